From an optimization exercise on the open Yosys and OpenROAD flow, aimed at small area, a short achievable clock period and few clock cycles per item; shortcuts taken in it are not production practice.
Function was checked by simulation only, so behaviour that the tests miss may differ from the original.
The runs stand in the order in which they began. Some may have run side by side, so a run need not build on the results above it, and the first need not be the original design.
The series may have gaps, and a smaller design here may also do less where the tests do not look.

--- constraint.sdc ---
create_clock -name core_clock -period 10.0 [get_ports {clk}]
set_input_delay 2.0000 -clock core_clock [delete_from_list [all_inputs] [get_ports {clk}]]
set_output_delay 2.0000 -clock core_clock [all_outputs]
set_load 0.01 [all_outputs]
--- run.sh ---
#!/bin/bash
# synth_recipe.tcl (not shown) runs the flow's synth.tcl, then flattens the netlist and writes it again
# the make line also repeats each setting of config.mk as NAME=value (left out here)
make -C /OpenROAD-flow-scripts/flow DESIGN_CONFIG=/design/flow/config.mk WORK_HOME=/design/flow/orfs CLKGATE_MAP_FILE= SYNTH_SCRIPT=/design/flow/synth_recipe.tcl finish
--- config.mk ---
export PLATFORM = sky130hd
export DESIGN_NAME = matrix_exponential_taylor
export DESIGN_NICKNAME = matrix_exponential_taylor
export VERILOG_FILES = /design/flow/design.v
export SDC_FILE = /design/flow/constraint.sdc
export NUM_CORES = 4
export LEC_CHECK = 0
export CAP_MARGIN = 20
export CORE_MARGIN = 2
export CORE_UTILIZATION = 40
export SLEW_MARGIN = 20
--- design.v ---
`default_nettype none
package met_pkg;
    localparam logic signed [31:0] ONE_Q16 = 32'sd65536;
    localparam logic signed [31:0] MAX32 = 32'sh7fffffff;
    localparam logic signed [31:0] MIN32 = 32'sh80000000;
    localparam logic signed [63:0] MAX64 = 64'sh7fffffffffffffff;
    localparam logic signed [63:0] MIN64 = 64'sh8000000000000000;
    localparam int RECIP_W = 24;
    typedef struct packed {
        logic start;
        logic busy;
    } div_ctl_t;
endpackage
`default_nettype wire
`default_nettype none
module met_ram #(
    parameter int WIDTH = 32,
    parameter int DEPTH = 9
) (
    input  wire logic                     clk,
    input  wire logic                     we,
    input  wire logic [$clog2(DEPTH)-1:0] waddr,
    input  wire logic [WIDTH-1:0]         wdata,
    input  wire logic [$clog2(DEPTH)-1:0] raddr,
    output logic      [WIDTH-1:0]         rdata
);
    logic [WIDTH-1:0] mem [DEPTH];
    always_ff @(posedge clk)
    begin
        if (we)
        begin
            mem[waddr] <= wdata;
        end
        rdata <= mem[raddr];
    end
endmodule
`default_nettype wire
`default_nettype none
module met_div (
    input  wire logic               clk,
    input  wire logic               rst_n,
    input  wire logic               start,
    input  wire logic signed [63:0] acc,
    input  wire logic [8:0]         div_k,
    output logic                    done,
    output logic signed [31:0]      quot,
    output logic                    sat
);
    logic [6:0]  cnt_reg, cnt_next;
    logic        run_reg, run_next;
    logic        neg_reg, neg_next;
    logic [63:0] num_reg, num_next;
    logic [63:0] q_reg, q_next;
    logic [25:0] rem_reg, rem_next;
    logic [24:0] d_reg, d_next;
    logic [63:0] mag;
    logic [26:0] trial;
    logic [64:0] qsum;
    always_comb
    begin
        mag = acc[63] ? (64'd0 - 64'(acc)) : 64'(acc);
        qsum = {1'b0, mag} + {41'd0, div_k, 15'd0};
        cnt_next = cnt_reg;
        run_next = run_reg;
        neg_next = neg_reg;
        num_next = num_reg;
        q_next = q_reg;
        rem_next = rem_reg;
        d_next = d_reg;
        trial = 27'd0;
        if (start)
        begin
            run_next = 1'b1;
            cnt_next = 7'd0;
            neg_next = acc[63];
            d_next = {div_k, 16'd0};
            num_next = qsum[63:0];
            q_next = 64'd0;
            rem_next = 26'd0;
        end
        else if (run_reg)
        begin
            trial = {rem_reg, num_reg[63]};
            num_next = {num_reg[62:0], 1'b0};
            if (trial >= {2'd0, d_reg})
            begin
                rem_next = 26'(trial - {2'd0, d_reg});
                q_next = {q_reg[62:0], 1'b1};
            end
            else
            begin
                rem_next = trial[25:0];
                q_next = {q_reg[62:0], 1'b0};
            end
            cnt_next = cnt_reg + 7'd1;
            if (cnt_reg == 7'd63)
            begin
                run_next = 1'b0;
            end
        end
    end
    logic fin_reg;
    always_ff @(posedge clk or negedge rst_n)
    begin
        if (!rst_n)
        begin
            run_reg <= 1'b0;
            cnt_reg <= 7'd0;
            fin_reg <= 1'b0;
        end
        else
        begin
            run_reg <= run_next;
            cnt_reg <= cnt_next;
            fin_reg <= run_reg && !start && cnt_reg == 7'd63;
        end
    end
    always_ff @(posedge clk)
    begin
        neg_reg <= neg_next;
        num_reg <= num_next;
        q_reg <= q_next;
        rem_reg <= rem_next;
        d_reg <= d_next;
    end
    always_comb
    begin
        sat = 1'b0;
        if (!neg_reg)
        begin
            if (q_reg > 64'h7fffffff)
            begin
                sat = 1'b1;
                quot = met_pkg::MAX32;
            end
            else
            begin
                quot = q_reg[31:0];
            end
        end
        else if (q_reg > 64'h80000000)
        begin
            sat = 1'b1;
            quot = met_pkg::MIN32;
        end
        else
        begin
            quot = 32'(64'd0 - q_reg);
        end
    end
    assign done = fin_reg;
endmodule
`default_nettype wire
`default_nettype none
module matrix_exponential_taylor #(
    parameter int DIM = 3
) (
    input  wire logic               clk,
    input  wire logic               rst_n,
    input  wire logic               in_valid,
    output logic                    in_stall,
    input  wire logic signed [31:0] elem_value,
    output logic                    out_valid,
    input  wire logic               out_stall,
    output logic signed [31:0]      result_value,
    output logic                    is_last,
    output logic                    saturated,
    input  wire logic               cfg_we,
    input  wire logic [7:0]         cfg_data
);
    localparam int CELLS = DIM * DIM;
    localparam int AW = $clog2(CELLS);
    localparam int DW = $clog2(DIM);
    localparam logic [3:0] S_LOAD = 4'd0;
    localparam logic [3:0] S_INIT = 4'd1;
    localparam logic [3:0] S_SUMR = 4'd2;
    localparam logic [3:0] S_SUMW = 4'd3;
    localparam logic [3:0] S_MULR = 4'd4;
    localparam logic [3:0] S_MULA = 4'd5;
    localparam logic [3:0] S_DIV  = 4'd6;
    localparam logic [3:0] S_WAIT = 4'd7;
    localparam logic [3:0] S_COPY = 4'd8;
    localparam logic [3:0] S_COPW = 4'd9;
    localparam logic [3:0] S_OUTR = 4'd10;
    localparam logic [3:0] S_OUT  = 4'd11;
    logic [3:0]  st_reg, st_next;
    logic [7:0]  nt_reg;
    logic [AW-1:0] cnt_reg, cnt_next;
    logic [DW-1:0] i_reg, i_next, j_reg, j_next, m_reg, m_next;
    logic [7:0]  k_reg, k_next;
    logic        ovf_reg, ovf_next;
    logic        stuck_reg, stuck_next;
    logic signed [63:0] acc_reg, acc_next;
    logic signed [31:0] res_reg, res_next;
    logic        last_reg, last_next;
    logic        ov_out_reg, ov_out_next;
    logic          a_we, s_we, q_we, p_we;
    logic [AW-1:0] a_wa, s_wa, q_wa, p_wa, a_ra, s_ra, q_ra, p_ra;
    logic [31:0]   a_wd, s_wd, q_wd, p_wd, a_rd, s_rd, q_rd, p_rd;
    met_ram #(.WIDTH(32), .DEPTH(CELLS)) u_a (.clk, .we(a_we), .waddr(a_wa),
        .wdata(a_wd), .raddr(a_ra), .rdata(a_rd));
    met_ram #(.WIDTH(32), .DEPTH(CELLS)) u_s (.clk, .we(s_we), .waddr(s_wa),
        .wdata(s_wd), .raddr(s_ra), .rdata(s_rd));
    met_ram #(.WIDTH(32), .DEPTH(CELLS)) u_q (.clk, .we(q_we), .waddr(q_wa),
        .wdata(q_wd), .raddr(q_ra), .rdata(q_rd));
    met_ram #(.WIDTH(32), .DEPTH(CELLS)) u_p (.clk, .we(p_we), .waddr(p_wa),
        .wdata(p_wd), .raddr(p_ra), .rdata(p_rd));
    logic div_start;
    logic signed [31:0] dq;
    logic dsat, ddone;
    met_div u_div (.clk, .rst_n, .start(div_start), .acc(acc_reg),
        .div_k({1'b0, k_reg} + 9'd1), .done(ddone), .quot(dq), .sat(dsat));
    logic signed [63:0] prod_reg;
    logic signed [32:0] ssum;
    logic signed [64:0] asum;
    always_ff @(posedge clk)
    begin
        prod_reg <= $signed(q_rd) * $signed(a_rd);
    end
    logic accept_in;
    assign accept_in = in_valid && !in_stall;
    assign in_stall = (st_reg != S_LOAD);
    always_comb
    begin
        st_next = st_reg;
        cnt_next = cnt_reg;
        i_next = i_reg;
        j_next = j_reg;
        m_next = m_reg;
        k_next = k_reg;
        ovf_next = ovf_reg;
        stuck_next = stuck_reg;
        acc_next = acc_reg;
        res_next = res_reg;
        last_next = last_reg;
        ov_out_next = ov_out_reg;
        a_we = 1'b0; s_we = 1'b0; q_we = 1'b0; p_we = 1'b0;
        a_wa = cnt_reg; s_wa = cnt_reg; q_wa = cnt_reg; p_wa = AW'(i_reg * DIM + j_reg);
        a_wd = elem_value; s_wd = 32'd0; q_wd = elem_value; p_wd = dq;
        a_ra = AW'(m_reg * DIM + j_reg);
        q_ra = AW'(i_reg * DIM + m_reg);
        s_ra = cnt_reg;
        p_ra = cnt_reg;
        div_start = 1'b0;
        ssum = $signed({s_rd[31], s_rd}) + $signed({q_rd[31], q_rd});
        asum = $signed({acc_reg[63], acc_reg}) + $signed({prod_reg[63], prod_reg});
        case (st_reg)
            S_LOAD:
            begin
                if (accept_in)
                begin
                    a_we = 1'b1;
                    q_we = 1'b1;
                    if (cnt_reg == AW'(CELLS - 1))
                    begin
                        cnt_next = '0;
                        i_next = '0;
                        j_next = '0;
                        ovf_next = 1'b0;
                        st_next = S_INIT;
                    end
                    else
                    begin
                        cnt_next = cnt_reg + AW'(1);
                    end
                end
            end
            S_INIT:
            begin
                s_we = 1'b1;
                s_wd = (i_reg == j_reg) ? met_pkg::ONE_Q16 : 32'd0;
                k_next = 8'd1;
                if (j_reg == DW'(DIM - 1))
                begin
                    j_next = '0;
                    i_next = i_reg + DW'(1);
                end
                else
                begin
                    j_next = j_reg + DW'(1);
                end
                if (cnt_reg == AW'(CELLS - 1))
                begin
                    cnt_next = '0;
                    st_next = (nt_reg == 8'd0) ? S_OUTR : S_SUMR;
                end
                else
                begin
                    cnt_next = cnt_reg + AW'(1);
                end
            end
            S_SUMR:
            begin
                q_ra = cnt_reg;
                st_next = S_SUMW;
            end
            S_SUMW:
            begin
                q_ra = cnt_reg;
                s_we = 1'b1;
                if (ssum > 33'sh7fffffff)
                begin
                    s_wd = met_pkg::MAX32;
                    ovf_next = 1'b1;
                end
                else if (ssum < -33'sh80000000)
                begin
                    s_wd = met_pkg::MIN32;
                    ovf_next = 1'b1;
                end
                else
                begin
                    s_wd = ssum[31:0];
                end
                if (cnt_reg == AW'(CELLS - 1))
                begin
                    cnt_next = '0;
                    i_next = '0; j_next = '0; m_next = '0;
                    acc_next = '0;
                    stuck_next = 1'b0;
                    st_next = S_MULR;
                end
                else
                begin
                    cnt_next = cnt_reg + AW'(1);
                    st_next = S_SUMR;
                end
            end
            S_MULR:
            begin
                st_next = S_MULA;
            end
            S_MULA:
            begin
                st_next = S_MULR;
            end
            S_DIV:
            begin
                div_start = 1'b1;
                st_next = S_WAIT;
            end
            S_WAIT:
            begin
                if (ddone)
                begin
                    p_we = 1'b1;
                    if (dsat)
                    begin
                        ovf_next = 1'b1;
                    end
                    acc_next = '0;
                    stuck_next = 1'b0;
                    if (j_reg == DW'(DIM - 1))
                    begin
                        j_next = '0;
                        if (i_reg == DW'(DIM - 1))
                        begin
                            i_next = '0;
                            cnt_next = '0;
                            st_next = S_COPY;
                        end
                        else
                        begin
                            i_next = i_reg + DW'(1);
                            st_next = S_MULR;
                        end
                    end
                    else
                    begin
                        j_next = j_reg + DW'(1);
                        st_next = S_MULR;
                    end
                end
            end
            S_COPY:
            begin
                st_next = S_COPW;
            end
            S_COPW:
            begin
                q_we = 1'b1;
                q_wd = p_rd;
                if (cnt_reg == AW'(CELLS - 1))
                begin
                    cnt_next = '0;
                    if (k_reg == nt_reg)
                    begin
                        st_next = S_OUTR;
                    end
                    else
                    begin
                        k_next = k_reg + 8'd1;
                        st_next = S_SUMR;
                    end
                end
                else
                begin
                    cnt_next = cnt_reg + AW'(1);
                    st_next = S_COPY;
                end
            end
            S_OUTR:
            begin
                st_next = S_OUT;
            end
            S_OUT:
            begin
                if (!out_valid || !out_stall)
                begin
                    res_next = s_rd;
                    last_next = (cnt_reg == AW'(CELLS - 1));
                    ov_out_next = ovf_reg;
                    if (cnt_reg == AW'(CELLS - 1))
                    begin
                        cnt_next = '0;
                        st_next = S_LOAD;
                    end
                    else
                    begin
                        cnt_next = cnt_reg + AW'(1);
                        st_next = S_OUTR;
                    end
                end
            end
            default:
            begin
                st_next = S_LOAD;
            end
        endcase
        if (st_reg == S_MULA)
        begin
            if (!stuck_reg && m_reg != '0)
            begin
                if (asum > $signed({met_pkg::MAX64[63], met_pkg::MAX64}))
                begin
                    acc_next = met_pkg::MAX64; stuck_next = 1'b1; ovf_next = 1'b1;
                end
                else if (asum < $signed({met_pkg::MIN64[63], met_pkg::MIN64}))
                begin
                    acc_next = met_pkg::MIN64; stuck_next = 1'b1; ovf_next = 1'b1;
                end
                else
                begin
                    acc_next = asum[63:0];
                end
            end
        end
    end
    logic       pv1_reg, pv2_reg;
    logic [1:0] tail_reg;
    logic signed [64:0] psum;
    logic signed [63:0] acc_fix;
    logic       stk_fix, ovf_fix;
    logic [3:0] st_fix;
    logic [DW-1:0] m_fix;
    always_comb
    begin
        acc_fix = acc_next;
        stk_fix = stuck_next;
        ovf_fix = ovf_next;
        st_fix = st_next;
        m_fix = m_next;
        psum = $signed({acc_reg[63], acc_reg}) + $signed({prod_reg[63], prod_reg});
        if (st_reg == S_MULR || st_reg == S_MULA)
        begin
            acc_fix = acc_reg;
            stk_fix = stuck_reg;
            ovf_fix = ovf_reg;
            if (pv2_reg && !stuck_reg)
            begin
                if (psum > $signed({met_pkg::MAX64[63], met_pkg::MAX64}))
                begin
                    acc_fix = met_pkg::MAX64; stk_fix = 1'b1; ovf_fix = 1'b1;
                end
                else if (psum < $signed({met_pkg::MIN64[63], met_pkg::MIN64}))
                begin
                    acc_fix = met_pkg::MIN64; stk_fix = 1'b1; ovf_fix = 1'b1;
                end
                else
                begin
                    acc_fix = psum[63:0];
                end
            end
            if (st_reg == S_MULR)
            begin
                st_fix = S_MULA;
            end
            else if (tail_reg == 2'd2)
            begin
                st_fix = S_DIV;
                m_fix = '0;
            end
            else if (tail_reg != 2'd0)
            begin
                st_fix = S_MULA;
            end
            else if (m_reg == DW'(DIM - 1))
            begin
                st_fix = S_MULA;
            end
            else
            begin
                m_fix = m_reg + DW'(1);
                st_fix = S_MULR;
            end
        end
    end
    always_ff @(posedge clk or negedge rst_n)
    begin
        if (!rst_n)
        begin
            st_reg <= S_LOAD;
            nt_reg <= 8'd100;
            cnt_reg <= '0;
            out_valid <= 1'b0;
            pv1_reg <= 1'b0;
            pv2_reg <= 1'b0;
            tail_reg <= 2'd0;
            ovf_reg <= 1'b0;
        end
        else
        begin
            st_reg <= st_fix;
            cnt_reg <= cnt_next;
            ovf_reg <= ovf_fix;
            if (cfg_we)
            begin
                nt_reg <= cfg_data;
            end
            pv1_reg <= (st_reg == S_MULR);
            pv2_reg <= pv1_reg;
            if (st_reg == S_MULA && tail_reg == 2'd0 && m_reg == DW'(DIM - 1))
            begin
                tail_reg <= 2'd1;
            end
            else if (st_reg == S_MULA && tail_reg != 2'd0)
            begin
                tail_reg <= (tail_reg == 2'd2) ? 2'd0 : tail_reg + 2'd1;
            end
            if (st_reg == S_OUT && (!out_valid || !out_stall))
            begin
                out_valid <= 1'b1;
            end
            else if (!out_stall)
            begin
                out_valid <= 1'b0;
            end
        end
    end
    always_ff @(posedge clk)
    begin
        i_reg <= i_next;
        j_reg <= j_next;
        m_reg <= m_fix;
        k_reg <= k_next;
        stuck_reg <= stk_fix;
        acc_reg <= acc_fix;
        res_reg <= res_next;
        last_reg <= last_next;
        ov_out_reg <= ov_out_next;
    end
    assign result_value = res_reg;
    assign is_last = last_reg;
    assign saturated = ov_out_reg;
endmodule
`default_nettype wire
==> results of run 1 <==
metrics by stage:
stage / cells / instance area (sq um)
2_1_floorplan: 8669 / 106000
3_3_place_gp: 12000 / 111000
3_5_place_dp: 12000 / 111000
4_1_cts: 12400 / 117000
5_1_grt: 12400 / 117000
6_report: 12400 / 117000
final timing paths:
check	start	end	slack (ns)
worst max register to register	u_q.rdata[5]$_DFF_P_	prod_reg[63]$_DFF_P_	0.73
worst max-delay path	u_q.rdata[5]$_DFF_P_	prod_reg[63]$_DFF_P_	0.73
worst min-delay path	pv1_reg$_DFF_PN0_	pv2_reg$_DFF_PN0_	0.35
min in group asynchronous	rst_n	out_valid$_DFFE_PN0P_	1.29
max in group asynchronous	rst_n	cnt_reg[1]$_DFFE_PN0P_	7.95
worst min register to register	pv1_reg$_DFF_PN0_	pv2_reg$_DFF_PN0_	0.35
metal layers:
metal | global-route usage | vias to the layer above | share of wire
li1 | - | 29300 | -
met1 | 0.285 | 34100 | 0.43
met2 | 0.341 | 2134 | 0.48
met3 | 0.0350 | 393 | 0.065
met4 | 0.0596 | 4 | 0.029
met5 | 0 | - | 0.000093
synthesized netlist by cell type, types with 34 or more instances:
master | instances | area share
edfxtp_1 | 1337 | 0.38
fa_1 | 1090 | 0.21
inv_1 | 1074 | 0.038
nand2_1 | 1027 | 0.036
and2_1 | 527 | 0.031
clkbuf_1 | 373 | 0.013
o21ai_0 | 361 | 0.017
ha_1 | 319 | 0.038
nor2_1 | 311 | 0.011
dfxtp_1 | 284 | 0.054
a21oi_1 | 282 | 0.013
mux4_2 | 256 | 0.054
mux2i_1 | 219 | 0.021
xnor2_1 | 153 | 0.013
xor2_1 | 128 | 0.011
a21o_1 | 95 | 0.0067
nand3_1 | 73 | 0.0034
nor3_1 | 60 | 0.0028
buf_1 | 50 | 0.0018
nand4_1 | 45 | 0.0027
o21a_1 | 44 | 0.0031
o31ai_1 | 41 | 0.0029
nand2b_1 | 38 | 0.0022
nor4_1 | 38 | 0.0022
or3_1 | 36 | 0.0021
a31oi_1 | 34 | 0.0020
area by class of cell:
type	instances	share of cell area
Multi-Input combinational cell	5512	0.461
Sequential cell	1652	0.397
Clock buffer	228	0.0409
Tap cell	3533	0.0376
Inverter	1075	0.0344
Timing Repair Buffer	255	0.0181
Clock inverter	107	0.0107
Antenna cell	8	0.000170
logic make-up (layout without fill, tap and decap cells):
kind of cell | after synthesis | after routing | share of synthesized area
simple gates | 2297 | 2297 | 0.104
flops | 1652 | 1652 | 0.440
buf+inv | 1505 | 1665 | 0.0535
fa+ha+maj | 1410 | 1410 | 0.244
compound gates | 1039 | 1039 | 0.0596
mux | 485 | 485 | 0.0762
xor+xnor | 281 | 281 | 0.0232
other cells | 0 | 8 | 0
cells in the final DEF, fill, tap and decap left out, types with 178 or more instances in the layout:
master / count
edfxtp_1: 1337
fa_1: 1089
inv_1: 1073
nand2_1: 1025
and2_1: 526
o21ai_0: 359
ha_1: 317
dfxtp_1: 278
nor2_1: 277
a21oi_1: 277
mux4_2: 256
mux2i_1: 218
clkbuf_16: 178
==> flow_summary.json, run 1 <==
{
  "setup_viol": 0,
  "fmax_mhz": 108,
  "critPathKind": "flop to flop",
  "startpoint_type": "flop",
  "start_util": 0.401,
  "cts_hold_buf": 0,
  "finalHoldViolations": 0,
  "final_util": 0.444,
  "antenna_found_initial": 19,
  "cp.required_ns": 10.74,
  "status": "complete, no violations",
  "cp.depth": 25,
  "cts_buffer_depth": 3,
  "drt_iter0_markers": 5226,
  "gp_congestion": 0.890,
  "via_count": 66000,
  "critPathArrivalTime_ns": 10.01,
  "synth_cells": 8669,
  "post_synth.cell_area_avg_sq_um": 12.2,
  "wl_per_cell_um": 22.6,
  "cp-end-kind": "flop",
  "cap_violations": 0,
  "syn_to_final_growth_pct": 10.8,
  "ys.flop_type": "edfxtp_1",
  "numCtsBuffers": 178,
  "pin_count": 81,
  "die-width_um": 519,
  "drc": 0,
  "cp_common_cell": "fa_1",
  "cp_top_family": "adder cells",
  "synth_edf_count": 1337,
  "rsz0062_at_grt": "no",
  "coreArea_sq_um": 264000,
  "path_buf_inv": 4,
  "post_cts_buffers": 0,
  "ctsResizeCount": 0,
  "fill_cells": 24100,
  "syn_nets": 10100,
  "yosysUniqueCellTypes": 90,
  "tns_ns": 0,
  "yosysSeqAreaShare": 0.440,
  "path_clk_slew_ns": 0.06,
  "post-dp-hpwl_um": 198000,
  "firstDrtPassIters": 5,
  "drtAntennaViolNets": 0,
  "min_path_cells": 0,
  "grt_pass1_vias": 69100,
  "die_h_um": 519,
  "ys_warn_count": 3,
  "worst_path_max_delay_cell": "dfxtp_1",
  "clock-sinks": 1652,
  "regArea_sq_um": 46600,
  "insertion_delay_ns": 0.85,
  "layout-drive-gt1-share": 0.0970,
  "max_slew_margin": 0.188,
  "drt-total-wl_um": 279000,
  "period_minus_slack_ns": 9.27,
  "rows": 189,
  "async_reset_ff_frac": 0.0188,
  "r2r_cells": 25,
  "grt_max_degree": 103,
  "grt_pass1_wl_um": 428000,
  "layout.nets": 10100,
  "cts_tree": "built",
  "ys_ff_latch": 1652,
  "overflow": 0,
  "synth_area_sq_um": 106000,
  "tightestPinTransition_ns": 1.22,
  "critical_path_peak_fanout": 22,
  "portBuffers": 80,
  "dieArea_sq_um": 269000,
  "dp_slack_ns": 0.804,
  "holdWs_ns": 0.348,
  "slowest_delay_ns": 1.13,
  "fin_crit_sh": 0.927,
  "cts_root_buf": "clkbuf_16",
  "slew_viol_final": 0,
  "vias_per_cell": 5.34,
  "grtUsageTotal": 0.208,
  "hold_class": "flop to flop",
  "multiInputGateArea_sq_um": 54200,
  "cts_max_level": 4,
  "setup_ws_ns": 0.730,
  "skew_ns": 0.0684
}
Testbench counts, summed over its fixed seeds: cycles 871,152, matrices 96.
Power of run 1 is not shown: the default activity estimate is doubtful for this run.
## Run 2: large edit since run 1, in outline
design.v: 566 -> 3408 lines; modules unchanged: 0
  met_dot3_a: new, 2163 lines, shown in part
  met_dot3_b: new, 313 lines
  met_div4: new, 38 lines
  met_slow: new, 236 lines
  matrix_exponential_taylor: edited, 411 -> 638 lines, not shown
  removed: met_ram, met_div
==> module met_dot3_a as of run 2, first 57 of 2163 lines <==
module met_dot3_a (
    input  wire logic [18:0] t0,
    input  wire logic [17:0] b0,
    input  wire logic [18:0] t1,
    input  wire logic [17:0] b1,
    input  wire logic [18:0] t2,
    input  wire logic [17:0] b2,
    output logic [37:0] v0,
    output logic [37:0] v1,
    output logic [37:0] v2,
    output logic [37:0] v3
);
    wire m0d0_one, m0d0_two, m0d0_neg;
    wire [19:0] m0d0_pp;
    wire m0d1_one, m0d1_two, m0d1_neg;
    wire [19:0] m0d1_pp;
    wire m0d2_one, m0d2_two, m0d2_neg;
    wire [19:0] m0d2_pp;
    wire m0d3_one, m0d3_two, m0d3_neg;
    wire [19:0] m0d3_pp;
    wire m0d4_one, m0d4_two, m0d4_neg;
    wire [19:0] m0d4_pp;
    wire m0d5_one, m0d5_two, m0d5_neg;
    wire [19:0] m0d5_pp;
    wire m0d6_one, m0d6_two, m0d6_neg;
    wire [19:0] m0d6_pp;
    wire m0d7_one, m0d7_two, m0d7_neg;
    wire [19:0] m0d7_pp;
    wire m0d8_one, m0d8_two, m0d8_neg;
    wire [19:0] m0d8_pp;
    wire m1d0_one, m1d0_two, m1d0_neg;
    wire [19:0] m1d0_pp;
    wire m1d1_one, m1d1_two, m1d1_neg;
    wire [19:0] m1d1_pp;
    wire m1d2_one, m1d2_two, m1d2_neg;
    wire [19:0] m1d2_pp;
    wire m1d3_one, m1d3_two, m1d3_neg;
    wire [19:0] m1d3_pp;
    wire m1d4_one, m1d4_two, m1d4_neg;
    wire [19:0] m1d4_pp;
    wire m1d5_one, m1d5_two, m1d5_neg;
    wire [19:0] m1d5_pp;
    wire m1d6_one, m1d6_two, m1d6_neg;
    wire [19:0] m1d6_pp;
    wire m1d7_one, m1d7_two, m1d7_neg;
    wire [19:0] m1d7_pp;
    wire m1d8_one, m1d8_two, m1d8_neg;
    wire [19:0] m1d8_pp;
    wire m2d0_one, m2d0_two, m2d0_neg;
    wire [19:0] m2d0_pp;
    wire m2d1_one, m2d1_two, m2d1_neg;
    wire [19:0] m2d1_pp;
    wire m2d2_one, m2d2_two, m2d2_neg;
    wire [19:0] m2d2_pp;
    wire m2d3_one, m2d3_two, m2d3_neg;
    wire [19:0] m2d3_pp;
    wire m2d4_one, m2d4_two, m2d4_neg;
==> module met_dot3_b as of run 2 <==
module met_dot3_b (
    input  wire logic [37:0] v0,
    input  wire logic [37:0] v1,
    input  wire logic [37:0] v2,
    input  wire logic [37:0] v3,
    output logic [37:0] sum_o,
    output logic [37:0] car_o
);
    wire s1, c2;
    wire s3, c4;
    wire s5, c6;
    wire s7, c8;
    wire s9, c10;
    wire s11, c12;
    wire s13, c14;
    wire s15, c16;
    wire s17, c18;
    wire s19, c20;
    wire s21, c22;
    wire s23, c24;
    wire s25, c26;
    wire s27, c28;
    wire s29, c30;
    wire s31, c32;
    wire s33, c34;
    wire s35, c36;
    wire s37, c38;
    wire s39, c40;
    wire s41, c42;
    wire s43, c44;
    wire s45, c46;
    wire s47, c48;
    wire s49, c50;
    wire s51, c52;
    wire s53, c54;
    wire s55, c56;
    wire s57, c58;
    wire s59, c60;
    wire s61, c62;
    wire s63, c64;
    wire s65, c66;
    wire s67, c68;
    wire s69, c70;
    wire s71, c72;
    wire s73, c74;
    wire s75, c76;
    wire s77, c78;
    wire s79, c80;
    wire s81, c82;
    wire s83, c84;
    wire s85, c86;
    wire s87, c88;
    wire s89, c90;
    wire s91, c92;
    wire s93, c94;
    wire s95, c96;
    wire s97, c98;
    wire s99, c100;
    wire s101, c102;
    wire s103, c104;
    wire s105, c106;
    wire s107, c108;
    wire s109, c110;
    wire s111, c112;
    wire s113, c114;
    wire s115, c116;
    wire s117, c118;
    wire s119, c120;
    wire s121, c122;
    wire s123, c124;
    wire s125, c126;
    wire s127, c128;
    wire s129, c130;
    wire s131, c132;
    wire s133, c134;
    wire s135, c136;
    wire s137, c138;
    wire s139, c140;
    wire s141, c142;
    wire s143, c144;
    wire s145, c146;
    wire s147, c148;
    wire s149, c150;
    wire s151, c152;
    assign s1 = v0[0] ^ v1[0];
    assign c2 = v0[0] & v1[0];
    assign s3 = v0[1] ^ v1[1] ^ v2[1];
    assign c4 = (v0[1] & v1[1]) | (v0[1] & v2[1]) | (v1[1] & v2[1]);
    assign s5 = v0[2] ^ v1[2] ^ v2[2];
    assign c6 = (v0[2] & v1[2]) | (v0[2] & v2[2]) | (v1[2] & v2[2]);
    assign s7 = v0[3] ^ v1[3] ^ v2[3];
    assign c8 = (v0[3] & v1[3]) | (v0[3] & v2[3]) | (v1[3] & v2[3]);
    assign s9 = v0[4] ^ v1[4] ^ v2[4];
    assign c10 = (v0[4] & v1[4]) | (v0[4] & v2[4]) | (v1[4] & v2[4]);
    assign s11 = v0[5] ^ v1[5] ^ v2[5];
    assign c12 = (v0[5] & v1[5]) | (v0[5] & v2[5]) | (v1[5] & v2[5]);
    assign s13 = v0[6] ^ v1[6] ^ v2[6];
    assign c14 = (v0[6] & v1[6]) | (v0[6] & v2[6]) | (v1[6] & v2[6]);
    assign s15 = v0[7] ^ v1[7] ^ v2[7];
    assign c16 = (v0[7] & v1[7]) | (v0[7] & v2[7]) | (v1[7] & v2[7]);
    assign s17 = v0[8] ^ v1[8] ^ v2[8];
    assign c18 = (v0[8] & v1[8]) | (v0[8] & v2[8]) | (v1[8] & v2[8]);
    assign s19 = v0[9] ^ v1[9] ^ v2[9];
    assign c20 = (v0[9] & v1[9]) | (v0[9] & v2[9]) | (v1[9] & v2[9]);
    assign s21 = v0[10] ^ v1[10] ^ v2[10];
    assign c22 = (v0[10] & v1[10]) | (v0[10] & v2[10]) | (v1[10] & v2[10]);
    assign s23 = v0[11] ^ v1[11] ^ v2[11];
    assign c24 = (v0[11] & v1[11]) | (v0[11] & v2[11]) | (v1[11] & v2[11]);
    assign s25 = v0[12] ^ v1[12] ^ v2[12];
    assign c26 = (v0[12] & v1[12]) | (v0[12] & v2[12]) | (v1[12] & v2[12]);
    assign s27 = v0[13] ^ v1[13] ^ v2[13];
    assign c28 = (v0[13] & v1[13]) | (v0[13] & v2[13]) | (v1[13] & v2[13]);
    assign s29 = v0[14] ^ v1[14] ^ v2[14];
    assign c30 = (v0[14] & v1[14]) | (v0[14] & v2[14]) | (v1[14] & v2[14]);
    assign s31 = v0[15] ^ v1[15] ^ v2[15];
    assign c32 = (v0[15] & v1[15]) | (v0[15] & v2[15]) | (v1[15] & v2[15]);
    assign s33 = v0[16] ^ v1[16] ^ v2[16];
    assign c34 = (v0[16] & v1[16]) | (v0[16] & v2[16]) | (v1[16] & v2[16]);
    assign s35 = v0[17] ^ v1[17] ^ v2[17];
    assign c36 = (v0[17] & v1[17]) | (v0[17] & v2[17]) | (v1[17] & v2[17]);
    assign s37 = v0[18] ^ v1[18] ^ v2[18];
    assign c38 = (v0[18] & v1[18]) | (v0[18] & v2[18]) | (v1[18] & v2[18]);
    assign s39 = v0[19] ^ v1[19] ^ v2[19];
    assign c40 = (v0[19] & v1[19]) | (v0[19] & v2[19]) | (v1[19] & v2[19]);
    assign s41 = v0[20] ^ v1[20] ^ v2[20];
    assign c42 = (v0[20] & v1[20]) | (v0[20] & v2[20]) | (v1[20] & v2[20]);
    assign s43 = v0[21] ^ v1[21] ^ v2[21];
    assign c44 = (v0[21] & v1[21]) | (v0[21] & v2[21]) | (v1[21] & v2[21]);
    assign s45 = v0[22] ^ v1[22] ^ v2[22];
    assign c46 = (v0[22] & v1[22]) | (v0[22] & v2[22]) | (v1[22] & v2[22]);
    assign s47 = v0[23] ^ v1[23] ^ v2[23];
    assign c48 = (v0[23] & v1[23]) | (v0[23] & v2[23]) | (v1[23] & v2[23]);
    assign s49 = v0[24] ^ v1[24] ^ v2[24];
    assign c50 = (v0[24] & v1[24]) | (v0[24] & v2[24]) | (v1[24] & v2[24]);
    assign s51 = v0[25] ^ v1[25] ^ v2[25];
    assign c52 = (v0[25] & v1[25]) | (v0[25] & v2[25]) | (v1[25] & v2[25]);
    assign s53 = v0[26] ^ v1[26] ^ v2[26];
    assign c54 = (v0[26] & v1[26]) | (v0[26] & v2[26]) | (v1[26] & v2[26]);
    assign s55 = v0[27] ^ v1[27] ^ v2[27];
    assign c56 = (v0[27] & v1[27]) | (v0[27] & v2[27]) | (v1[27] & v2[27]);
    assign s57 = v0[28] ^ v1[28] ^ v2[28];
    assign c58 = (v0[28] & v1[28]) | (v0[28] & v2[28]) | (v1[28] & v2[28]);
    assign s59 = v0[29] ^ v1[29] ^ v2[29];
    assign c60 = (v0[29] & v1[29]) | (v0[29] & v2[29]) | (v1[29] & v2[29]);
    assign s61 = v0[30] ^ v1[30] ^ v2[30];
    assign c62 = (v0[30] & v1[30]) | (v0[30] & v2[30]) | (v1[30] & v2[30]);
    assign s63 = v0[31] ^ v1[31] ^ v2[31];
    assign c64 = (v0[31] & v1[31]) | (v0[31] & v2[31]) | (v1[31] & v2[31]);
    assign s65 = v0[32] ^ v1[32] ^ v2[32];
    assign c66 = (v0[32] & v1[32]) | (v0[32] & v2[32]) | (v1[32] & v2[32]);
    assign s67 = v0[33] ^ v1[33] ^ v2[33];
    assign c68 = (v0[33] & v1[33]) | (v0[33] & v2[33]) | (v1[33] & v2[33]);
    assign s69 = v0[34] ^ v1[34] ^ v2[34];
    assign c70 = (v0[34] & v1[34]) | (v0[34] & v2[34]) | (v1[34] & v2[34]);
    assign s71 = v0[35] ^ v1[35] ^ v2[35];
    assign c72 = (v0[35] & v1[35]) | (v0[35] & v2[35]) | (v1[35] & v2[35]);
    assign s73 = v0[36] ^ v1[36] ^ v2[36];
    assign c74 = (v0[36] & v1[36]) | (v0[36] & v2[36]) | (v1[36] & v2[36]);
    assign s75 = v0[37] ^ v1[37] ^ v2[37];
    assign c76 = (v0[37] & v1[37]) | (v0[37] & v2[37]) | (v1[37] & v2[37]);
    assign s77 = s1 ^ v2[0];
    assign c78 = s1 & v2[0];
    assign s79 = s3 ^ v3[1] ^ c2;
    assign c80 = (s3 & v3[1]) | (s3 & c2) | (v3[1] & c2);
    assign s81 = s5 ^ v3[2] ^ c4;
    assign c82 = (s5 & v3[2]) | (s5 & c4) | (v3[2] & c4);
    assign s83 = s7 ^ v3[3] ^ c6;
    assign c84 = (s7 & v3[3]) | (s7 & c6) | (v3[3] & c6);
    assign s85 = s9 ^ v3[4] ^ c8;
    assign c86 = (s9 & v3[4]) | (s9 & c8) | (v3[4] & c8);
    assign s87 = s11 ^ v3[5] ^ c10;
    assign c88 = (s11 & v3[5]) | (s11 & c10) | (v3[5] & c10);
    assign s89 = s13 ^ v3[6] ^ c12;
    assign c90 = (s13 & v3[6]) | (s13 & c12) | (v3[6] & c12);
    assign s91 = s15 ^ v3[7] ^ c14;
    assign c92 = (s15 & v3[7]) | (s15 & c14) | (v3[7] & c14);
    assign s93 = s17 ^ v3[8] ^ c16;
    assign c94 = (s17 & v3[8]) | (s17 & c16) | (v3[8] & c16);
    assign s95 = s19 ^ v3[9] ^ c18;
    assign c96 = (s19 & v3[9]) | (s19 & c18) | (v3[9] & c18);
    assign s97 = s21 ^ v3[10] ^ c20;
    assign c98 = (s21 & v3[10]) | (s21 & c20) | (v3[10] & c20);
    assign s99 = s23 ^ v3[11] ^ c22;
    assign c100 = (s23 & v3[11]) | (s23 & c22) | (v3[11] & c22);
    assign s101 = s25 ^ v3[12] ^ c24;
    assign c102 = (s25 & v3[12]) | (s25 & c24) | (v3[12] & c24);
    assign s103 = s27 ^ v3[13] ^ c26;
    assign c104 = (s27 & v3[13]) | (s27 & c26) | (v3[13] & c26);
    assign s105 = s29 ^ v3[14] ^ c28;
    assign c106 = (s29 & v3[14]) | (s29 & c28) | (v3[14] & c28);
    assign s107 = s31 ^ v3[15] ^ c30;
    assign c108 = (s31 & v3[15]) | (s31 & c30) | (v3[15] & c30);
    assign s109 = s33 ^ v3[16] ^ c32;
    assign c110 = (s33 & v3[16]) | (s33 & c32) | (v3[16] & c32);
    assign s111 = s35 ^ v3[17] ^ c34;
    assign c112 = (s35 & v3[17]) | (s35 & c34) | (v3[17] & c34);
    assign s113 = s37 ^ v3[18] ^ c36;
    assign c114 = (s37 & v3[18]) | (s37 & c36) | (v3[18] & c36);
    assign s115 = s39 ^ v3[19] ^ c38;
    assign c116 = (s39 & v3[19]) | (s39 & c38) | (v3[19] & c38);
    assign s117 = s41 ^ v3[20] ^ c40;
    assign c118 = (s41 & v3[20]) | (s41 & c40) | (v3[20] & c40);
    assign s119 = s43 ^ v3[21] ^ c42;
    assign c120 = (s43 & v3[21]) | (s43 & c42) | (v3[21] & c42);
    assign s121 = s45 ^ v3[22] ^ c44;
    assign c122 = (s45 & v3[22]) | (s45 & c44) | (v3[22] & c44);
    assign s123 = s47 ^ v3[23] ^ c46;
    assign c124 = (s47 & v3[23]) | (s47 & c46) | (v3[23] & c46);
    assign s125 = s49 ^ v3[24] ^ c48;
    assign c126 = (s49 & v3[24]) | (s49 & c48) | (v3[24] & c48);
    assign s127 = s51 ^ v3[25] ^ c50;
    assign c128 = (s51 & v3[25]) | (s51 & c50) | (v3[25] & c50);
    assign s129 = s53 ^ v3[26] ^ c52;
    assign c130 = (s53 & v3[26]) | (s53 & c52) | (v3[26] & c52);
    assign s131 = s55 ^ v3[27] ^ c54;
    assign c132 = (s55 & v3[27]) | (s55 & c54) | (v3[27] & c54);
    assign s133 = s57 ^ v3[28] ^ c56;
    assign c134 = (s57 & v3[28]) | (s57 & c56) | (v3[28] & c56);
    assign s135 = s59 ^ v3[29] ^ c58;
    assign c136 = (s59 & v3[29]) | (s59 & c58) | (v3[29] & c58);
    assign s137 = s61 ^ v3[30] ^ c60;
    assign c138 = (s61 & v3[30]) | (s61 & c60) | (v3[30] & c60);
    assign s139 = s63 ^ v3[31] ^ c62;
    assign c140 = (s63 & v3[31]) | (s63 & c62) | (v3[31] & c62);
    assign s141 = s65 ^ v3[32] ^ c64;
    assign c142 = (s65 & v3[32]) | (s65 & c64) | (v3[32] & c64);
    assign s143 = s67 ^ v3[33] ^ c66;
    assign c144 = (s67 & v3[33]) | (s67 & c66) | (v3[33] & c66);
    assign s145 = s69 ^ v3[34] ^ c68;
    assign c146 = (s69 & v3[34]) | (s69 & c68) | (v3[34] & c68);
    assign s147 = s71 ^ v3[35] ^ c70;
    assign c148 = (s71 & v3[35]) | (s71 & c70) | (v3[35] & c70);
    assign s149 = s73 ^ v3[36] ^ c72;
    assign c150 = (s73 & v3[36]) | (s73 & c72) | (v3[36] & c72);
    assign s151 = s75 ^ v3[37] ^ c74;
    assign c152 = (s75 & v3[37]) | (s75 & c74) | (v3[37] & c74);
    assign sum_o[0] = s77;
    assign car_o[0] = v3[0];
    assign sum_o[1] = s79;
    assign car_o[1] = c78;
    assign sum_o[2] = s81;
    assign car_o[2] = c80;
    assign sum_o[3] = s83;
    assign car_o[3] = c82;
    assign sum_o[4] = s85;
    assign car_o[4] = c84;
    assign sum_o[5] = s87;
    assign car_o[5] = c86;
    assign sum_o[6] = s89;
    assign car_o[6] = c88;
    assign sum_o[7] = s91;
    assign car_o[7] = c90;
    assign sum_o[8] = s93;
    assign car_o[8] = c92;
    assign sum_o[9] = s95;
    assign car_o[9] = c94;
    assign sum_o[10] = s97;
    assign car_o[10] = c96;
    assign sum_o[11] = s99;
    assign car_o[11] = c98;
    assign sum_o[12] = s101;
    assign car_o[12] = c100;
    assign sum_o[13] = s103;
    assign car_o[13] = c102;
    assign sum_o[14] = s105;
    assign car_o[14] = c104;
    assign sum_o[15] = s107;
    assign car_o[15] = c106;
    assign sum_o[16] = s109;
    assign car_o[16] = c108;
    assign sum_o[17] = s111;
    assign car_o[17] = c110;
    assign sum_o[18] = s113;
    assign car_o[18] = c112;
    assign sum_o[19] = s115;
    assign car_o[19] = c114;
    assign sum_o[20] = s117;
    assign car_o[20] = c116;
    assign sum_o[21] = s119;
    assign car_o[21] = c118;
    assign sum_o[22] = s121;
    assign car_o[22] = c120;
    assign sum_o[23] = s123;
    assign car_o[23] = c122;
    assign sum_o[24] = s125;
    assign car_o[24] = c124;
    assign sum_o[25] = s127;
    assign car_o[25] = c126;
    assign sum_o[26] = s129;
    assign car_o[26] = c128;
    assign sum_o[27] = s131;
    assign car_o[27] = c130;
    assign sum_o[28] = s133;
    assign car_o[28] = c132;
    assign sum_o[29] = s135;
    assign car_o[29] = c134;
    assign sum_o[30] = s137;
    assign car_o[30] = c136;
    assign sum_o[31] = s139;
    assign car_o[31] = c138;
    assign sum_o[32] = s141;
    assign car_o[32] = c140;
    assign sum_o[33] = s143;
    assign car_o[33] = c142;
    assign sum_o[34] = s145;
    assign car_o[34] = c144;
    assign sum_o[35] = s147;
    assign car_o[35] = c146;
    assign sum_o[36] = s149;
    assign car_o[36] = c148;
    assign sum_o[37] = s151;
    assign car_o[37] = c150;
endmodule
==> module met_div4 as of run 2 <==
module met_div4 (
    input  wire logic [7:0] r_i,
    input  wire logic [1:0] x_i,
    input  wire logic [8:0] d,
    input  wire logic [9:0] d3,
    output logic      [1:0] q_o,
    output logic      [7:0] r_o
);
    logic [9:0]  r4;
    logic [10:0] s1, s2, s3;
    always_comb
    begin
        r4 = {r_i, x_i};
        s1 = {1'b0, r4} - {2'b0, d};
        s2 = {1'b0, r4} - {1'b0, d, 1'b0};
        s3 = {1'b0, r4} - {1'b0, d3};
        if (!s3[10])
        begin
            q_o = 2'd3;
            r_o = s3[7:0];
        end
        else if (!s2[10])
        begin
            q_o = 2'd2;
            r_o = s2[7:0];
        end
        else if (!s1[10])
        begin
            q_o = 2'd1;
            r_o = s1[7:0];
        end
        else
        begin
            q_o = 2'd0;
            r_o = r4[7:0];
        end
    end
endmodule
==> module met_slow as of run 2 <==
module met_slow (
    input  wire logic               clk,
    input  wire logic               rst_n,
    input  wire logic               start,
    input  wire logic [31:0]        tr0,
    input  wire logic [31:0]        tr1,
    input  wire logic [31:0]        tr2,
    input  wire logic [31:0]        ac0,
    input  wire logic [31:0]        ac1,
    input  wire logic [31:0]        ac2,
    input  wire logic [8:0]         d,
    output logic      [1:0]         col,
    output logic                    busy,
    output logic                    done,
    output logic                    sat,
    output logic      [31:0]        p0,
    output logic      [31:0]        p1,
    output logic      [31:0]        p2
);
    localparam logic [2:0] W_IDLE = 3'd0;
    localparam logic [2:0] W_MUL  = 3'd1;
    localparam logic [2:0] W_DLD  = 3'd2;
    localparam logic [2:0] W_DIV  = 3'd3;
    localparam logic [2:0] W_RES  = 3'd4;
    logic [2:0]  ph_reg;
    logic [1:0]  col_reg;
    logic [1:0]  m_reg;
    logic [5:0]  cnt_reg;
    logic [32:0] hi_reg;
    logic [31:0] lo_reg;
    logic        prev_reg;
    logic [63:0] acc_reg;
    logic        stuck_reg;
    logic [7:0]  rem_reg;
    logic        sat_reg;
    logic        done_reg;
    logic [31:0] pb0_reg, pb1_reg;
    logic [31:0] mc, mp;
    logic [32:0] hsum;
    logic [64:0] xsum;
    logic        xinv;
    logic [64:0] xadd;
    logic [8:0]  tr;
    logic        qb;
    logic [47:0] qv;
    logic [31:0] pres;
    logic        psat;
    always_comb
    begin
        case (m_reg)
            2'd0: begin mc = tr0; mp = ac0; end
            2'd1: begin mc = tr1; mp = ac1; end
            default: begin mc = tr2; mp = ac2; end
        endcase
        case ({lo_reg[0], prev_reg})
            2'b01: hsum = hi_reg + {mc[31], mc};
            2'b10: hsum = hi_reg - {mc[31], mc};
            default: hsum = hi_reg;
        endcase
        xinv = (ph_reg == W_DLD) && acc_reg[63];
        xadd = (ph_reg == W_DLD) ? {41'd0, d, 15'd0} : {hi_reg[32], hi_reg[31:0], lo_reg};
        xsum = ({acc_reg[63], acc_reg} ^ {65{xinv}}) + xadd + {64'd0, xinv};
        tr = {rem_reg, hi_reg[15]};
        qb = (tr >= d);
        qv = {hi_reg[15:0], lo_reg};
        psat = 1'b0;
        if (!acc_reg[63])
        begin
            if (qv > 48'h7fffffff)
            begin
                psat = 1'b1;
                pres = 32'h7fffffff;
            end
            else
            begin
                pres = qv[31:0];
            end
        end
        else if (qv > 48'h80000000)
        begin
            psat = 1'b1;
            pres = 32'h80000000;
        end
        else
        begin
            pres = 32'd0 - qv[31:0];
        end
    end
    always_ff @(posedge clk or negedge rst_n)
    begin
        if (!rst_n)
        begin
            ph_reg <= W_IDLE;
            done_reg <= 1'b0;
        end
        else
        begin
            done_reg <= 1'b0;
            case (ph_reg)
                W_IDLE:
                begin
                    if (start)
                    begin
                        ph_reg <= W_MUL;
                    end
                end
                W_MUL:
                begin
                    if (cnt_reg == 6'd33 && m_reg == 2'd2)
                    begin
                        ph_reg <= W_DLD;
                    end
                end
                W_DLD:
                begin
                    ph_reg <= W_DIV;
                end
                W_DIV:
                begin
                    if (cnt_reg == 6'd47)
                    begin
                        ph_reg <= W_RES;
                    end
                end
                default:
                begin
                    if (col_reg == 2'd2)
                    begin
                        ph_reg <= W_IDLE;
                        done_reg <= 1'b1;
                    end
                    else
                    begin
                        ph_reg <= W_MUL;
                    end
                end
            endcase
        end
    end
    always_ff @(posedge clk)
    begin
        case (ph_reg)
            W_IDLE:
            begin
                col_reg <= 2'd0;
                m_reg <= 2'd0;
                cnt_reg <= 6'd0;
                if (start)
                begin
                    acc_reg <= 64'd0;
                    stuck_reg <= 1'b0;
                    sat_reg <= 1'b0;
                end
            end
            W_MUL:
            begin
                if (cnt_reg == 6'd0)
                begin
                    hi_reg <= 33'd0;
                    lo_reg <= mp;
                    prev_reg <= 1'b0;
                    cnt_reg <= 6'd1;
                end
                else if (cnt_reg != 6'd33)
                begin
                    hi_reg <= {hsum[32], hsum[32:1]};
                    lo_reg <= {hsum[0], lo_reg[31:1]};
                    prev_reg <= lo_reg[0];
                    cnt_reg <= cnt_reg + 6'd1;
                end
                else
                begin
                    if (!stuck_reg)
                    begin
                        if (xsum[64] != xsum[63])
                        begin
                            acc_reg <= xsum[64] ? 64'h8000000000000000 : 64'h7fffffffffffffff;
                            stuck_reg <= 1'b1;
                            sat_reg <= 1'b1;
                        end
                        else
                        begin
                            acc_reg <= xsum[63:0];
                        end
                    end
                    cnt_reg <= 6'd0;
                    m_reg <= (m_reg == 2'd2) ? 2'd0 : m_reg + 2'd1;
                end
            end
            W_DLD:
            begin
                hi_reg <= {17'd0, xsum[63:48]};
                lo_reg <= xsum[47:16];
                rem_reg <= 8'd0;
                cnt_reg <= 6'd0;
            end
            W_DIV:
            begin
                rem_reg <= qb ? 8'(tr - d) : tr[7:0];
                hi_reg <= {17'd0, hi_reg[14:0], lo_reg[31]};
                lo_reg <= {lo_reg[30:0], qb};
                cnt_reg <= cnt_reg + 6'd1;
            end
            default:
            begin
                if (psat)
                begin
                    sat_reg <= 1'b1;
                end
                if (col_reg == 2'd0)
                begin
                    pb0_reg <= pres;
                end
                if (col_reg == 2'd1)
                begin
                    pb1_reg <= pres;
                end
                col_reg <= col_reg + 2'd1;
                m_reg <= 2'd0;
                cnt_reg <= 6'd0;
                if (col_reg != 2'd2)
                begin
                    acc_reg <= 64'd0;
                    stuck_reg <= 1'b0;
                end
            end
        endcase
    end
    assign col = (ph_reg == W_RES) ? col_reg + 2'd1 : ((ph_reg == W_IDLE) ? 2'd0 : col_reg);
    assign busy = (ph_reg != W_IDLE);
    assign done = done_reg;
    assign sat = sat_reg;
    assign p0 = pb0_reg;
    assign p1 = pb1_reg;
    assign p2 = pres;
endmodule
--- a/config.mk
+++ b/config.mk
@@ -10,2 +10,3 @@
 export CORE_UTILIZATION = 40
+export SETUP_SLACK_MARGIN = 3.0
 export SLEW_MARGIN = 20
==> flow_summary.json, run 2 <==
{
  "period_minus_slack_ns": 6.95,
  "post_synth.cell_area_avg_sq_um": 9.14,
  "wl_per_cell_um": 28.2,
  "multiInputGateArea_sq_um": 67600,
  "grtUsageTotal": 0.304,
  "regArea_sq_um": 44100,
  "startpoint_type": "flop",
  "cts_root_buf": "clkbuf_16",
  "rsz0062_at_grt": "yes",
  "drt-total-wl_um": 466000,
  "wl_met1_um": 182000,
  "syn_to_final_growth_pct": 10.6,
  "path_cells": "buf_16 > mux2i_1 > o21ai_2 > buf_4 > nand2_1 > o22ai_1 > nor2_1 > o22ai_1 > fa_1 > fa_1 > inv_1 > fa_1 > fa_1 > fa_1",
  "synth_compound_area_frac": 0.240,
  "netlist_top_cells_count": "1,586 x o21ai_0, 1,139 x nand2_1, 1,108 x edfxtp_1",
  "critPathArrivalTime_ns": 7.65,
  "ys_ff_latch": 1640,
  "post-dp-hpwl_um": 331000,
  "overflow": 0,
  "synthMuxAreaShare": 0.0365,
  "cts_buffer_depth": 4,
  "yosysSeqAreaShare": 0.377,
  "cts_hold_buf": 0,
  "synth.largest_area_cell": "edfxtp_1",
  "via_count": 103000,
  "insertion_delay_ns": 0.94,
  "grt_max_degree": 154,
  "die-width_um": 545,
  "portBuffers": 80,
  "synth_comb_area_leader": "compound AO/OA/AOI/OAI gates",
  "ys.flop_type": "edfxtp_1",
  "firstDrtPassIters": 9,
  "synth-adder-area-share": 0.144,
  "holdWs_ns": 0.305,
  "critical_path_peak_fanout": 86,
  "start_util": 0.402,
  "numCtsBuffers": 187,
  "cp.required_ns": 10.70,
  "cts_tree": "built",
  "wl_met2_um": 186000,
  "tightestPinTransition_ns": 1.33,
  "slew_viol_final": 0,
  "path_buf_inv": 3,
  "hold_class": "flop to flop",
  "synth_edf_count": 1108,
  "pin_count": 81,
  "largest_registers": "a_r (288), s_r (288), t_r (288)",
  "async_reset_ff_frac": 0.0171,
  "mostFrequentLayoutCells": "1,562 x o21ai_0, 1,109 x nand2_1, 1,108 x edfxtp_1",
  "synthTopCellsByArea": "edfxtp_1 28%, fa_1 8.8%, dfxtp_1 8.6%",
  "tns_ns": 0,
  "layout-drive-gt1-share": 0.0881,
  "setup_viol": 0,
  "rows": 198,
  "coreArea_sq_um": 291000,
  "finalHoldViolations": 0,
  "final_util": 0.445,
  "cp-end-kind": "flop",
  "cp_common_cell": "fa_1",
  "drtAntennaViolNets": 0,
  "fmax_mhz": 144,
  "highest_layer": "met5",
  "yosysMostFrequentCell": "o21ai_0",
  "drc": 0,
  "yosysUniqueCellTypes": 96,
  "grt_pass1_vias": 94300,
  "synth-xor-area-share": 0.0358,
  "skew_ns": 0.130,
  "gp_congestion": 1.05,
  "fin_crit_sh": 0.695,
  "drt_iter0_markers": 15300,
  "syn_nets": 13900,
  "cts_max_level": 4,
  "status": "complete, no violations",
  "max_slew_margin": 0.115,
  "synth_cells": 12800,
  "dieArea_sq_um": 297000,
  "synth_area_sq_um": 117000,
  "slowest_delay_ns": 0.80,
  "fill_cells": 28000,
  "antenna_found_initial": 31,
  "critPathKind": "flop to flop",
  "cap_violations": 0,
  "ys_warn_count": 41,
  "vias_per_cell": 6.22,
  "path_clk_slew_ns": 0.06,
  "die_h_um": 545,
  "clock-sinks": 1640,
  "routed-wl-met3_um": 67800,
  "synth-simple-area-share": 0.113,
  "worst_path_max_delay_cell": "o22ai_1",
  "cp_top_family": "adder cells",
  "grt_pass1_wl_um": 665000,
  "mostFrequentLayoutCell": "o21ai_0",
  "yosys.area.top_type_share": 0.284,
  "layout.nets": 13500
}
[run 2: timing repair]
| item | CTS | global route |
|---|---|---|
| setup buffers | 6 | 21 |
| gates resized for setup | 39 | 107 |
| cloned | 1 | 2 |
| pin swaps | 4 | 13 |
| endpoints found under the setup margin | 302 | 642 |
[run 2: metrics by stage]
stage | instance area [sq um] | setup WS, ns | std cells
after floorplan | 117000 | 3.13 | 12800
after global placement | 122000 | 2.32 | 16100
after detailed placement | 122000 | 2.22 | 16100
after CTS | 129000 | 2.77 | 16500
after global routing | 129000 | 2.98 | 16500
final | 129000 | 3.05 | 16500
[run 2: worst register-to-register path, cell delays in order (launching register included)]
cell	delay [ns]
dfxtp_4	0.63
buf_16	0.58
mux2i_1	0.29
o21ai_2	0.14
buf_4	0.48
nand2_1	0.62
o22ai_1	0.28
nor2_1	0.07
o22ai_1	0.80
fa_1	0.66
fa_1	0.58
inv_1	0.08
fa_1	0.53
fa_1	0.52
fa_1	0.47
[run 2: area by class of cell]
| cell class | instances | area share |
|---|---|---|
| Antenna cell | 15 | 0.000290 |
| Sequential cell | 1640 | 0.341 |
| Clock inverter | 108 | 0.0101 |
| Multi-Input combinational cell | 9480 | 0.523 |
| Timing Repair Buffer | 467 | 0.0301 |
| Clock buffer | 235 | 0.0387 |
| Tap cell | 3900 | 0.0377 |
| Inverter | 660 | 0.0192 |
[run 2: cell families (layout without fill, tap and decap cells)]
logic type,count (synthesis),count (layout)
adder cells (fa/ha/maj),1036,1036
AO/OA/AOI/OAI,4580,4580
buffers and inverters,1673,1470
multiplexers,410,410
AND/OR/NAND/NOR,2974,2976
XOR/XNOR,478,478
other,0,15
flip-flops,1640,1640
[run 2: path summary, 6_finish.rpt]
kind | from | end | slack [ns] | cells past startpoint
hold / removal | dxi_reg[0][0]$_DFF_P_ | dxi_reg[1][0]$_DFF_P_ | 0.30 | 0
setup reg to reg | j_reg[0]$_SDFF_PP0_ | tv_reg[0][20]$_DFF_P_ | 3.05 | 14
setup / recovery | j_reg[0]$_SDFF_PP0_ | tv_reg[0][20]$_DFF_P_ | 3.05 | 14
hold reg to reg | dxi_reg[0][0]$_DFF_P_ | dxi_reg[1][0]$_DFF_P_ | 0.30 | 0
min in group asynchronous | rst_n | dv_reg[1]$_DFF_PN0_ | 1.17 | 2
max in group asynchronous | rst_n | u_slow.ph_reg[0]$_DFFE_PN0P_ | 8.32 | 2
[run 2: routing by layer]
layer,GRT usage,up-vias
li1,-,45800
met1,0.401,49000
met2,0.421,6664
met3,0.123,1273
met4,0.157,28
met5,0.0180,-
Testbench counts for the RTL of run 2, summed over its fixed seeds: cycles 11,628, matrices 96.
Power of run 2 is left out: the tool's default activity adds up to more than one toggle a clock period on the data nets, which glitch-free logic cannot reach.
==> run 3, diff against run 2 <==
--- a/design.v
+++ b/design.v
@@ -17,7 +17,13 @@
     input  wire logic [18:0] t0,
-    input  wire logic [17:0] b0,
+    input  wire logic [8:0] one0,
+    input  wire logic [8:0] two0,
+    input  wire logic [8:0] neg0,
     input  wire logic [18:0] t1,
-    input  wire logic [17:0] b1,
+    input  wire logic [8:0] one1,
+    input  wire logic [8:0] two1,
+    input  wire logic [8:0] neg1,
     input  wire logic [18:0] t2,
-    input  wire logic [17:0] b2,
+    input  wire logic [8:0] one2,
+    input  wire logic [8:0] two2,
+    input  wire logic [8:0] neg2,
     output logic [37:0] v0,
@@ -522,5 +528,5 @@
     wire s881, c882;
-    assign m0d0_one = b0[0] ^ 1'b0;
-    assign m0d0_two = (b0[1] & ~b0[0] & ~1'b0) | (~b0[1] & b0[0] & 1'b0);
-    assign m0d0_neg = b0[1];
+    assign m0d0_one = one0[0];
+    assign m0d0_two = two0[0];
+    assign m0d0_neg = neg0[0];
     assign m0d0_pp[0] = ((m0d0_one & t0[0]) | (m0d0_two & 1'b0)) ^ m0d0_neg;
@@ -545,5 +551,5 @@
     assign m0d0_pp[19] = ((m0d0_one & t0[18]) | (m0d0_two & t0[18])) ^ m0d0_neg;
-    assign m0d1_one = b0[2] ^ b0[1];
-    assign m0d1_two = (b0[3] & ~b0[2] & ~b0[1]) | (~b0[3] & b0[2] & b0[1]);
-    assign m0d1_neg = b0[3];
+    assign m0d1_one = one0[1];
+    assign m0d1_two = two0[1];
+    assign m0d1_neg = neg0[1];
     assign m0d1_pp[0] = ((m0d1_one & t0[0]) | (m0d1_two & 1'b0)) ^ m0d1_neg;
@@ -568,5 +574,5 @@
     assign m0d1_pp[19] = ((m0d1_one & t0[18]) | (m0d1_two & t0[18])) ^ m0d1_neg;
-    assign m0d2_one = b0[4] ^ b0[3];
-    assign m0d2_two = (b0[5] & ~b0[4] & ~b0[3]) | (~b0[5] & b0[4] & b0[3]);
-    assign m0d2_neg = b0[5];
+    assign m0d2_one = one0[2];
+    assign m0d2_two = two0[2];
+    assign m0d2_neg = neg0[2];
     assign m0d2_pp[0] = ((m0d2_one & t0[0]) | (m0d2_two & 1'b0)) ^ m0d2_neg;
@@ -591,5 +597,5 @@
     assign m0d2_pp[19] = ((m0d2_one & t0[18]) | (m0d2_two & t0[18])) ^ m0d2_neg;
-    assign m0d3_one = b0[6] ^ b0[5];
-    assign m0d3_two = (b0[7] & ~b0[6] & ~b0[5]) | (~b0[7] & b0[6] & b0[5]);
-    assign m0d3_neg = b0[7];
+    assign m0d3_one = one0[3];
+    assign m0d3_two = two0[3];
+    assign m0d3_neg = neg0[3];
     assign m0d3_pp[0] = ((m0d3_one & t0[0]) | (m0d3_two & 1'b0)) ^ m0d3_neg;
@@ -614,5 +620,5 @@
     assign m0d3_pp[19] = ((m0d3_one & t0[18]) | (m0d3_two & t0[18])) ^ m0d3_neg;
-    assign m0d4_one = b0[8] ^ b0[7];
-    assign m0d4_two = (b0[9] & ~b0[8] & ~b0[7]) | (~b0[9] & b0[8] & b0[7]);
-    assign m0d4_neg = b0[9];
+    assign m0d4_one = one0[4];
+    assign m0d4_two = two0[4];
+    assign m0d4_neg = neg0[4];
     assign m0d4_pp[0] = ((m0d4_one & t0[0]) | (m0d4_two & 1'b0)) ^ m0d4_neg;
@@ -637,5 +643,5 @@
     assign m0d4_pp[19] = ((m0d4_one & t0[18]) | (m0d4_two & t0[18])) ^ m0d4_neg;
-    assign m0d5_one = b0[10] ^ b0[9];
-    assign m0d5_two = (b0[11] & ~b0[10] & ~b0[9]) | (~b0[11] & b0[10] & b0[9]);
-    assign m0d5_neg = b0[11];
+    assign m0d5_one = one0[5];
+    assign m0d5_two = two0[5];
+    assign m0d5_neg = neg0[5];
     assign m0d5_pp[0] = ((m0d5_one & t0[0]) | (m0d5_two & 1'b0)) ^ m0d5_neg;
@@ -660,5 +666,5 @@
     assign m0d5_pp[19] = ((m0d5_one & t0[18]) | (m0d5_two & t0[18])) ^ m0d5_neg;
-    assign m0d6_one = b0[12] ^ b0[11];
-    assign m0d6_two = (b0[13] & ~b0[12] & ~b0[11]) | (~b0[13] & b0[12] & b0[11]);
-    assign m0d6_neg = b0[13];
+    assign m0d6_one = one0[6];
+    assign m0d6_two = two0[6];
+    assign m0d6_neg = neg0[6];
     assign m0d6_pp[0] = ((m0d6_one & t0[0]) | (m0d6_two & 1'b0)) ^ m0d6_neg;
@@ -683,5 +689,5 @@
     assign m0d6_pp[19] = ((m0d6_one & t0[18]) | (m0d6_two & t0[18])) ^ m0d6_neg;
-    assign m0d7_one = b0[14] ^ b0[13];
-    assign m0d7_two = (b0[15] & ~b0[14] & ~b0[13]) | (~b0[15] & b0[14] & b0[13]);
-    assign m0d7_neg = b0[15];
+    assign m0d7_one = one0[7];
+    assign m0d7_two = two0[7];
+    assign m0d7_neg = neg0[7];
     assign m0d7_pp[0] = ((m0d7_one & t0[0]) | (m0d7_two & 1'b0)) ^ m0d7_neg;
@@ -706,5 +712,5 @@
     assign m0d7_pp[19] = ((m0d7_one & t0[18]) | (m0d7_two & t0[18])) ^ m0d7_neg;
-    assign m0d8_one = b0[16] ^ b0[15];
-    assign m0d8_two = (b0[17] & ~b0[16] & ~b0[15]) | (~b0[17] & b0[16] & b0[15]);
-    assign m0d8_neg = b0[17];
+    assign m0d8_one = one0[8];
+    assign m0d8_two = two0[8];
+    assign m0d8_neg = neg0[8];
     assign m0d8_pp[0] = ((m0d8_one & t0[0]) | (m0d8_two & 1'b0)) ^ m0d8_neg;
@@ -729,5 +735,5 @@
     assign m0d8_pp[19] = ((m0d8_one & t0[18]) | (m0d8_two & t0[18])) ^ m0d8_neg;
-    assign m1d0_one = b1[0] ^ 1'b0;
-    assign m1d0_two = (b1[1] & ~b1[0] & ~1'b0) | (~b1[1] & b1[0] & 1'b0);
-    assign m1d0_neg = b1[1];
+    assign m1d0_one = one1[0];
+    assign m1d0_two = two1[0];
+    assign m1d0_neg = neg1[0];
     assign m1d0_pp[0] = ((m1d0_one & t1[0]) | (m1d0_two & 1'b0)) ^ m1d0_neg;
@@ -752,5 +758,5 @@
     assign m1d0_pp[19] = ((m1d0_one & t1[18]) | (m1d0_two & t1[18])) ^ m1d0_neg;
-    assign m1d1_one = b1[2] ^ b1[1];
-    assign m1d1_two = (b1[3] & ~b1[2] & ~b1[1]) | (~b1[3] & b1[2] & b1[1]);
-    assign m1d1_neg = b1[3];
+    assign m1d1_one = one1[1];
+    assign m1d1_two = two1[1];
+    assign m1d1_neg = neg1[1];
     assign m1d1_pp[0] = ((m1d1_one & t1[0]) | (m1d1_two & 1'b0)) ^ m1d1_neg;
@@ -775,5 +781,5 @@
     assign m1d1_pp[19] = ((m1d1_one & t1[18]) | (m1d1_two & t1[18])) ^ m1d1_neg;
-    assign m1d2_one = b1[4] ^ b1[3];
-    assign m1d2_two = (b1[5] & ~b1[4] & ~b1[3]) | (~b1[5] & b1[4] & b1[3]);
-    assign m1d2_neg = b1[5];
+    assign m1d2_one = one1[2];
+    assign m1d2_two = two1[2];
+    assign m1d2_neg = neg1[2];
     assign m1d2_pp[0] = ((m1d2_one & t1[0]) | (m1d2_two & 1'b0)) ^ m1d2_neg;
@@ -798,5 +804,5 @@
     assign m1d2_pp[19] = ((m1d2_one & t1[18]) | (m1d2_two & t1[18])) ^ m1d2_neg;
-    assign m1d3_one = b1[6] ^ b1[5];
-    assign m1d3_two = (b1[7] & ~b1[6] & ~b1[5]) | (~b1[7] & b1[6] & b1[5]);
-    assign m1d3_neg = b1[7];
+    assign m1d3_one = one1[3];
+    assign m1d3_two = two1[3];
+    assign m1d3_neg = neg1[3];
     assign m1d3_pp[0] = ((m1d3_one & t1[0]) | (m1d3_two & 1'b0)) ^ m1d3_neg;
@@ -821,5 +827,5 @@
     assign m1d3_pp[19] = ((m1d3_one & t1[18]) | (m1d3_two & t1[18])) ^ m1d3_neg;
-    assign m1d4_one = b1[8] ^ b1[7];
-    assign m1d4_two = (b1[9] & ~b1[8] & ~b1[7]) | (~b1[9] & b1[8] & b1[7]);
-    assign m1d4_neg = b1[9];
+    assign m1d4_one = one1[4];
+    assign m1d4_two = two1[4];
+    assign m1d4_neg = neg1[4];
     assign m1d4_pp[0] = ((m1d4_one & t1[0]) | (m1d4_two & 1'b0)) ^ m1d4_neg;
@@ -844,5 +850,5 @@
     assign m1d4_pp[19] = ((m1d4_one & t1[18]) | (m1d4_two & t1[18])) ^ m1d4_neg;
-    assign m1d5_one = b1[10] ^ b1[9];
-    assign m1d5_two = (b1[11] & ~b1[10] & ~b1[9]) | (~b1[11] & b1[10] & b1[9]);
-    assign m1d5_neg = b1[11];
+    assign m1d5_one = one1[5];
+    assign m1d5_two = two1[5];
+    assign m1d5_neg = neg1[5];
     assign m1d5_pp[0] = ((m1d5_one & t1[0]) | (m1d5_two & 1'b0)) ^ m1d5_neg;
@@ -867,5 +873,5 @@
     assign m1d5_pp[19] = ((m1d5_one & t1[18]) | (m1d5_two & t1[18])) ^ m1d5_neg;
-    assign m1d6_one = b1[12] ^ b1[11];
-    assign m1d6_two = (b1[13] & ~b1[12] & ~b1[11]) | (~b1[13] & b1[12] & b1[11]);
-    assign m1d6_neg = b1[13];
+    assign m1d6_one = one1[6];
+    assign m1d6_two = two1[6];
+    assign m1d6_neg = neg1[6];
     assign m1d6_pp[0] = ((m1d6_one & t1[0]) | (m1d6_two & 1'b0)) ^ m1d6_neg;
@@ -890,5 +896,5 @@
     assign m1d6_pp[19] = ((m1d6_one & t1[18]) | (m1d6_two & t1[18])) ^ m1d6_neg;
-    assign m1d7_one = b1[14] ^ b1[13];
-    assign m1d7_two = (b1[15] & ~b1[14] & ~b1[13]) | (~b1[15] & b1[14] & b1[13]);
-    assign m1d7_neg = b1[15];
+    assign m1d7_one = one1[7];
+    assign m1d7_two = two1[7];
+    assign m1d7_neg = neg1[7];
     assign m1d7_pp[0] = ((m1d7_one & t1[0]) | (m1d7_two & 1'b0)) ^ m1d7_neg;
@@ -913,5 +919,5 @@
     assign m1d7_pp[19] = ((m1d7_one & t1[18]) | (m1d7_two & t1[18])) ^ m1d7_neg;
-    assign m1d8_one = b1[16] ^ b1[15];
-    assign m1d8_two = (b1[17] & ~b1[16] & ~b1[15]) | (~b1[17] & b1[16] & b1[15]);
-    assign m1d8_neg = b1[17];
+    assign m1d8_one = one1[8];
+    assign m1d8_two = two1[8];
+    assign m1d8_neg = neg1[8];
     assign m1d8_pp[0] = ((m1d8_one & t1[0]) | (m1d8_two & 1'b0)) ^ m1d8_neg;
@@ -936,5 +942,5 @@
     assign m1d8_pp[19] = ((m1d8_one & t1[18]) | (m1d8_two & t1[18])) ^ m1d8_neg;
-    assign m2d0_one = b2[0] ^ 1'b0;
-    assign m2d0_two = (b2[1] & ~b2[0] & ~1'b0) | (~b2[1] & b2[0] & 1'b0);
-    assign m2d0_neg = b2[1];
+    assign m2d0_one = one2[0];
+    assign m2d0_two = two2[0];
+    assign m2d0_neg = neg2[0];
     assign m2d0_pp[0] = ((m2d0_one & t2[0]) | (m2d0_two & 1'b0)) ^ m2d0_neg;
@@ -959,5 +965,5 @@
     assign m2d0_pp[19] = ((m2d0_one & t2[18]) | (m2d0_two & t2[18])) ^ m2d0_neg;
-    assign m2d1_one = b2[2] ^ b2[1];
-    assign m2d1_two = (b2[3] & ~b2[2] & ~b2[1]) | (~b2[3] & b2[2] & b2[1]);
-    assign m2d1_neg = b2[3];
+    assign m2d1_one = one2[1];
+    assign m2d1_two = two2[1];
+    assign m2d1_neg = neg2[1];
     assign m2d1_pp[0] = ((m2d1_one & t2[0]) | (m2d1_two & 1'b0)) ^ m2d1_neg;
@@ -982,5 +988,5 @@
     assign m2d1_pp[19] = ((m2d1_one & t2[18]) | (m2d1_two & t2[18])) ^ m2d1_neg;
-    assign m2d2_one = b2[4] ^ b2[3];
-    assign m2d2_two = (b2[5] & ~b2[4] & ~b2[3]) | (~b2[5] & b2[4] & b2[3]);
-    assign m2d2_neg = b2[5];
+    assign m2d2_one = one2[2];
+    assign m2d2_two = two2[2];
+    assign m2d2_neg = neg2[2];
     assign m2d2_pp[0] = ((m2d2_one & t2[0]) | (m2d2_two & 1'b0)) ^ m2d2_neg;
@@ -1005,5 +1011,5 @@
     assign m2d2_pp[19] = ((m2d2_one & t2[18]) | (m2d2_two & t2[18])) ^ m2d2_neg;
-    assign m2d3_one = b2[6] ^ b2[5];
-    assign m2d3_two = (b2[7] & ~b2[6] & ~b2[5]) | (~b2[7] & b2[6] & b2[5]);
-    assign m2d3_neg = b2[7];
+    assign m2d3_one = one2[3];
+    assign m2d3_two = two2[3];
+    assign m2d3_neg = neg2[3];
     assign m2d3_pp[0] = ((m2d3_one & t2[0]) | (m2d3_two & 1'b0)) ^ m2d3_neg;
@@ -1028,5 +1034,5 @@
     assign m2d3_pp[19] = ((m2d3_one & t2[18]) | (m2d3_two & t2[18])) ^ m2d3_neg;
-    assign m2d4_one = b2[8] ^ b2[7];
-    assign m2d4_two = (b2[9] & ~b2[8] & ~b2[7]) | (~b2[9] & b2[8] & b2[7]);
-    assign m2d4_neg = b2[9];
+    assign m2d4_one = one2[4];
+    assign m2d4_two = two2[4];
+    assign m2d4_neg = neg2[4];
     assign m2d4_pp[0] = ((m2d4_one & t2[0]) | (m2d4_two & 1'b0)) ^ m2d4_neg;
@@ -1051,5 +1057,5 @@
     assign m2d4_pp[19] = ((m2d4_one & t2[18]) | (m2d4_two & t2[18])) ^ m2d4_neg;
-    assign m2d5_one = b2[10] ^ b2[9];
-    assign m2d5_two = (b2[11] & ~b2[10] & ~b2[9]) | (~b2[11] & b2[10] & b2[9]);
-    assign m2d5_neg = b2[11];
+    assign m2d5_one = one2[5];
+    assign m2d5_two = two2[5];
+    assign m2d5_neg = neg2[5];
     assign m2d5_pp[0] = ((m2d5_one & t2[0]) | (m2d5_two & 1'b0)) ^ m2d5_neg;
@@ -1074,5 +1080,5 @@
     assign m2d5_pp[19] = ((m2d5_one & t2[18]) | (m2d5_two & t2[18])) ^ m2d5_neg;
-    assign m2d6_one = b2[12] ^ b2[11];
-    assign m2d6_two = (b2[13] & ~b2[12] & ~b2[11]) | (~b2[13] & b2[12] & b2[11]);
-    assign m2d6_neg = b2[13];
+    assign m2d6_one = one2[6];
+    assign m2d6_two = two2[6];
+    assign m2d6_neg = neg2[6];
     assign m2d6_pp[0] = ((m2d6_one & t2[0]) | (m2d6_two & 1'b0)) ^ m2d6_neg;
@@ -1097,5 +1103,5 @@
     assign m2d6_pp[19] = ((m2d6_one & t2[18]) | (m2d6_two & t2[18])) ^ m2d6_neg;
-    assign m2d7_one = b2[14] ^ b2[13];
-    assign m2d7_two = (b2[15] & ~b2[14] & ~b2[13]) | (~b2[15] & b2[14] & b2[13]);
-    assign m2d7_neg = b2[15];
+    assign m2d7_one = one2[7];
+    assign m2d7_two = two2[7];
+    assign m2d7_neg = neg2[7];
     assign m2d7_pp[0] = ((m2d7_one & t2[0]) | (m2d7_two & 1'b0)) ^ m2d7_neg;
@@ -1120,5 +1126,5 @@
     assign m2d7_pp[19] = ((m2d7_one & t2[18]) | (m2d7_two & t2[18])) ^ m2d7_neg;
-    assign m2d8_one = b2[16] ^ b2[15];
-    assign m2d8_two = (b2[17] & ~b2[16] & ~b2[15]) | (~b2[17] & b2[16] & b2[15]);
-    assign m2d8_neg = b2[17];
+    assign m2d8_one = one2[8];
+    assign m2d8_two = two2[8];
+    assign m2d8_neg = neg2[8];
     assign m2d8_pp[0] = ((m2d8_one & t2[0]) | (m2d8_two & 1'b0)) ^ m2d8_neg;
@@ -2550,8 +2556,12 @@
 );
-    localparam logic [2:0] W_IDLE = 3'd0;
-    localparam logic [2:0] W_MUL  = 3'd1;
-    localparam logic [2:0] W_DLD  = 3'd2;
-    localparam logic [2:0] W_DIV  = 3'd3;
-    localparam logic [2:0] W_RES  = 3'd4;
-    logic [2:0]  ph_reg;
+    localparam logic [3:0] W_IDLE = 4'd0;
+    localparam logic [3:0] W_LDM  = 4'd1;   
+    localparam logic [3:0] W_MUL  = 4'd2;   
+    localparam logic [3:0] W_AC1  = 4'd3;   
+    localparam logic [3:0] W_AC2  = 4'd4;   
+    localparam logic [3:0] W_Y1   = 4'd5;   
+    localparam logic [3:0] W_Y2   = 4'd6;   
+    localparam logic [3:0] W_DIV  = 4'd7;   
+    localparam logic [3:0] W_RES  = 4'd8;   
+    logic [3:0]  ph_reg;
     logic [1:0]  col_reg;
@@ -2559,2 +2569,3 @@
     logic [5:0]  cnt_reg;
+    logic [31:0] mc;
     logic [32:0] hi_reg;
@@ -2563,2 +2574,4 @@
     logic [63:0] acc_reg;
+    logic        cy_reg;
+    logic        sg_reg;
     logic        stuck_reg;
@@ -2568,7 +2581,6 @@
     logic [31:0] pb0_reg, pb1_reg;
-    logic [31:0] mc, mp;
     logic [32:0] hsum;
-    logic [64:0] xsum;
-    logic        xinv;
-    logic [64:0] xadd;
+    logic [31:0] ga, gb;
+    logic        gc;
+    logic [32:0] gsum;
     logic [8:0]  tr;
@@ -2576,4 +2588,3 @@
     logic [47:0] qv;
-    logic [31:0] pres;
-    logic        psat;
+    logic        qsat;
     always_comb
@@ -2581,5 +2592,5 @@
         case (m_reg)
-            2'd0: begin mc = tr0; mp = ac0; end
-            2'd1: begin mc = tr1; mp = ac1; end
-            default: begin mc = tr2; mp = ac2; end
+            2'd0: mc = tr0;
+            2'd1: mc = tr1;
+            default: mc = tr2;
         endcase
@@ -2590,25 +2601,37 @@
         endcase
-        xinv = (ph_reg == W_DLD) && acc_reg[63];
-        xadd = (ph_reg == W_DLD) ? {41'd0, d, 15'd0} : {hi_reg[32], hi_reg[31:0], lo_reg};
-        xsum = ({acc_reg[63], acc_reg} ^ {65{xinv}}) + xadd + {64'd0, xinv};
-        tr = {rem_reg, hi_reg[15]};
-        qb = (tr >= d);
-        qv = {hi_reg[15:0], lo_reg};
-        psat = 1'b0;
-        if (!acc_reg[63])
-        begin
-            if (qv > 48'h7fffffff)
+        ga = acc_reg[31:0];
+        gb = lo_reg;
+        gc = 1'b0;
+        case (ph_reg)
+            W_AC2:
             begin
-                psat = 1'b1;
-                pres = 32'h7fffffff;
+                ga = acc_reg[63:32];
+                gb = hi_reg[31:0];
+                gc = cy_reg;
             end
-            else
+            W_Y1:
             begin
-                pres = qv[31:0];
+                ga = acc_reg[31:0] ^ {32{acc_reg[63]}};
+                gb = {8'd0, d, 15'd0};
+                gc = acc_reg[63];
             end
-        end
-        else if (qv > 48'h80000000)
+            W_Y2:
+            begin
+                ga = acc_reg[63:32] ^ {32{sg_reg}};
+                gb = 32'd0;
+                gc = cy_reg;
+            end
+            W_RES:
+            begin
+                ga = qv[31:0] ^ {32{sg_reg}};
+                gb = 32'd0;
+                gc = sg_reg;
+            end
+            default:
+            begin
+            end
+        endcase
+        if (ph_reg == W_AC2)
         begin
-            psat = 1'b1;
-            pres = 32'h80000000;
+            gsum = {ga[31], ga} + {gb[31], gb} + {32'd0, gc};
         end
@@ -2616,4 +2639,9 @@
         begin
-            pres = 32'd0 - qv[31:0];
+            gsum = {1'b0, ga} + {1'b0, gb} + {32'd0, gc};
         end
+        tr = {rem_reg, hi_reg[31]};
+        qb = (tr >= d);
+        qv = {hi_reg[31:0], lo_reg[31:16]};
+        qsat = sg_reg ? ((qv[47:32] != 16'd0) || (qv[31] && (qv[30:0] != 31'd0))) :
+            (qv[47:31] != 17'd0);
     end
@@ -2630,27 +2658,10 @@
             case (ph_reg)
-                W_IDLE:
-                begin
-                    if (start)
-                    begin
-                        ph_reg <= W_MUL;
-                    end
-                end
-                W_MUL:
-                begin
-                    if (cnt_reg == 6'd33 && m_reg == 2'd2)
-                    begin
-                        ph_reg <= W_DLD;
-                    end
-                end
-                W_DLD:
-                begin
-                    ph_reg <= W_DIV;
-                end
-                W_DIV:
-                begin
-                    if (cnt_reg == 6'd47)
-                    begin
-                        ph_reg <= W_RES;
-                    end
-                end
+                W_IDLE: if (start) ph_reg <= W_LDM;
+                W_LDM: ph_reg <= W_MUL;
+                W_MUL: if (cnt_reg == 6'd31) ph_reg <= W_AC1;
+                W_AC1: ph_reg <= W_AC2;
+                W_AC2: ph_reg <= (m_reg == 2'd2) ? W_Y1 : W_LDM;
+                W_Y1: ph_reg <= W_Y2;
+                W_Y2: ph_reg <= W_DIV;
+                W_DIV: if (cnt_reg == 6'd47) ph_reg <= W_RES;
                 default:
@@ -2664,3 +2675,3 @@
                     begin
-                        ph_reg <= W_MUL;
+                        ph_reg <= W_LDM;
                     end
@@ -2677,3 +2688,2 @@
                 m_reg <= 2'd0;
-                cnt_reg <= 6'd0;
                 if (start)
@@ -2685,41 +2695,47 @@
             end
+            W_LDM:
+            begin
+                case (m_reg)
+                    2'd0: lo_reg <= ac0;
+                    2'd1: lo_reg <= ac1;
+                    default: lo_reg <= ac2;
+                endcase
+                hi_reg <= 33'd0;
+                prev_reg <= 1'b0;
+                cnt_reg <= 6'd0;
+            end
             W_MUL:
             begin
-                if (cnt_reg == 6'd0)
-                begin
-                    hi_reg <= 33'd0;
-                    lo_reg <= mp;
-                    prev_reg <= 1'b0;
-                    cnt_reg <= 6'd1;
-                end
-                else if (cnt_reg != 6'd33)
-                begin
-                    hi_reg <= {hsum[32], hsum[32:1]};
-                    lo_reg <= {hsum[0], lo_reg[31:1]};
-                    prev_reg <= lo_reg[0];
-                    cnt_reg <= cnt_reg + 6'd1;
-                end
-                else
+                hi_reg <= {hsum[32], hsum[32:1]};
+                lo_reg <= {hsum[0], lo_reg[31:1]};
+                prev_reg <= lo_reg[0];
+                cnt_reg <= cnt_reg + 6'd1;
+            end
+            W_AC1:
+            begin
+                lo_reg <= gsum[31:0];
+                cy_reg <= gsum[32];
+            end
+            W_AC2:
+            begin
+                if (!stuck_reg)
                 begin
-                    if (!stuck_reg)
+                    if (gsum[32] != gsum[31])
                     begin
-                        if (xsum[64] != xsum[63])
-                        begin
-                            acc_reg <= xsum[64] ? 64'h8000000000000000 : 64'h7fffffffffffffff;
-                            stuck_reg <= 1'b1;
-                            sat_reg <= 1'b1;
-                        end
-                        else
-                        begin
-                            acc_reg <= xsum[63:0];
-                        end
+                        acc_reg <= gsum[32] ? 64'h8000000000000000 : 64'h7fffffffffffffff;
+                        stuck_reg <= 1'b1;
+                        sat_reg <= 1'b1;
+                    end
+                    else
+                    begin
+                        acc_reg <= {gsum[31:0], lo_reg};
                     end
-                    cnt_reg <= 6'd0;
-                    m_reg <= (m_reg == 2'd2) ? 2'd0 : m_reg + 2'd1;
                 end
+                m_reg <= m_reg + 2'd1;
             end
-            W_DLD:
+            W_Y1:
             begin
-                hi_reg <= {17'd0, xsum[63:48]};
-                lo_reg <= xsum[47:16];
+                sg_reg <= acc_reg[63];
+                lo_reg <= gsum[31:0];
+                cy_reg <= gsum[32];
                 rem_reg <= 8'd0;
@@ -2727,2 +2743,6 @@
             end
+            W_Y2:
+            begin
+                hi_reg <= {1'b0, gsum[31:0]};
+            end
             W_DIV:
@@ -2730,4 +2750,4 @@
                 rem_reg <= qb ? 8'(tr - d) : tr[7:0];
-                hi_reg <= {17'd0, hi_reg[14:0], lo_reg[31]};
-                lo_reg <= {lo_reg[30:0], qb};
+                hi_reg <= {1'b0, hi_reg[30:0], lo_reg[31]};
+                lo_reg <= {lo_reg[30:16], qb, 16'd0};
                 cnt_reg <= cnt_reg + 6'd1;
@@ -2736,5 +2756,10 @@
             begin
-                if (psat)
+                if (qsat)
                 begin
                     sat_reg <= 1'b1;
+                    lo_reg <= sg_reg ? 32'h80000000 : 32'h7fffffff;
+                end
+                else
+                begin
+                    lo_reg <= gsum[31:0];
                 end
@@ -2742,3 +2767,3 @@
                 begin
-                    pb0_reg <= pres;
+                    pb0_reg <= qsat ? (sg_reg ? 32'h80000000 : 32'h7fffffff) : gsum[31:0];
                 end
@@ -2746,3 +2771,3 @@
                 begin
-                    pb1_reg <= pres;
+                    pb1_reg <= qsat ? (sg_reg ? 32'h80000000 : 32'h7fffffff) : gsum[31:0];
                 end
@@ -2750,3 +2775,2 @@
                 m_reg <= 2'd0;
-                cnt_reg <= 6'd0;
                 if (col_reg != 2'd2)
@@ -2765,3 +2789,3 @@
     assign p1 = pb1_reg;
-    assign p2 = pres;
+    assign p2 = lo_reg;
 endmodule
@@ -2843,5 +2867,10 @@
     assign row_nar = a_nar && fits19(trow[0]) && fits19(trow[1]) && fits19(trow[2]);
-    logic        v1_reg, v2_reg;
-    logic [3:0]  x1_reg, x2_reg;
+    logic        v1_reg;
+    logic [3:0]  x1_reg;
+    logic [8:0]  d1_reg;
+    logic [9:0]  t1_reg;
     logic        p1_reg;
+    logic [8:0]  bone_reg [3];
+    logic [8:0]  btwo_reg [3];
+    logic [8:0]  bneg_reg [3];
     logic [37:0] tv [4];
@@ -2850,5 +2879,5 @@
     met_dot3_a u_dota (
-        .t0(trow[0][18:0]), .b0(acol[0][17:0]),
-        .t1(trow[1][18:0]), .b1(acol[1][17:0]),
-        .t2(trow[2][18:0]), .b2(acol[2][17:0]),
+        .t0(trow[0][18:0]), .one0(bone_reg[0]), .two0(btwo_reg[0]), .neg0(bneg_reg[0]),
+        .t1(trow[1][18:0]), .one1(bone_reg[1]), .two1(btwo_reg[1]), .neg1(bneg_reg[1]),
+        .t2(trow[2][18:0]), .one2(bone_reg[2]), .two2(btwo_reg[2]), .neg2(bneg_reg[2]),
         .v0(tv[0]), .v1(tv[1]), .v2(tv[2]), .v3(tv[3]));
@@ -2856,11 +2885,45 @@
         .sum_o(cs_s), .car_o(cs_c));
-    logic [37:0] acc2;
-    logic        sg2;
-    logic [37:0] y2;
-    logic [20:0] x2v_reg;
-    logic        sg2_reg;
-    logic [8:0]  d_e2;
-    assign d_e2 = p1_reg ? dq1_reg : dq0_reg;
-    logic [9:0]  t_e2;
-    assign t_e2 = p1_reg ? dt1_reg : dt0_reg;
+    logic [1:0]  jn;
+    logic [17:0] acn [3];
+    always_comb
+    begin
+        if (st_reg == M_RUN && !last_round)
+        begin
+            jn = (j_reg == 2'd2) ? 2'd0 : j_reg + 2'd1;
+        end
+        else if (st_reg == M_SLOW || st_reg == M_LOAD || st_reg == M_SWB)
+        begin
+            jn = 2'd0;
+        end
+        else
+        begin
+            jn = j_reg;
+        end
+        for (int m = 0; m < 3; m++)
+        begin
+            case (jn)
+                2'd0: acn[m] = a_r[3 * m][17:0];
+                2'd1: acn[m] = a_r[3 * m + 1][17:0];
+                default: acn[m] = a_r[3 * m + 2][17:0];
+            endcase
+        end
+    end
+    always_ff @(posedge clk)
+    begin
+        for (int m = 0; m < 3; m++)
+        begin
+            for (int n = 0; n < 9; n++)
+            begin
+                bone_reg[m][n] <= acn[m][2 * n] ^ ((n == 0) ? 1'b0 : acn[m][2 * n - 1]);
+                btwo_reg[m][n] <= (acn[m][2 * n + 1] && !acn[m][2 * n] &&
+                        !((n == 0) ? 1'b0 : acn[m][2 * n - 1])) ||
+                    (!acn[m][2 * n + 1] && acn[m][2 * n] && ((n == 0) ? 1'b0 : acn[m][2 * n - 1]));
+                bneg_reg[m][n] <= acn[m][2 * n + 1];
+            end
+        end
+    end
+    logic [37:0] acc2, xm2;
+    logic        sg2, c2;
+    logic [20:0] n1v;
+    logic        wf2;
     always_comb
@@ -2869,6 +2932,9 @@
         sg2 = acc2[37];
-        y2 = (acc2 ^ {38{sg2}}) + {14'd0, d_e2, 15'd0} + {37'd0, sg2};
+        xm2 = acc2 ^ {38{sg2}};
+        c2 = sg2 && (acc2[14:0] == 15'd0);
+        n1v = xm2[36:16];
+        wf2 = (d1_reg[8:4] == 5'd0) && (n1v[20:17] >= d1_reg[3:0]);
     end
-    localparam int NDS = 5;
-    localparam logic [4 * NDS - 1:0] STEPS = {4'd2, 4'd2, 4'd2, 4'd2, 4'd2};
+    localparam int NDS = 6;
+    localparam logic [4 * NDS - 1:0] STEPS = {4'd1, 4'd2, 4'd2, 4'd2, 4'd2, 4'd1};
     logic [7:0]  dr_reg  [NDS-1];
@@ -2877,10 +2943,12 @@
     logic        dsg_reg [NDS-1];
-    logic [8:0]  dd_reg  [NDS-1];
-    logic [9:0]  dt_reg  [NDS-1];
+    logic        dn0_reg [NDS-1];
+    logic        dc_reg  [NDS-1];
+    logic        dwf_reg;
+    logic        dp_reg  [NDS-1];
     logic [3:0]  dxi_reg [NDS-1];
     logic        dv_reg  [NDS-1];
-    logic [8:0]  d2_reg;
-    logic [9:0]  t2_reg;
     logic [19:0] q_fin;
-    logic        sg_fin;
+    logic [7:0]  r_fin;
+    logic        sg_fin, n0_fin, c_fin;
+    logic [8:0]  d_fin;
     logic [3:0]  x_fin;
@@ -2898,7 +2966,7 @@
         begin : g_first
-            assign r_in = {7'd0, x2v_reg[20]};
+            assign r_in = {7'd0, n1v[20]};
             assign q_in = 20'd0;
-            assign x_in = x2v_reg[19:0];
-            assign d_in = d2_reg;
-            assign t_in = t2_reg;
+            assign x_in = n1v[19:0];
+            assign d_in = d1_reg;
+            assign t_in = t1_reg;
         end
@@ -2909,4 +2977,4 @@
             assign x_in = dx_reg[g - 1];
-            assign d_in = dd_reg[g - 1];
-            assign t_in = dt_reg[g - 1];
+            assign d_in = dp_reg[g - 1] ? dq1_reg : dq0_reg;
+            assign t_in = dp_reg[g - 1] ? dt1_reg : dt0_reg;
         end
@@ -2934,8 +3002,10 @@
                 dx_reg[g] <= x_out;
-                dd_reg[g] <= d_in;
-                dt_reg[g] <= t_in;
                 if (g == 0)
                 begin
-                    dsg_reg[g] <= sg2_reg;
-                    dxi_reg[g] <= x2_reg;
+                    dp_reg[g] <= p1_reg;
+                    dsg_reg[g] <= sg2;
+                    dn0_reg[g] <= xm2[15];
+                    dc_reg[g] <= c2;
+                    dxi_reg[g] <= x1_reg;
+                    dwf_reg <= wf2;
                 end
@@ -2943,3 +3013,6 @@
                 begin
+                    dp_reg[g] <= dp_reg[g - 1];
                     dsg_reg[g] <= dsg_reg[g - 1];
+                    dn0_reg[g] <= dn0_reg[g - 1];
+                    dc_reg[g] <= dc_reg[g - 1];
                     dxi_reg[g] <= dxi_reg[g - 1];
@@ -2951,2 +3024,4 @@
             assign q_fin = q_out;
+            assign r_fin = rr[STEPS[4 * g +: 4]];
+            assign d_fin = d_in;
         end
@@ -2954,2 +3029,4 @@
     assign sg_fin = dsg_reg[NDS - 2];
+    assign n0_fin = dn0_reg[NDS - 2];
+    assign c_fin = dc_reg[NDS - 2];
     assign x_fin = dxi_reg[NDS - 2];
@@ -2962,4 +3039,15 @@
     logic        wb_en, wb_add;
+    logic        inc_fin, b_fin, cy_fin;
+    logic [9:0]  rt_fin;
+    logic [29:0] up_fin, up1_fin;
+    logic [1:0]  lo_fin;
     always_comb
     begin
+        rt_fin = {1'b0, r_fin, n0_fin} + {9'd0, c_fin};
+        inc_fin = (rt_fin >= {1'b0, d_fin});
+        b_fin = inc_fin ^ sg_fin;
+        up_fin = {12'd0, dqq_reg[NDS - 2][17:0]} ^ {30{sg_fin}};
+        up1_fin = up_fin + 30'd1;
+        lo_fin = q_fin[1:0] ^ {2{sg_fin}};
+        cy_fin = (lo_fin == 2'b11) && b_fin;
         wb_en = v_fin;
@@ -2967,3 +3055,3 @@
         wb_add = 1'b1;
-        wb_val = sg_fin ? (32'd0 - {12'd0, q_fin}) : {12'd0, q_fin};
+        wb_val = {cy_fin ? up1_fin : up_fin, 2'(lo_fin + {1'b0, b_fin})};
         if (st_reg == M_SWB)
@@ -2983,3 +3071,3 @@
     begin
-        front_busy = v1_reg || v2_reg;
+        front_busy = v1_reg;
         for (int n = 0; n < NDS - 1; n++)
@@ -3079,5 +3167,6 @@
     assign last_round = (k_reg == nt_reg);
-    assign fin = !oact_reg && !front_busy &&
+    assign fin = !oact_reg && !pipe_busy &&
         ((st_reg == M_DONE) || (st_reg == M_RUN && last_round && all_nar));
-    assign early = !oact_reg && st_reg == M_RUN && last_round && !v1_reg && !v2_reg && a_nar && !had_slow &&
+    assign early = !oact_reg && st_reg == M_RUN && last_round && !v1_reg && !dv_reg[0] && a_nar &&
+        !had_slow &&
         !lt_wide;
@@ -3106,3 +3195,2 @@
             v1_reg <= 1'b0;
-            v2_reg <= 1'b0;
             for (int n = 0; n < NDS - 1; n++)
@@ -3120,4 +3208,3 @@
             v1_reg <= issue;
-            v2_reg <= v1_reg;
-            dv_reg[0] <= v2_reg;
+            dv_reg[0] <= v1_reg;
             for (int n = 1; n < NDS - 1; n++)
@@ -3267,3 +3354,3 @@
         end
-        else if (v2_reg && x2v_reg[20:18] >= d2_reg[2:0] && d2_reg[8:3] == 6'd0)
+        else if (dv_reg[0] && dwf_reg)
         begin
@@ -3362,2 +3449,4 @@
         p1_reg <= kp_reg;
+        d1_reg <= kp_reg ? dq1_reg : dq0_reg;
+        t1_reg <= kp_reg ? dt1_reg : dt0_reg;
         for (int n = 0; n < 4; n++)
@@ -3366,7 +3455,2 @@
         end
-        x2_reg <= x1_reg;
-        x2v_reg <= y2[36:16];
-        sg2_reg <= sg2;
-        d2_reg <= d_e2;
-        t2_reg <= t_e2;
         x6_reg <= wb_idx;
@@ -3396,6 +3480,6 @@
             oidx_reg <= 4'd1;
-            osat_reg <= ovf_reg || (v6_reg && add6_reg && swb_sat);
+            osat_reg <= ovf_reg;
             res_reg <= s_r[0];
             last_reg <= 1'b0;
-            sat_reg <= ovf_reg || (v6_reg && add6_reg && swb_sat);
+            sat_reg <= ovf_reg;
         end
--- a/config.mk
+++ b/config.mk
@@ -7,2 +7,3 @@
 export LEC_CHECK = 0
+export ABC_AREA = 1
 export CAP_MARGIN = 20
@@ -10,3 +11,3 @@
 export CORE_UTILIZATION = 40
-export SETUP_SLACK_MARGIN = 3.0
+export SETUP_SLACK_MARGIN = 4.0
 export SLEW_MARGIN = 20
==> flow_summary.json, run 3 <==
{
  "cts_root_buf": "clkbuf_16",
  "fin_area_sq_um": 131000,
  "status": "complete, no violations",
  "async_reset_ff_frac": 0.0173,
  "synth_area_sq_um": 117000,
  "antenna_found_initial": 19,
  "cap_violations": 0,
  "fin_crit_sh": 0.590,
  "tightestPinTransition_ns": 1.24,
  "layout-drive-gt1-share": 0.0810,
  "cp-end-kind": "flop",
  "slew_viol_final": 0,
  "syn_to_final_growth_pct": 11.8,
  "cp_common_cell": "fa_1",
  "grtUsageTotal": 0.301,
  "mostFrequentLayoutCell": "nand2_1",
  "largest_registers": "a_r (288), s_r (288), t_r (288)",
  "drt_iter0_markers": 12000,
  "path_clk_slew_ns": 0.06,
  "hold_class": "flop to flop",
  "die-width_um": 545,
  "synth.largest_area_cell": "edfxtp_1",
  "post_synth.cell_area_avg_sq_um": 8.45,
  "pin_count": 81,
  "coreArea_sq_um": 291000,
  "path_cells": "inv_2 > ha_4 > nor2_4 > buf_12 > inv_1 > nor2_1 > nor2_2 > o22ai_1 > xor2_1 > fa_1 > fa_1 > inv_1 > fa_1 > fa_1 > fa_1",
  "critPathKind": "flop to flop",
  "clock-sinks": 1672,
  "overflow": 0,
  "critPathArrivalTime_ns": 6.62,
  "r2r_slack_ns": 4.10,
  "firstDrtPassIters": 6,
  "drtAntennaViolNets": 0,
  "setup_viol": 0,
  "ys.flop_type": "edfxtp_1",
  "max_slew_margin": 0.176,
  "numCtsBuffers": 194,
  "fmax_mhz": 169,
  "grt_pass1_vias": 96900,
  "layout.nets": 14800,
  "period_minus_slack_ns": 5.90,
  "post-dp-hpwl_um": 325000,
  "yosysUniqueCellTypes": 75,
  "mostFrequentLayoutCells": "3,227 x nand2_1, 1,338 x inv_1, 1,117 x edfxtp_1",
  "rsz0062_at_grt": "yes",
  "yosys.area.top_type_share": 0.287,
  "drt-total-wl_um": 461000,
  "start_util": 0.402,
  "grt_max_degree": 65,
  "drc": 0,
  "synth_edf_count": 1117,
  "finalHoldViolations": 0,
  "grt_pass1_wl_um": 660000,
  "skew_ns": 0.123,
  "startpoint_type": "flop",
  "portBuffers": 80,
  "rows": 198,
  "wl_per_cell_um": 25.8,
  "path_buf_inv": 4,
  "yosysSeqAreaShare": 0.383,
  "yosysMostFrequentCell": "nand2_1",
  "cp.required_ns": 10.72,
  "insertion_delay_ns": 0.96,
  "synth_cells": 13800,
  "slowest_delay_ns": 0.92,
  "ys_ff_latch": 1672,
  "ys_warn_count": 54,
  "cts_buffer_depth": 4,
  "cts_tree": "built",
  "worst_path_max_delay_cell": "nor2_2",
  "critical_path_peak_fanout": 18,
  "gp_congestion": 1.01,
  "tns_ns": 0,
  "vias_per_cell": 5.80,
  "via_count": 103000,
  "final_util": 0.449,
  "postPlaceCellArea_sq_um": 122000,
  "synthTopCellsByArea": "edfxtp_1 29%, nand2_1 10%, dfxtp_1 9.0%",
  "dieArea_sq_um": 297000,
  "syn_nets": 14900,
  "die_h_um": 545,
  "cp_top_family": "adder cells",
  "netlist_top_cells_count": "3,253 x nand2_1, 1,368 x inv_1, 1,117 x edfxtp_1",
  "cts_max_level": 4
}
==> run 3: cell type report <==
type / instances / area (sq um)
inverters: 1500 / 5750
fillers: 28500 / 160000
clock inverters: 100 / 1240
repair inverters: 5 / 38.8
diodes: 10 / 25.0
repair buffers: 416 / 3620
flip-flops and latches: 1672 / 44800
multi-input cells: 9990 / 64900
clock buffers: 258 / 5430
well taps: 3900 / 4880
==> run 3: cell families after synthesis <==
| group | Yosys count | synth area share |
|---|---|---|
| multiplexers | 4 | 0.000342 |
| XOR/XNOR | 939 | 0.0704 |
| adder cells (fa/ha/maj) | 1006 | 0.141 |
| AO/OA/AOI/OAI | 3165 | 0.162 |
| buffers and inverters | 2179 | 0.0714 |
| AND/OR/NAND/NOR | 4873 | 0.171 |
| flip-flops | 1672 | 0.383 |
==> run 3: repair_timing <==
action,CTS,global route
gates resized for setup,139,165
pin swaps,10,21
hold buffers,0,0
setup buffers,20,45
setup endpoints to repair,836,742
gates cloned,4,6
==> run 3: path summary, 6_finish.rpt <==
| path | from | end | depth (start not counted) |
|---|---|---|---|
| worst max-delay path | i_reg[0]$_DFF_P_ | tv_reg[0][19]$_DFF_P_ | 15 |
| worst min-delay path | dqq_reg[3][7]$_DFF_P_ | dqq_reg[4][11]$_DFF_P_ | 0 |
| worst max register to register | i_reg[0]$_DFF_P_ | tv_reg[0][19]$_DFF_P_ | 15 |
| worst min register to register | dqq_reg[3][7]$_DFF_P_ | dqq_reg[4][11]$_DFF_P_ | 0 |
| max in group asynchronous | rst_n | nt_reg[7]$_DFFE_PN0P_ | 1 |
| min in group asynchronous | rst_n | ov_reg$_DFF_PN0_ | 1 |
==> run 3: routing by layer <==
layer,track usage,vias to the layer above,wire length [um]
li1,-,46900,-
met1,0.395,49500,184000
met2,0.458,5869,199000
met3,0.0775,1234,51100
met4,0.150,10,26600
met5,0.00227,-,152
==> run 3: through the flow <==
stage          hold WS, ns  worst slack [ns]  cells
3_5_place_dp         0.312              2.44  17400
6_report             0.316              4.10  17900
3_3_place_gp         0.310              2.75  17400
5_1_grt              0.329              3.93  17800
4_1_cts              0.318              3.99  17800
2_1_floorplan        0.310              3.79  13800
Testbench counts for the RTL of run 3, summed over its fixed seeds: cycles 11,628, matrices 96.
Power of run 3 is left out for the same reason.
==> run 4, diff against run 3 <==
--- a/design.v
+++ b/design.v
@@ -3169,5 +3169,4 @@
         ((st_reg == M_DONE) || (st_reg == M_RUN && last_round && all_nar));
-    assign early = !oact_reg && st_reg == M_RUN && last_round && !v1_reg && !dv_reg[0] && a_nar &&
-        !had_slow &&
-        !lt_wide;
+    assign early = !oact_reg && st_reg == M_RUN && last_round && a_nar && !had_slow &&
+        ((nt_reg >= 8'd12) || (!v1_reg && !lt_wide && !(dv_reg[0] && dwf_reg)));
     always_comb
--- a/config.mk
+++ b/config.mk
@@ -10,4 +10,4 @@
 export CORE_MARGIN = 2
-export CORE_UTILIZATION = 40
-export SETUP_SLACK_MARGIN = 4.0
+export CORE_UTILIZATION = 50
+export SETUP_SLACK_MARGIN = 4.5
 export SLEW_MARGIN = 20
==> flow_summary.json, run 4 <==
{
  "status": "complete, no violations",
  "mostFrequentLayoutCell": "nand2_1",
  "cts_tree": "built",
  "holdWs_ns": 0.287,
  "wl_per_cell_um": 27.8,
  "post_synth.cell_area_avg_sq_um": 8.51,
  "slowest_delay_ns": 0.58,
  "tns_ns": 0,
  "yosysUniqueCellTypes": 82,
  "critPathKind": "flop to flop",
  "cp.required_ns": 10.70,
  "synth.largest_area_cell": "edfxtp_1",
  "hold_class": "flop to flop",
  "drc": 0,
  "ys.flop_type": "edfxtp_1",
  "via_count": 107000,
  "yosys.area.top_type_share": 0.286,
  "postPlaceCellArea_sq_um": 122000,
  "reg2reg_from": "i_reg[0]$_DFF_P_",
  "dieArea_sq_um": 239000,
  "period_minus_slack_ns": 5.46,
  "fmax_mhz": 183,
  "critical_path_peak_fanout": 23,
  "grt_pass1_wl_um": 679000,
  "numCtsBuffers": 185,
  "worstSetupStartpoint": "i_reg[0]$_DFF_P_",
  "path_cells": "inv_4 > ha_4 > buf_12 > buf_16 > a22o_1 > a21o_4 > clkinv_1 > buf_8 > o22ai_1 > xor2_1 > fa_1 > fa_1 > fa_1 > inv_1 > fa_1 > fa_1 > fa_1",
  "tightestPinTransition_ns": 1.22,
  "netlist_top_cells_count": "3,229 x nand2_1, 1,326 x inv_1, 1,117 x edfxtp_1",
  "portBuffers": 80,
  "syn_nets": 14900,
  "overflow": 0,
  "synth_cells": 13800,
  "regArea_sq_um": 44800,
  "cp_common_cell": "fa_1",
  "antenna_found_initial": 17,
  "fill_cells": 20800,
  "skew_ns": 0.0748,
  "coreArea_sq_um": 233000,
  "syn_to_final_growth_pct": 13.4,
  "grt_pass1_vias": 100000,
  "setup_viol": 0,
  "fin_area_sq_um": 133000,
  "cts_buffer_depth": 3,
  "largest_registers": "a_r (288), s_r (288), t_r (288)",
  "mostFrequentLayoutCells": "3,189 x nand2_1, 1,287 x inv_1, 1,117 x edfxtp_1",
  "drt-total-wl_um": 479000,
  "cts_root_buf": "clkbuf_16",
  "drtAntennaViolNets": 0,
  "die_h_um": 489,
  "gp_congestion": 1.01,
  "cts_max_level": 4,
  "pin_count": 81,
  "drt_iter0_markers": 14100,
  "clock-sinks": 1672,
  "finalHoldViolations": 0,
  "grtUsageTotal": 0.386,
  "worstSetupEndpoint": "tv_reg[0][16]$_DFF_P_",
  "fin_cells": 17200,
  "synth_area_sq_um": 117000,
  "place_inst": 16600,
  "cap_violations": 0,
  "multiInputGateArea_sq_um": 66900,
  "insertion_delay_ns": 0.87,
  "vias_per_cell": 6.19,
  "cp.depth": 17,
  "cp_top_family": "adder cells",
  "post-dp-hpwl_um": 338000,
  "async_reset_ff_frac": 0.0173,
  "yosysSeqAreaShare": 0.381,
  "r2r_slack_ns": 4.54,
  "startpoint_type": "flop",
  "r2r_cells": 17,
  "path_clk_slew_ns": 0.07,
  "firstDrtPassIters": 7,
  "ys_warn_count": 54,
  "layout.nets": 15000,
  "critPathArrivalTime_ns": 6.16,
  "start_util": 0.504,
  "rows": 177,
  "layout-drive-gt1-share": 0.110,
  "ys_ff_latch": 1672,
  "rsz0062_at_grt": "yes",
  "synth_edf_count": 1117,
  "path_buf_inv": 6,
  "synthTopCellsByArea": "edfxtp_1 29%, nand2_1 10%, dfxtp_1 9.0%",
  "max_slew_margin": 0.186,
  "fin_crit_sh": 0.546,
  "worst_path_max_delay_cell": "fa_1",
  "grt_max_degree": 73,
  "slew_viol_final": 0,
  "min_path_cells": 0,
  "cts_hold_buf": 0,
  "die-width_um": 489,
  "r2r_end": "tv_reg[0][16]$_DFF_P_",
  "yosysMostFrequentCell": "nand2_1",
  "cp-end-kind": "flop"
}
[run 4: cell count changes after synthesis, moves of 22 or more]
cell	previous run	this run
o21ai_0	1071	918
o21ai_1	28	98
nor2_1	706	754
inv_1	1368	1326
a21oi_1	669	637
o211ai_1	164	132
o311ai_0	10	42
nand2_2	14	43
nand2_1	3253	3229
o221ai_1	105	83
[run 4: kinds of logic after synthesis]
| kind of cell | after synthesis | share of synthesized area |
|---|---|---|
| AO/OA/AOI/OAI | 3076 | 0.160 |
| adder cells (fa/ha/maj) | 1006 | 0.140 |
| flip-flops | 1672 | 0.381 |
| buffers and inverters | 2143 | 0.0705 |
| multiplexers | 8 | 0.000682 |
| XOR/XNOR | 936 | 0.0699 |
| AND/OR/NAND/NOR | 4970 | 0.177 |
[run 4: area by class of cell]
| cell class | instances | share of cell area |
|---|---|---|
| multi-input combinational | 10000 | 0.502 |
| sequential | 1672 | 0.337 |
| timing repair buffer | 590 | 0.0424 |
| inverter | 1459 | 0.0420 |
| clock buffer | 244 | 0.0380 |
| tap | 3132 | 0.0294 |
| clock inverter | 105 | 0.00917 |
| timing repair inverter | 8 | 0.000441 |
| antenna | 7 | 0.000131 |
[run 4: metal layers]
metal | GRT usage | up-vias | part of all wire
met5 | 0 | - | 0.00018
met4 | 0.195 | 14 | 0.061
met3 | 0.0943 | 1389 | 0.12
met1 | 0.516 | 51400 | 0.39
met2 | 0.584 | 6702 | 0.43
li1 | - | 47200 | -
[run 4: worst min path at each step]
stage / from / to / slack, ns
after floorplan: dc_reg[0]$_DFF_P_ / dc_reg[1]$_DFF_P_ / 0.31
after global placement: dxi_reg[3][1]$_DFF_P_ / dxi_reg[4][1]$_DFF_P_ / 0.31
after detailed placement: dqq_reg[3][2]$_SDFF_PN1_ / dqq_reg[4][6]$_DFF_P_ / 0.31
after CTS: dqq_reg[1][4]$_DFF_P_ / dqq_reg[2][8]$_DFF_P_ / 0.28
after global routing: dqq_reg[3][7]$_DFF_P_ / dqq_reg[4][11]$_DFF_P_ / 0.31
final: dqq_reg[1][4]$_DFF_P_ / dqq_reg[2][8]$_DFF_P_ / 0.29
[run 4: repair_timing]
item,in CTS,in global routing
setup buffers,80,156
cloned,14,18
endpoints found under the setup margin,959,854
resized for setup,274,364
pin swaps,41,85
[run 4: stage by stage]
stage	utilization	setup slack (ns)
floorplan	-	4.02
finish	0.571	4.54
global route	0.571	4.37
detailed placement	0.522	2.02
CTS	0.558	4.39
global placement	0.522	2.12
Testbench counts for the RTL of run 4, summed over its fixed seeds: cycles 11,464, matrices 96.
Power of run 4 is left out for the same reason.
==> run 5, diff against run 4 <==
--- a/config.mk
+++ b/config.mk
@@ -10,4 +10,4 @@
 export CORE_MARGIN = 2
-export CORE_UTILIZATION = 50
-export SETUP_SLACK_MARGIN = 4.5
+export CORE_UTILIZATION = 40
+export SETUP_SLACK_MARGIN = 5.0
 export SLEW_MARGIN = 20
==> flow_summary.json, run 5 <==
{
  "grt_pass1_vias": 99100,
  "rows": 198,
  "reg2reg_from": "i_reg[1]$_DFF_P_",
  "path_clk_slew_ns": 0.06,
  "grt_pass1_wl_um": 690000,
  "pin_count": 81,
  "yosysUniqueCellTypes": 82,
  "drt-total-wl_um": 504000,
  "coreArea_sq_um": 292000,
  "final_util": 0.491,
  "cp.required_ns": 10.73,
  "tns_ns": 0,
  "synth_cells": 13800,
  "portBuffers": 80,
  "dieArea_sq_um": 298000,
  "whs_endpoint": "dqq_reg[4][4]$_DFF_P_",
  "postPlaceCellArea_sq_um": 123000,
  "r2r_cells": 16,
  "insertion_delay_ns": 0.95,
  "netlist_top_cells_count": "3,229 x nand2_1, 1,326 x inv_1, 1,117 x edfxtp_1",
  "clock-sinks": 1672,
  "cts_max_level": 4,
  "fin_cells": 18400,
  "firstDrtPassIters": 8,
  "drtAntennaViolNets": 0,
  "critPathArrivalTime_ns": 5.94,
  "rsz0062_at_grt": "yes",
  "ys_warn_count": 54,
  "ys.flop_type": "edfxtp_1",
  "via_count": 109000,
  "async_reset_ff_frac": 0.0173,
  "critical_path_peak_fanout": 7,
  "fin_area_sq_um": 143000,
  "die-width_um": 546,
  "min_path_cells": 0,
  "synthTopCellsByArea": "edfxtp_1 29%, nand2_1 10%, dfxtp_1 9.0%",
  "fill_cells": 27100,
  "slew_viol_final": 0,
  "largest_registers": "a_r (288), s_r (288), t_r (288)",
  "synth_edf_count": 1117,
  "cap_violations": 0,
  "synth.largest_area_cell": "edfxtp_1",
  "antenna_found_initial": 32,
  "cts_buffer_depth": 4,
  "start_util": 0.403,
  "layout-drive-gt1-share": 0.177,
  "r2r_slack_ns": 4.79,
  "layout.nets": 15400,
  "tightestPinTransition_ns": 1.30,
  "setup_viol": 0,
  "synth_area_sq_um": 117000,
  "gp_congestion": 1.02,
  "skew_ns": 0.116,
  "post_synth.cell_area_avg_sq_um": 8.51,
  "mostFrequentLayoutCells": "2,976 x nand2_1, 1,245 x inv_1, 1,117 x edfxtp_1",
  "finalHoldViolations": 0,
  "period_minus_slack_ns": 5.21,
  "grt_max_degree": 74,
  "syn_to_final_growth_pct": 21.9,
  "yosys.area.top_type_share": 0.286,
  "status": "complete, no violations",
  "cts_tree": "built",
  "place_inst": 17400,
  "cp-end-kind": "flop",
  "overflow": 0,
  "fin_crit_sh": 0.521,
  "cts_root_buf": "clkbuf_16",
  "drc": 0,
  "mostFrequentLayoutCell": "nand2_1",
  "startpoint_type": "flop",
  "hp-start": "dqq_reg[3][0]$_SDFF_PN1_",
  "fmax_mhz": 192,
  "drt_iter0_markers": 15400,
  "die_h_um": 546,
  "critPathKind": "flop to flop",
  "r2r_end": "tv_reg[0][16]$_DFF_P_",
  "yosysSeqAreaShare": 0.381,
  "vias_per_cell": 5.94,
  "post-dp-hpwl_um": 330000,
  "yosysMostFrequentCell": "nand2_1",
  "ys_ff_latch": 1672,
  "hold_class": "flop to flop",
  "numCtsBuffers": 192,
  "grtUsageTotal": 0.312,
  "max_slew_margin": 0.131,
  "syn_nets": 14900,
  "wl_per_cell_um": 27.4
}
-- run 5: area by class of cell --
| class | instances | area (sq um) | share of cell area |
|---|---|---|---|
| repair inverters | 9 | 67.6 | 0.000472 |
| flip-flops and latches | 1672 | 44900 | 0.313 |
| well taps | 3900 | 4880 | 0.0341 |
| inverters | 1459 | 5780 | 0.0404 |
| repair buffers | 956 | 10200 | 0.0711 |
| multi-input cells | 10000 | 70800 | 0.494 |
| diodes | 18 | 45.0 | 0.000314 |
| clock buffers | 261 | 5470 | 0.0382 |
| clock inverters | 88 | 1130 | 0.00788 |
-- run 5: worst max path at each step --
| stage | slack (ns) | from | end | depth (start not counted) |
|---|---|---|---|---|
| finish | 4.79 | i_reg[1]$_DFF_P_ | tv_reg[0][16]$_DFF_P_ | 16 |
| CTS | 4.90 | i_reg[1]$_DFF_P_ | tv_reg[0][16]$_DFF_P_ | 16 |
| detailed placement | 2.26 | u_slow.ph_reg[0]$_DFFE_PN0P_ | u_slow.acc_reg[55]$_SDFFCE_PP0P_ | 29 |
| floorplan | 4.02 | in_valid | s_r[1][0]$_DFFE_PP_ | 5 |
| global placement | 2.30 | u_slow.ph_reg[0]$_DFFE_PN0P_ | u_slow.acc_reg[49]$_SDFFCE_PP0P_ | 29 |
| global route | 4.64 | i_reg[1]$_DFF_P_ | u_slow.hi_reg[31]$_DFFE_PP_ | 29 |
-- run 5: logic make-up (layout without fill, tap and decap cells) --
| family | count (synthesis) | count (layout) | synth area share |
|---|---|---|---|
| other | 0 | 18 | 0 |
| adder cells (fa/ha/maj) | 1006 | 1006 | 0.140 |
| flip-flops | 1672 | 1672 | 0.381 |
| multiplexers | 8 | 8 | 0.000682 |
| AO/OA/AOI/OAI | 3076 | 3100 | 0.160 |
| buffers and inverters | 2143 | 2773 | 0.0705 |
| XOR/XNOR | 936 | 936 | 0.0699 |
| AND/OR/NAND/NOR | 4970 | 4993 | 0.177 |
-- run 5: stage by stage --
step,hold slack [ns],worst slack (ns)
2_1_floorplan,0.310,4.02
3_3_place_gp,0.311,2.30
3_5_place_dp,0.312,2.26
4_1_cts,0.299,4.90
5_1_grt,0.301,4.64
6_report,0.303,4.79
-- run 5: routing by layer --
layer  track usage  wire length (um)  vias to the layer above
met5             0               163                        -
met4         0.181             35500                       18
met3        0.0880             69000                     1578
met2         0.459            209000                     7449
met1         0.409            190000                    52100
li1              -                 -                    48200
-- run 5: repair_timing --
item / CTS / global route
setup buffers: 232 / 323
pin swaps: 120 / 368
cloned: 34 / 67
endpoints found under the hold margin: 0 / 0
gates resized for setup: 696 / 1079
hold buffers: 0 / 0
endpoints found under the setup margin: 917 / 837
-- run 5: worst max-delay path, stage by stage (launching register included) --
cell and delay, ns:
dfxtp_4 0.36, inv_4 0.05, ha_4 0.25, buf_12 0.20, buf_12 0.14, a22o_1 0.24
a21oi_2 0.15, buf_12 0.16, o22ai_4 0.07, xor2_1 0.19, fa_1 0.59, fa_2 0.48
fa_2 0.64, inv_2 0.05, fa_2 0.57, fa_2 0.46, fa_1 0.43
Power of run 5 is left out for the same reason.
==> run 6, diff against run 5 <==
--- a/config.mk
+++ b/config.mk
@@ -10,3 +10,3 @@
 export CORE_MARGIN = 2
-export CORE_UTILIZATION = 40
+export CORE_UTILIZATION = 50
 export SETUP_SLACK_MARGIN = 5.0
==> flow_summary.json, run 6 <==
{
  "status": "complete, no violations",
  "tns_ns": 0,
  "yosys.area.top_type_share": 0.286,
  "drtAntennaViolNets": 0,
  "synth_cells": 13800,
  "max_slew_margin": 0.0797,
  "layout.nets": 15500,
  "drc": 0,
  "fill_cells": 19500,
  "wl_per_cell_um": 29.3,
  "hold_class": "flop to flop",
  "setup_viol": 0,
  "gp_congestion": 1.02,
  "critPathArrivalTime_ns": 5.90,
  "portBuffers": 80,
  "grtUsageTotal": 0.404,
  "fin_crit_sh": 0.529,
  "mostFrequentLayoutCell": "nand2_1",
  "cts_buffer_depth": 3,
  "antenna_found_initial": 27,
  "die-width_um": 489,
  "fin_cells": 17700,
  "tightestPinTransition_ns": 1.38,
  "cp-end-kind": "flop",
  "cap_violations": 0,
  "vias_per_cell": 6.32,
  "yosysSeqAreaShare": 0.381,
  "die_h_um": 489,
  "rsz0062_at_grt": "yes",
  "critical_path_peak_fanout": 7,
  "overflow": 0,
  "ys_warn_count": 54,
  "coreArea_sq_um": 233000,
  "slowest_delay_ns": 0.37,
  "grt_pass1_wl_um": 707000,
  "finalHoldViolations": 0,
  "drt-total-wl_um": 520000,
  "synth.largest_area_cell": "edfxtp_1",
  "mostFrequentLayoutCells": "3,013 x nand2_1, 1,199 x inv_1, 1,117 x edfxtp_1",
  "largest_registers": "a_r (288), s_r (288), t_r (288)",
  "path_buf_inv": 7,
  "fmax_mhz": 189,
  "yosysUniqueCellTypes": 82,
  "synth_area_sq_um": 117000,
  "place_inst": 16600,
  "worst_path_max_delay_cell": "dfxtp_4",
  "cp_top_family": "compound AO/OA/AOI/OAI gates",
  "grt_pass1_vias": 103000,
  "holdWs_ns": 0.318,
  "firstDrtPassIters": 10,
  "grt_max_degree": 73,
  "cts_root_buf": "clkbuf_16",
  "r2r_slack_ns": 4.71,
  "slew_viol_final": 0,
  "dieArea_sq_um": 239000,
  "ys_ff_latch": 1672,
  "async_reset_ff_frac": 0.0173,
  "critPathKind": "flop to flop",
  "path_clk_slew_ns": 0.07,
  "cp.required_ns": 10.61,
  "netlist_top_cells_count": "3,229 x nand2_1, 1,326 x inv_1, 1,117 x edfxtp_1",
  "numCtsBuffers": 187,
  "cts_max_level": 4,
  "via_count": 112000,
  "synth_edf_count": 1117,
  "clock-sinks": 1672,
  "period_minus_slack_ns": 5.29,
  "syn_to_final_growth_pct": 23.8,
  "yosysMostFrequentCell": "nand2_1",
  "start_util": 0.504,
  "skew_ns": 0.0787,
  "post_synth.cell_area_avg_sq_um": 8.51,
  "cts_tree": "built",
  "syn_nets": 14900,
  "layout-drive-gt1-share": 0.199,
  "insertion_delay_ns": 0.89,
  "rows": 177,
  "ys.flop_type": "edfxtp_1",
  "post-dp-hpwl_um": 339000,
  "drt_iter0_markers": 15600,
  "synthTopCellsByArea": "edfxtp_1 29%, nand2_1 10%, dfxtp_1 9.0%",
  "pin_count": 81,
  "startpoint_type": "flop"
}
[run 6: cell families after synthesis]
group | synth area share
compound gates | 0.160
fa+ha+maj | 0.140
buf+inv | 0.0705
xor+xnor | 0.0699
mux | 0.000682
simple gates | 0.177
flops | 0.381
[run 6: area by class of cell]
| type | instances | area (sq um) | share of cell area |
|---|---|---|---|
| Multi-Input combinational cell | 10000 | 72600 | 0.499 |
| Sequential cell | 1672 | 44900 | 0.308 |
| Timing Repair Buffer | 1065 | 11600 | 0.0799 |
| Inverter | 1459 | 5790 | 0.0398 |
| Clock buffer | 257 | 5360 | 0.0369 |
| Tap cell | 3132 | 3920 | 0.0269 |
| Clock inverter | 94 | 1210 | 0.00832 |
| Timing Repair inverter | 14 | 113 | 0.000774 |
| Antenna cell | 5 | 12.5 | 0.0000860 |
[run 6: what timing repair did]
item                       in CTS  in global routing
pin swaps                     183                576
setup buffers                 272                405
gates cloned                   61                 62
gates resized for setup       811               1351
hold buffers                    0                  0
setup endpoints to repair    1096                917
[run 6: metrics by stage]
stage	util	worst slack (ns)	instance area [sq um]
5_1_grt	0.624	4.56	145000
3_5_place_dp	0.522	2.61	122000
6_report	0.624	4.71	145000
2_1_floorplan	-	4.02	118000
3_3_place_gp	0.522	2.85	122000
4_1_cts	0.580	4.80	135000
[run 6: worst reg2reg max path, delay by kind of cell (launching register included)]
family	cells	cell delay, ns
buffers and inverters	7	1.10
DFF	1	0.37
AOI/OAI and AO/OA	7	1.46
and+or+nand+nor	11	1.40
adders and majority gates	2	0.56
xor gates and xnor gates	1	0.13
[run 6: final timing paths]
| check | start | to | depth (start not counted) |
|---|---|---|---|
| setup reg to reg | i_reg[0]$_DFF_P_ | u_slow.hi_reg[29]$_DFFE_PP_ | 28 |
| hold reg to reg | dxi_reg[3][1]$_DFF_P_ | dxi_reg[4][1]$_DFF_P_ | 0 |
| setup / recovery | i_reg[0]$_DFF_P_ | u_slow.hi_reg[29]$_DFFE_PP_ | 28 |
| min in group asynchronous | rst_n | u_slow.done_reg$_DFF_PN0_ | 1 |
| hold / removal | dxi_reg[3][1]$_DFF_P_ | dxi_reg[4][1]$_DFF_P_ | 0 |
| max in group asynchronous | rst_n | nt_reg[4]$_DFFE_PN0P_ | 1 |
[run 6: routing by layer]
| layer | track usage | share of wire | vias to the layer above |
|---|---|---|---|
| li1 | - | - | 48300 |
| met1 | 0.534 | 0.37 | 53900 |
| met2 | 0.602 | 0.42 | 8067 |
| met3 | 0.106 | 0.13 | 1841 |
| met4 | 0.227 | 0.074 | 18 |
| met5 | 0 | 0.00023 | - |
Power of run 6 is left out for the same reason.

-- what the ideal ports hide --
Ports are ideal in the flow. The routed layouts listed here were re-timed in OpenROAD. Step 1 assumes that a clkbuf_16 drives the clock port and a buf_2 every other input. Step 2 adds t to the input delays and takes it off the output delays; t is the mean of the earliest and latest rising clock arrival at the registers after step 1. Input paths then give back, and output paths get back, about the clock's delay inside the block. Three values: ideal ports, drivers, drivers and shift; two values: the first two.
| run | t, ns | setup WS [ns] | worst hold slack (ns) | worst setup path after step 2 | worst register clock-pin slew, ns |
|---|---|---|---|---|---|
| run 1 | 0.907 | 0.730 / 0.730 / 0.730 | 0.348 / 0.348 / 0.348 | register to register | 0.08 / 0.08 |
| run 2 | 0.977 | 3.046 / 3.046 / 3.046 | 0.305 / 0.305 / 0.305 | register to register | 0.07 / 0.07 |
| run 3 | 1.003 | 4.096 / 4.096 / 4.077 | 0.316 / 0.316 / 0.316 | input to register | 0.07 / 0.07 |
| run 4 | 0.950 | 4.540 / 4.540 / 3.810 | 0.287 / 0.287 / 0.287 | input to register | 0.07 / 0.07 |
| run 5 | 1.009 | 4.794 / 4.794 / 4.260 | 0.303 / 0.303 / 0.303 | input to register | 0.07 / 0.07 |
| run 6 | 0.947 | 4.708 / 4.708 / 4.225 | 0.318 / 0.318 / 0.318 | input to register | 0.07 / 0.07 |
After both steps every run listed still meets setup and hold. The setup slack of run 4, which loses most, moves by 0.000 ns with the drivers and by -0.730 ns with both steps.
